What follows belongs to an exercise in optimizing a design on an open flow for small area; a production flow would make more cautious choices.
Only simulation tests tie the RTL to the original design; equivalence was not proved.
Order is by start time. A run may have started before the one above it ended, and the first run may already hold edits.
Not every run is shown, and edits may drop behaviour that the tests do not exercise.
Power figures rest on the tool's default switching activity, not on a simulated workload. No driver is modelled on the clock port, so clocking that relies on it looks cheaper here than on a real chip.

## design/flow/run.sh

```bash
#!/bin/bash
# synth_recipe.tcl (not shown) runs the flow's synth.tcl, then flattens the netlist and writes it again
# the make line also repeats each setting of config.mk as NAME=value (left out here)
make -C /OpenROAD-flow-scripts/flow DESIGN_CONFIG=/design/flow/config.mk WORK_HOME=/design/flow/orfs CLKGATE_MAP_FILE= SYNTH_SCRIPT=/design/flow/synth_recipe.tcl finish
```

## design/flow/config.mk

```make
export PLATFORM = sky130hd
export DESIGN_NAME = alu_unit
export DESIGN_NICKNAME = alu_unit
export VERILOG_FILES = /design/flow/design.v
export SDC_FILE = /design/flow/constraint.sdc
export NUM_CORES = 4
export LEC_CHECK = 0
export CAP_MARGIN = 20
export CORE_MARGIN = 2
export CORE_UTILIZATION = 40
export SLEW_MARGIN = 20
```

## design/flow/constraint.sdc

```tcl
create_clock -name core_clock -period 10.5 [get_ports {clk}]
set_input_delay 2.1000 -clock core_clock [delete_from_list [all_inputs] [get_ports {clk}]]
set_output_delay 2.1000 -clock core_clock [all_outputs]
set_load 0.01 [all_outputs]
```

## design/flow/design.v

```verilog
`default_nettype none
package alu_pkg;
    parameter int DEF_NUM_SLOTS    = 8;     
    parameter int DEF_RESULT_DEPTH = 32;    
    parameter int TAG_W            = 5;     
    typedef logic [31:0]      word_t;
    typedef logic [4:0]       reg_addr_t;
    typedef logic [5:0]       opcode_t;
    typedef logic [2:0]       status_t;
    typedef logic [2:0]       slot_idx_t;
    typedef logic [TAG_W-1:0] tag_t;
    localparam opcode_t OP_ADD  = 6'b000000;
    localparam opcode_t OP_SUB  = 6'b000001;
    localparam opcode_t OP_AND  = 6'b000010;
    localparam opcode_t OP_OR   = 6'b000011;
    localparam opcode_t OP_XOR  = 6'b000100;
    localparam opcode_t OP_SLT  = 6'b000101;    
    localparam opcode_t OP_ADDI = 6'b000110;
    localparam opcode_t OP_ANDI = 6'b000111;
    localparam opcode_t OP_ORI  = 6'b001000;
    localparam opcode_t OP_SLL  = 6'b010110;
    localparam opcode_t OP_SRL  = 6'b010111;
    localparam opcode_t OP_SRA  = 6'b011000;
    localparam status_t ST_EXEC_READY = 3'b100;    
    localparam status_t ST_WB_READY   = 3'b001;
    typedef struct packed {
        opcode_t   opcode;
        reg_addr_t rs;
        reg_addr_t rt;
        reg_addr_t rd;
        word_t     imm;
        tag_t      tag;       
        status_t   stamp;
    } slot_entry_t;
    typedef struct packed {
        logic    stamp_en;
        status_t stamp;
        logic    take_en;
        tag_t    take;
    } slot_update_t;
    typedef struct packed {
        logic      valid;
        slot_idx_t slot;
        status_t   stamp;     
        tag_t      tag;
    } pick_t;
    function automatic logic op_supported(opcode_t op);
        case (op)
            OP_ADD, OP_SUB, OP_AND, OP_OR, OP_XOR, OP_SLT,
            OP_ADDI, OP_ANDI, OP_ORI,
            OP_SLL, OP_SRL, OP_SRA: op_supported = 1'b1;
            default:                op_supported = 1'b0;
        endcase
    endfunction
    localparam int STATUS_W = 3;     
    localparam int ENTRY_W  = 61;    
    localparam int UPDATE_W = 10;    
    function automatic opcode_t entry_opcode(slot_entry_t e);
        entry_opcode = e.opcode;
    endfunction
    function automatic logic op_uses_imm(opcode_t op);
        op_uses_imm = (op == OP_ADDI) || (op == OP_ANDI) || (op == OP_ORI);
    endfunction
endpackage
`default_nettype wire
`timescale 1ns/10ps
`default_nettype none
module alu_result_buffer #(
    parameter int RESULT_DEPTH = 32
) (
    input  wire            clk,
    input  wire            arst_n,
    input  wire            wr_en,
    input  alu_pkg::word_t wr_data,
    output alu_pkg::tag_t  alloc_tag,
    input  alu_pkg::tag_t  rd_tag,
    output alu_pkg::word_t rd_data
);
    alu_pkg::word_t mem [RESULT_DEPTH];
    alu_pkg::tag_t  alloc_ptr;              
    alu_pkg::tag_t  alloc_ptr_nxt;
    always_comb begin
        if (alloc_ptr == alu_pkg::tag_t'(RESULT_DEPTH - 1)) begin
            alloc_ptr_nxt = '0;
        end else begin
            alloc_ptr_nxt = alloc_ptr + 1'b1;
        end
    end
    always_ff @(posedge clk or negedge arst_n) begin
        if (!arst_n) begin
            alloc_ptr <= '0;
            for (int i = 0; i < RESULT_DEPTH; i++) begin
                mem[i] <= '0;
            end
        end else if (wr_en) begin
            mem[alloc_ptr] <= wr_data;      
            alloc_ptr      <= alloc_ptr_nxt;
        end
    end
    assign alloc_tag = alloc_ptr;
    assign rd_data   = mem[rd_tag];         
endmodule
`default_nettype wire
`timescale 1ns/10ps
`default_nettype none
module alu_execute #(
    parameter int NUM_SLOTS = 8
) (
    input  wire [NUM_SLOTS*alu_pkg::STATUS_W-1:0]  slot_status,
    input  wire [NUM_SLOTS*alu_pkg::ENTRY_W-1:0]   slot_entry,
    output alu_pkg::reg_addr_t                   rs_addr,
    output alu_pkg::reg_addr_t                   rt_addr,
    input  alu_pkg::word_t                       rs_data,
    input  alu_pkg::word_t                       rt_data,
    input  alu_pkg::tag_t                        alloc_tag,
    output logic                                 res_wr_en,
    output alu_pkg::word_t                       res_data,
    output alu_pkg::pick_t                       exec_pick
);
    logic                 sel_found;
    alu_pkg::slot_idx_t   sel_idx;
    alu_pkg::slot_entry_t sel_entry;
    alu_pkg::word_t       op_a;
    alu_pkg::word_t       op_b;
    logic [4:0]           shamt;
    alu_pkg::word_t       result;
    always_comb begin
        sel_found = 1'b0;
        sel_idx   = '0;
        for (int i = NUM_SLOTS - 1; i >= 0; i--) begin
            if (!sel_found && slot_status[i*alu_pkg::STATUS_W +: alu_pkg::STATUS_W] == alu_pkg::ST_EXEC_READY &&
                alu_pkg::op_supported(alu_pkg::entry_opcode(slot_entry[i*alu_pkg::ENTRY_W +: alu_pkg::ENTRY_W]))) begin
                sel_found = 1'b1;
                sel_idx   = alu_pkg::slot_idx_t'(i);
            end
        end
    end
    assign sel_entry = slot_entry[sel_idx*alu_pkg::ENTRY_W +: alu_pkg::ENTRY_W];
    assign rs_addr = sel_entry.rs;
    assign rt_addr = sel_entry.rt;
    assign op_a    = rs_data;
    assign op_b    = alu_pkg::op_uses_imm(sel_entry.opcode) ? sel_entry.imm : rt_data;
    assign shamt   = op_b[4:0];
    always_comb begin
        case (sel_entry.opcode)
            alu_pkg::OP_ADD,
            alu_pkg::OP_ADDI: result = op_a + op_b;
            alu_pkg::OP_SUB:  result = op_a - op_b;
            alu_pkg::OP_AND,
            alu_pkg::OP_ANDI: result = op_a & op_b;
            alu_pkg::OP_OR,
            alu_pkg::OP_ORI:  result = op_a | op_b;
            alu_pkg::OP_XOR:  result = op_a ^ op_b;
            alu_pkg::OP_SLT:  result = (op_a < op_b) ? '1 : '0;    
            alu_pkg::OP_SLL:  result = op_a << shamt;
            alu_pkg::OP_SRL:  result = op_a >> shamt;
            alu_pkg::OP_SRA:  result = alu_pkg::word_t'($signed(op_a) >>> shamt);
            default:          result = '0;
        endcase
    end
    assign res_wr_en = sel_found;
    assign res_data  = result;
    always_comb begin
        exec_pick       = '0;
        exec_pick.valid = sel_found;
        exec_pick.slot  = sel_idx;
        exec_pick.stamp = sel_entry.stamp;
        exec_pick.tag   = alloc_tag;       
    end
endmodule
`default_nettype wire
`timescale 1ns/10ps
`default_nettype none
module alu_writeback #(
    parameter int NUM_SLOTS = 8
) (
    input  wire [NUM_SLOTS*alu_pkg::STATUS_W-1:0]  slot_status,
    input  wire [NUM_SLOTS*alu_pkg::ENTRY_W-1:0]   slot_entry,
    output alu_pkg::tag_t                        rd_tag,
    input  alu_pkg::word_t                       rd_data_buf,
    output logic                                 rd_wr_en,
    output alu_pkg::reg_addr_t                   rd_addr,
    output alu_pkg::word_t                       rd_data,
    output alu_pkg::pick_t                       wb_pick
);
    logic                 sel_found;
    alu_pkg::slot_idx_t   sel_idx;
    alu_pkg::slot_entry_t sel_entry;
    always_comb begin
        sel_found = 1'b0;
        sel_idx   = '0;
        for (int i = NUM_SLOTS - 1; i >= 0; i--) begin
            if (!sel_found && slot_status[i*alu_pkg::STATUS_W +: alu_pkg::STATUS_W] == alu_pkg::ST_WB_READY &&
                alu_pkg::op_supported(alu_pkg::entry_opcode(slot_entry[i*alu_pkg::ENTRY_W +: alu_pkg::ENTRY_W]))) begin
                sel_found = 1'b1;
                sel_idx   = alu_pkg::slot_idx_t'(i);
            end
        end
    end
    assign sel_entry = slot_entry[sel_idx*alu_pkg::ENTRY_W +: alu_pkg::ENTRY_W];
    assign rd_tag   = sel_entry.tag;
    assign rd_wr_en = sel_found;
    assign rd_addr  = sel_entry.rd;
    assign rd_data  = rd_data_buf;
    always_comb begin
        wb_pick       = '0;
        wb_pick.valid = sel_found;
        wb_pick.slot  = sel_idx;
        wb_pick.stamp = sel_entry.stamp;
        wb_pick.tag   = sel_entry.tag;
    end
endmodule
`default_nettype wire
`timescale 1ns/10ps
`default_nettype none
module alu_status_merge #(
    parameter int NUM_SLOTS = 8
) (
    input  alu_pkg::pick_t                        exec_pick,
    input  alu_pkg::pick_t                        wb_pick,
    output logic [NUM_SLOTS*alu_pkg::UPDATE_W-1:0] slot_update
);
    alu_pkg::status_t exec_stamp;
    alu_pkg::status_t wb_stamp;
    alu_pkg::slot_update_t upd;
    assign exec_stamp = {1'b1, exec_pick.stamp[1:0]};
    assign wb_stamp   = {wb_pick.stamp[2:1], 1'b1};
    always_comb begin
        for (int s = 0; s < NUM_SLOTS; s++) begin
            upd = '0;                              
            if (exec_pick.valid && exec_pick.slot == alu_pkg::slot_idx_t'(s)) begin
                upd.stamp_en = 1'b1;
                upd.stamp    = exec_stamp;
                upd.take_en  = 1'b1;
                upd.take     = exec_pick.tag;
            end
            if (wb_pick.valid && wb_pick.slot == alu_pkg::slot_idx_t'(s)) begin
                upd.stamp_en = 1'b1;
                upd.stamp    = wb_stamp;
            end
            slot_update[s*alu_pkg::UPDATE_W +: alu_pkg::UPDATE_W] = upd;
        end
    end
endmodule
`default_nettype wire
`timescale 1ns/10ps
`default_nettype none
module alu_unit #(
    parameter int NUM_SLOTS    = alu_pkg::DEF_NUM_SLOTS,
    parameter int RESULT_DEPTH = alu_pkg::DEF_RESULT_DEPTH
) (
    input  wire                                       clk,
    input  wire                                       arst_n,
    input  wire  [NUM_SLOTS*alu_pkg::STATUS_W-1:0]    slot_status,
    input  wire  [NUM_SLOTS*alu_pkg::ENTRY_W-1:0]     slot_entry,
    output logic [NUM_SLOTS*alu_pkg::UPDATE_W-1:0]    slot_update,
    output logic [4:0]                                rs_addr,
    input  wire  [31:0]                               rs_data,
    output logic [4:0]                                rt_addr,
    input  wire  [31:0]                               rt_data,
    output logic                                      rd_wr_en,
    output logic [4:0]                                rd_addr,
    output logic [31:0]                               rd_data
);
    logic           res_wr_en;
    alu_pkg::word_t res_data;
    alu_pkg::tag_t  alloc_tag;
    alu_pkg::tag_t  buf_rd_tag;
    alu_pkg::word_t buf_rd_data;
    alu_pkg::pick_t exec_pick;
    alu_pkg::pick_t wb_pick;
    alu_execute #(.NUM_SLOTS(NUM_SLOTS)) u_execute (
        .slot_status (slot_status),
        .slot_entry  (slot_entry),
        .rs_addr     (rs_addr),
        .rt_addr     (rt_addr),
        .rs_data     (rs_data),
        .rt_data     (rt_data),
        .alloc_tag   (alloc_tag),
        .res_wr_en   (res_wr_en),
        .res_data    (res_data),
        .exec_pick   (exec_pick)
    );
    alu_result_buffer #(.RESULT_DEPTH(RESULT_DEPTH)) u_result_buffer (
        .clk       (clk),
        .arst_n    (arst_n),
        .wr_en     (res_wr_en),
        .wr_data   (res_data),
        .alloc_tag (alloc_tag),
        .rd_tag    (buf_rd_tag),
        .rd_data   (buf_rd_data)
    );
    alu_writeback #(.NUM_SLOTS(NUM_SLOTS)) u_writeback (
        .slot_status (slot_status),
        .slot_entry  (slot_entry),
        .rd_tag      (buf_rd_tag),
        .rd_data_buf (buf_rd_data),
        .rd_wr_en    (rd_wr_en),
        .rd_addr     (rd_addr),
        .rd_data     (rd_data),
        .wb_pick     (wb_pick)
    );
    alu_status_merge #(.NUM_SLOTS(NUM_SLOTS)) u_status_merge (
        .exec_pick   (exec_pick),
        .wb_pick     (wb_pick),
        .slot_update (slot_update)
    );
endmodule
`default_nettype wire
```

==> results.tsv, run 1 <==
stage	metric	value	unit
status	run status	timing/DRC/antenna clean	
finish	Filler Cell Count	13500	
die	Rows	138	
detailed_routing	DR vias/cell	6.20	
sta	Final Hold Viols	0	
sta	RSZ-0062 raised after global routing	no	
power	logic gate share of total power	27.8	%
global_routing	pin count of the biggest net entering global routing	161	
yosys	Syn Area/Cell	8.48	um^2
placed_design	Routability Congestion	1.15	
setup_path	CP peak stage delay	640	ps
setup_path	RR Endpoint	u_result_buffer.mem[16][3]	
die	initial core utilization	40.2	%
yosys	Synth cell types	100	
finish	# nets final	7981	
setup_path	CP Max Fanout	9	
clock_network	H-tree depth	3	
power	Sw Ratio	34.3	%
power	Leak	31.7	nW
yosys	Synth Flop Type	dfrtp_1	
die	die width	380	um
clock_network	TritonCTS clock tree	done	
sta	Worst slew margin	12.3	%
clock_network	Worst-Skew Late Latency	720	ps
yosys	Synth Register Bits	1029	
finish	Post-Layout Cell Count	9314	
yosys	largest area contributor in the netlist	dfrtp_1	
placed_design	dpl cells	9079	
sta	Min Clock Period, post-route	10360	ps
setup_path	setup slack, reg-to-reg	6670	ps
clock_network	Sink Count	1029	
yosys	Post-synth EDFFs	0	
die	I/O Pins	706	
job	Max-Cap Viols	0	
setup_path	slowest CP cell	or3b_2	
finish	commonest non-fill, non-tap cells in the layout	nand2_1, dfrtp_1, o21ai_0	
power	Internal Power	8.27	mW
finish	share of layout cells above drive strength 1	10.4	%
die	Core ar.	0.141	mm^2
yosys	Synth top area share	45.4	%
global_routing	vias in the first global route	55282	
clock_network	clock buffer depth	3	
sta	FMAX	96.5	MHz
setup_path	R2R cell count	6	
setup_path	CP cell instances	clkdlybuf4s50_1 -> a21bo_1 -> a22o_1 -> nand3b_1 -> and4_1 -> or4b_2 -> and2_1 -> buf_12 -> mux2_2 -> a21oi_1 -> o21ai_1 -> or3b_2 -> nor2_4 -> buf_4 -> buf_4 -> a22oi_1 -> nand3_1 -> nor3_1 -> a21oi_1 -> clkdlybuf4s50_1	
power	Tot Pwr	12.6	mW
power	worst vdd ir	0.150	mV
detailed_routing	Initial DRC Count	7620	
setup_path	Setup CP Type	in2out	
detailed_routing	Detailed Routing Iterations Pass 1	6	
power	pwr/cell area	174	mW/mm^2
setup_path	Startpoint Class	input pin	
setup_path	worst endpoint data arrival time	8260	ps
hold_path	Hold Path Class	reg2reg	
yosys	Synth async-reset ratio	100	%
yosys	Syn Nets	7364	
power	sequential power share	41.1	%
global_routing	Overflow after GRT	0	
die	die area	0.145	mm^2
sta	max-slew violation count	0	
finish	P&R area growth vs syn	27.3	%
power	clock power share	31.2	%
power	Net Sw Power	4.31	mW
global_routing	initial antenna violation count	27	
sta	final setup vio count	0	
clock_network	Clk pin slew, worst setup/hold paths	60	ps
placed_design	Cell Area, Placed	0.0684	mm^2
yosys	sequential cell area fraction in the yosys report	45.4	%
sta	clk_skew	77.1	ps
detailed_routing	vias	57784	
finish	commonest non-fill, non-tap cell in the layout	nand2_1	
hold_path	Hold Crit Depth	2	
setup_path	CP endpoint kind	output pin	
global_routing	overall routing resource usage	41.8	%
detailed_routing	Remaining DRCs	0	
yosys	top cells by area, synth	dfrtp_1, nand2_1, o21ai_0	
hold_path	Hold Path Sink	u_result_buffer.mem[0][12]	
setup_path	startpoint of the worst register-to-register path	u_result_buffer.alloc_ptr[4]	
sta	worst hold margin	476	ps
finish	Finished Cell Area	0.0722	mm^2
detailed_routing	final antenna-violating net count	0	
sta	fin crit share	98.7	%
detailed_routing	final wirelength	310	mm
placed_design	hpwl dp	224	mm
hold_path	hold path start	u_result_buffer.mem[0][12]	
yosys	synthesized area	0.0567	mm^2
sta	setup TNS	0	ps
yosys	Mapped Cells	6688	
yosys	Synth Warn #	5	
placed_design	port bufs	705	
clock_network	CTS root buf	clkbuf_16	
clock_network	TritonCTS Buffers	109	
detailed_routing	drt wl/cell	33.3	um
global_routing	first-pass GRT wire length	431	mm
die	Die H	380	um
setup_path	Critical Path RT	8400	ps
sta	Slew @ Worst Pin	1310	ps
## cells in the mapped netlist, types with 19 or more instances
cell type,instances
a211oi_1,29
a21o_1,24
a21oi_1,289
a221oi_1,156
a222oi_1,35
a22o_1,127
a22oi_1,228
a311oi_1,29
a31oi_1,50
and2_1,26
and3_1,51
buf_1,44
buf_2,38
clkbuf_1,488
dfrtp_1,1029
ha_1,97
inv_1,104
mux2_2,51
mux2i_1,168
nand2_1,1393
nand2b_1,19
nand3_1,188
nand4_1,58
nor2_1,410
nor3_1,71
nor4_1,21
o211ai_1,46
o21ai_0,956
o21ai_1,109
o22ai_1,21
xnor2_1,21
## metrics by stage
step,setup WS [ps],utilization (%)
detailed placement,-208,48.5
floorplan,75.8,-
finish,136,51.2
global route,43.3,51.1
global placement,-239,48.5
CTS,38.1,51.1
## critical path, delay by kind of cell
family	cells	cell delay (ps)
multiplexers	1	260
AND/OR/NAND/NOR	8	2450
buffers and inverters	5	1850
AO/OA/AOI/OAI	6	1580
## power by group through the flow
| stage | Combinational (mW) | Clock (mW) | Sequential [mW] |
|---|---|---|---|
| 2_1_floorplan | 1.78 | 0 | 5.09 |
| 3_3_place_gp | 3.36 | 0 | 5.18 |
| 3_5_place_dp | 3.40 | 0 | 5.21 |
| 4_1_cts | 3.41 | 3.94 | 5.14 |
| 5_1_grt | 3.75 | 4.11 | 5.24 |
| 6_report | 3.49 | 3.92 | 5.16 |
## registers in the layout, indices dropped and copies added (netlist names)
signal                     flops
u_result_buffer.mem         1024
u_result_buffer.alloc_ptr      5
## cell type report
type                       instances  area, um^2  area share, %
timing repair buffer            1100       11000           15.3
inverter                         115         432          0.598
antenna                           27        67.6         0.0936
sequential                      1029       25700           35.7
clock inverter                    33         382          0.529
multi-input combinational       4950       28800           40.0
tap                             1890        2360           3.28
clock buffer                     170        3300           4.57
## cell families (layout without fill, tap and decap cells)
kind of cell / Yosys count / in the layout / synth area share [%]
AND/OR/NAND/NOR: 2323 / 2323 / 17.3
AO/OA/AOI/OAI: 2278 / 2279 / 25.5
flip-flops: 1029 / 1029 / 45.4
buffers and inverters: 710 / 1418 / 4.94
multiplexers: 227 / 227 / 4.27
adder cells (fa/ha/maj): 98 / 98 / 2.18
XOR/XNOR: 23 / 23 / 0.355
other: 0 / 27 / 0
## how the worst max path moves through the flow
stage,from,to,slack [ps],cells after the start
after floorplan,slot_entry[238],u_result_buffer.mem[0][28],80,34
after global placement,slot_entry[486],u_result_buffer.mem[1][31],-240,33
after detailed placement,slot_entry[486],u_result_buffer.mem[1][31],-210,35
after CTS,slot_entry[486],rd_data[1],40,21
after global routing,slot_entry[239],u_result_buffer.mem[8][31],40,36
final,slot_entry[486],rd_data[8],140,20
## per-layer routing
metal / global-route usage [%] / share of wire (%)
met1: 52.4 / 38
met2: 64.2 / 44
met3: 9.73 / 9.4
met4: 28.1 / 7.9
met5: 0 / 0.0048
## timing repair
action / 4_1_cts / 5_1_grt
hold buffers: 0 / 0
setup buffers: 0 / 4
endpoints found under the setup margin: 0 / 37
resized for setup: 0 / 4
==> run 2, diff against run 1 <==
==> design/flow/design.v (replaced) <==
`default_nettype none
package alu_pkg;
    parameter int DEF_NUM_SLOTS    = 8;     
    parameter int DEF_RESULT_DEPTH = 32;    
    parameter int TAG_W            = 5;     
    localparam int STATUS_W = 3;     
    localparam int ENTRY_W  = 61;    
    localparam int UPDATE_W = 10;    
    function automatic logic op_supported(logic [5:0] op);
        op_supported = !op[5] && (op[4] ? (op[3:0] == 4'b0110 || op[3:0] == 4'b0111 || op[3:0] == 4'b1000)
                                        : (!op[3] || op[2:0] == 3'b000));
    endfunction
endpackage
`default_nettype wire
`timescale 1ns/10ps
`default_nettype none
module alu_result_buffer #(
    parameter int RESULT_DEPTH = 32
) (
    input  wire         clk,
    input  wire         arst_n,
    input  wire         wr_en,
    input  wire  [31:0] wr_data,
    output logic [4:0]  alloc_tag,
    input  wire  [4:0]  rd_tag,
    output logic [31:0] rd_data
);
    logic [31:0] mem [RESULT_DEPTH];
    logic [4:0]  alloc_ptr;
    always_ff @(posedge clk or negedge arst_n) begin
        if (!arst_n)    alloc_ptr <= '0;
        else if (wr_en) alloc_ptr <= alloc_ptr + 5'd1;    
    end
    always_ff @(posedge clk) begin
        if (wr_en) mem[alloc_ptr] <= wr_data;
    end
    assign alloc_tag = alloc_ptr;
    always_comb begin
        rd_data = '0;
        for (int r = 0; r < RESULT_DEPTH; r++)
            rd_data = rd_data | ({32{rd_tag == 5'(r)}} & mem[r]);
    end
endmodule
`default_nettype wire
`timescale 1ns/10ps
`default_nettype none
module alu_execute #(
    parameter int NUM_SLOTS = 8
) (
    input  wire [NUM_SLOTS*alu_pkg::STATUS_W-1:0] slot_status,
    input  wire [NUM_SLOTS*alu_pkg::ENTRY_W-1:0]  slot_entry,
    output logic [4:0]                            rs_addr,
    output logic [4:0]                            rt_addr,
    input  wire  [31:0]                           rs_data,
    input  wire  [31:0]                           rt_data,
    output logic                                  res_wr_en,
    output logic [31:0]                           res_data,
    output logic [NUM_SLOTS-1:0]                  exec_sel       
);
    localparam int EW = alu_pkg::ENTRY_W;
    localparam int SW = alu_pkg::STATUS_W;
    logic [NUM_SLOTS-1:0] elig;
    logic [NUM_SLOTS-1:0] sel;
    logic [NUM_SLOTS-1:0] sel_imm;     
    logic [NUM_SLOTS-1:0] sel_reg;     
    logic [5:0]  op;
    logic [31:0] imm_b;
    always_comb begin
        for (int i = 0; i < NUM_SLOTS; i++)
            elig[i] = slot_status[i*SW +: SW] == 3'b100 &&
                      alu_pkg::op_supported(slot_entry[i*EW + 55 +: 6]);
    end
    always_comb begin
        logic taken;
        taken = 1'b0;
        for (int i = NUM_SLOTS - 1; i >= 0; i--) begin
            sel[i] = elig[i] && !taken;
            taken  = taken || elig[i];
        end
    end
    always_comb begin
        for (int i = 0; i < NUM_SLOTS; i++) begin
            logic [5:0] o;
            o = slot_entry[i*EW + 55 +: 6];
            sel_imm[i] = sel[i] && !o[4] && (o[3] || o[2:1] == 2'b11);
            sel_reg[i] = sel[i] && !(!o[4] && (o[3] || o[2:1] == 2'b11));
        end
    end
    always_comb begin
        op      = '0;
        rs_addr = '0;
        rt_addr = '0;
        imm_b   = '0;
        for (int i = 0; i < NUM_SLOTS; i++) begin
            op      = op      | ({6{sel[i]}}     & slot_entry[i*EW + 55 +: 6]);
            rs_addr = rs_addr | ({5{sel[i]}}     & slot_entry[i*EW + 50 +: 5]);
            rt_addr = rt_addr | ({5{sel[i]}}     & slot_entry[i*EW + 45 +: 5]);
            imm_b   = imm_b   | ({32{sel_imm[i]}} & slot_entry[i*EW + 8 +: 32]);
        end
    end
    assign res_wr_en = |elig;
    assign exec_sel  = sel;
    logic [31:0] a, b;
    assign a = rs_data;
    assign b = imm_b | ({32{|sel_reg}} & rt_data);
    logic is_shift, is_sub, is_slt, is_and, is_or, is_xor, is_add;
    logic sh_left, sh_arith;
    assign is_shift = op[4];
    assign is_sub   = !op[4] && !op[3] && op[0] && !op[1];           
    assign is_slt   = !op[4] && !op[3] && op[2:0] == 3'b101;
    assign is_and   = !op[4] && !op[3] && op[1] && (op[2:0] == 3'b010 || op[2:0] == 3'b111);
    assign is_or    = !op[4] && (op[3] || op[2:0] == 3'b011);
    assign is_xor   = !op[4] && !op[3] && op[2:0] == 3'b100;
    assign is_add   = !op[4] && !op[3] && (op[2:0] == 3'b000 || op[2:0] == 3'b001 || op[2:0] == 3'b110);
    assign sh_left  = !op[3] && !op[0];
    assign sh_arith = op[3];
    logic [32:0] sum;
    assign sum = {1'b0, a} + {1'b0, b ^ {32{is_sub}}} + {32'b0, is_sub};
    logic [31:0] sh_in, sh_out, sh_res;
    logic        fill;
    always_comb begin
        for (int i = 0; i < 32; i++) sh_in[i] = sh_left ? a[31-i] : a[i];
    end
    assign fill   = sh_arith && a[31];
    assign sh_out = 32'($signed({fill, sh_in}) >>> b[4:0]);
    always_comb begin
        for (int i = 0; i < 32; i++) sh_res[i] = sh_left ? sh_out[31-i] : sh_out[i];
    end
    assign res_data = ({32{is_add}}   & sum[31:0])
                    | ({32{is_slt}}   & {32{!sum[32]}})
                    | ({32{is_and}}   & (a & b))
                    | ({32{is_or}}    & (a | b))
                    | ({32{is_xor}}   & (a ^ b))
                    | ({32{is_shift}} & sh_res);
endmodule
`default_nettype wire
`timescale 1ns/10ps
`default_nettype none
module alu_writeback #(
    parameter int NUM_SLOTS = 8
) (
    input  wire [NUM_SLOTS*alu_pkg::STATUS_W-1:0] slot_status,
    input  wire [NUM_SLOTS*alu_pkg::ENTRY_W-1:0]  slot_entry,
    output logic [4:0]                            rd_tag,
    output logic                                  rd_wr_en,
    output logic [4:0]                            rd_addr,
    output logic [NUM_SLOTS-1:0]                  wb_sel         
);
    localparam int EW = alu_pkg::ENTRY_W;
    localparam int SW = alu_pkg::STATUS_W;
    logic [NUM_SLOTS-1:0] elig;
    always_comb begin
        for (int i = 0; i < NUM_SLOTS; i++)
            elig[i] = slot_status[i*SW +: SW] == 3'b001 &&
                      alu_pkg::op_supported(slot_entry[i*EW + 55 +: 6]);
    end
    always_comb begin
        logic taken;
        taken = 1'b0;
        for (int i = NUM_SLOTS - 1; i >= 0; i--) begin
            wb_sel[i] = elig[i] && !taken;
            taken     = taken || elig[i];
        end
    end
    always_comb begin
        rd_tag  = '0;
        rd_addr = '0;
        for (int i = 0; i < NUM_SLOTS; i++) begin
            rd_tag  = rd_tag  | ({5{wb_sel[i]}} & slot_entry[i*EW + 3 +: 5]);
            rd_addr = rd_addr | ({5{wb_sel[i]}} & slot_entry[i*EW + 40 +: 5]);
        end
    end
    assign rd_wr_en = |elig;
endmodule
`default_nettype wire
`timescale 1ns/10ps
`default_nettype none
module alu_status_merge #(
    parameter int NUM_SLOTS = 8
) (
    input  wire [NUM_SLOTS*alu_pkg::STATUS_W-1:0]  slot_status,
    input  wire [NUM_SLOTS*alu_pkg::ENTRY_W-1:0]   slot_entry,
    input  wire [NUM_SLOTS-1:0]                    exec_sel,
    input  wire [NUM_SLOTS-1:0]                    wb_sel,
    input  wire [4:0]                              alloc_tag,
    output logic [NUM_SLOTS*alu_pkg::UPDATE_W-1:0] slot_update
);
    localparam int EW = alu_pkg::ENTRY_W;
    localparam int SW = alu_pkg::STATUS_W;
    always_comb begin
        for (int s = 0; s < NUM_SLOTS; s++) begin
            logic [2:0] st, stamp;
            st    = slot_entry[s*EW +: 3];
            stamp = {st[2] | slot_status[s*SW + 2], st[1], st[0] | slot_status[s*SW]};
            slot_update[s*alu_pkg::UPDATE_W +: alu_pkg::UPDATE_W] =
                {exec_sel[s] | wb_sel[s], stamp, exec_sel[s], alloc_tag};
        end
    end
endmodule
`default_nettype wire
`timescale 1ns/10ps
`default_nettype none
module alu_unit #(
    parameter int NUM_SLOTS    = alu_pkg::DEF_NUM_SLOTS,
    parameter int RESULT_DEPTH = alu_pkg::DEF_RESULT_DEPTH
) (
    input  wire                                       clk,
    input  wire                                       arst_n,
    input  wire  [NUM_SLOTS*alu_pkg::STATUS_W-1:0]    slot_status,
    input  wire  [NUM_SLOTS*alu_pkg::ENTRY_W-1:0]     slot_entry,
    output logic [NUM_SLOTS*alu_pkg::UPDATE_W-1:0]    slot_update,
    output logic [4:0]                                rs_addr,
    input  wire  [31:0]                               rs_data,
    output logic [4:0]                                rt_addr,
    input  wire  [31:0]                               rt_data,
    output logic                                      rd_wr_en,
    output logic [4:0]                                rd_addr,
    output logic [31:0]                               rd_data
);
    logic                 res_wr_en;
    logic [31:0]          res_data;
    logic [4:0]           alloc_tag;
    logic [4:0]           buf_rd_tag;
    logic [NUM_SLOTS-1:0] exec_sel;
    logic [NUM_SLOTS-1:0] wb_sel;
    alu_execute #(.NUM_SLOTS(NUM_SLOTS)) u_execute (
        .slot_status (slot_status),
        .slot_entry  (slot_entry),
        .rs_addr     (rs_addr),
        .rt_addr     (rt_addr),
        .rs_data     (rs_data),
        .rt_data     (rt_data),
        .res_wr_en   (res_wr_en),
        .res_data    (res_data),
        .exec_sel    (exec_sel)
    );
    alu_result_buffer #(.RESULT_DEPTH(RESULT_DEPTH)) u_result_buffer (
        .clk       (clk),
        .arst_n    (arst_n),
        .wr_en     (res_wr_en),
        .wr_data   (res_data),
        .alloc_tag (alloc_tag),
        .rd_tag    (buf_rd_tag),
        .rd_data   (rd_data)
    );
    alu_writeback #(.NUM_SLOTS(NUM_SLOTS)) u_writeback (
        .slot_status (slot_status),
        .slot_entry  (slot_entry),
        .rd_tag      (buf_rd_tag),
        .rd_wr_en    (rd_wr_en),
        .rd_addr     (rd_addr),
        .wb_sel      (wb_sel)
    );
    alu_status_merge #(.NUM_SLOTS(NUM_SLOTS)) u_status_merge (
        .slot_status (slot_status),
        .slot_entry  (slot_entry),
        .exec_sel    (exec_sel),
        .wb_sel      (wb_sel),
        .alloc_tag   (alloc_tag),
        .slot_update (slot_update)
    );
endmodule
`default_nettype wire
==> run 2 against run 1 <==
Effect of this change:
- fmax shrank 0.40%
- area after synthesis shrank 15%
- first-iteration DRC count shrank 30%
- core utilization is 1.3 points higher
- hold slack gained 330 ps
- clock power fell by about 10%
- critical path type unchanged
- still clean on timing, DRC and antenna
- highest routed layer unchanged
- synthesized cell count is 48% lower
- count of clock-buffer cells in the layout decreased by 59
==> results.tsv, run 2 <==
stage	metric	value	unit
clock_network	Sink Count	1029	
sta	fin crit share	99.1	%
global_routing	Overflow after GRT	0	
placed_design	Routability Congestion	1.07	
yosys	Synth top cells by count	edfxtp_1, a22oi_1, nor2_1	
global_routing	initial antenna violation count	31	
detailed_routing	vias	38400	
die	I/O Pins	706	
yosys	Synth Flop Type	edfxtp_1	
finish	commonest non-fill, non-tap cell in the layout	edfxtp_1	
detailed_routing	Initial DRC Count	5349	
setup_path	CP endpoint kind	output pin	
finish	share of layout cells above drive strength 1	13.9	%
yosys	sequential cell area fraction in the yosys report	64.5	%
yosys	largest area contributor in the netlist	edfxtp_1	
job	Max-Cap Viols	0	
yosys	Synth Register Bits	1029	
yosys	Synth cell types	100	
sta	FMAX	96.1	MHz
setup_path	worst endpoint data arrival time	8310	ps
hold_path	hold path start	u_result_buffer.alloc_ptr[1]	
clock_network	TritonCTS clock tree	done	
hold_path	Hold Crit Depth	2	
sta	final setup vio count	0	
setup_path	Critical Path RT	8400	ps
finish	max reg flops	1024	
hold_path	Hold Path Sink	u_result_buffer.alloc_ptr[3]	
clock_network	clock buffer depth	3	
yosys	Synth async-reset ratio	0.486	%
sta	max-slew violation count	0	
yosys	Syn Area/Cell	13.7	um^2
power	clock power share	30.9	%
yosys	Mapped Cells	3485	
placed_design	port bufs	689	
die	die area	0.123	mm^2
finish	Final Core Density	52.5	%
placed_design	hpwl dp	169	mm
detailed_routing	DR vias/cell	6.39	
power	Net Sw Power	3.21	mW
global_routing	vias in the first global route	37120	
setup_path	R2R cell count	4	
die	Die H	350	um
global_routing	first-pass GRT wire length	314	mm
finish	P&R area growth vs syn	29.8	%
detailed_routing	Remaining DRCs	0	
power	worst vdd ir	0.137	mV
placed_design	Cell Area, Placed	0.0588	mm^2
global_routing	overall routing resource usage	37.8	%
die	Core ar.	0.118	mm^2
yosys	synthesized area	0.0479	mm^2
die	die width	350	um
finish	Regs by FF count	u_result_buffer.mem: 1024 flops, u_result_buffer.alloc_ptr: 5 flops	
yosys	Syn Nets	4163	
clock_network	CTS root buf	clkbuf_16	
yosys	Synth top area share	64.2	%
setup_path	setup slack, reg-to-reg	7210	ps
sta	Slew @ Worst Pin	1210	ps
sta	clk_skew	31.1	ps
power	Sw Ratio	28.3	%
yosys	Post-synth EDFFs	1024	
yosys	top cells by area, synth	edfxtp_1, a22oi_1, ha_1	
power	sequential power share	45.7	%
die	Rows	126	
yosys	top-count cell post-synth	edfxtp_1	
clock_network	TritonCTS Buffers	91	
clock_network	Worst-Skew Late Latency	670	ps
hold_path	Hold Path Class	reg2reg	
sta	RSZ-0062 raised after global routing	no	
detailed_routing	final antenna-violating net count	0	
yosys	Synth Warn #	4	
global_routing	pin count of the biggest net entering global routing	44	
setup_path	Setup CP Type	in2out	
setup_path	CP Max Fanout	11	
setup_path	RR Endpoint	u_result_buffer.mem[3][22]	
sta	Worst slew margin	19.5	%
power	pwr/cell area	182	mW/mm^2
detailed_routing	drt wl/cell	39.4	um
setup_path	Startpoint Class	input pin	
power	Leak	21.1	nW
die	initial core utilization	40.5	%
status	run status	timing/DRC/antenna clean	
detailed_routing	final wirelength	237	mm
clock_network	H-tree depth	3	
detailed_routing	Detailed Routing Iterations Pass 1	8	
setup_path	startpoint of the worst register-to-register path	u_result_buffer.alloc_ptr[0]	
sta	Min Clock Period, post-route	10410	ps
finish	largest reg by FF count	u_result_buffer.mem	
clock_network	Clk pin slew, worst setup/hold paths	70	ps
sta	Final Hold Viols	0	
finish	Finished Cell Area	0.0622	mm^2
power	logic gate share of total power	23.4	%
finish	commonest non-fill, non-tap cells in the layout	edfxtp_1, clkdlybuf4s50_1, a22oi_1	
power	Internal Power	8.12	mW
finish	# nets final	4962	
## run 2: cells by family (layout without fill, tap and decap cells)
family / after synthesis / after routing / synth area share [%]
AO/OA/AOI/OAI: 1095 / 1095 / 17.9
XOR/XNOR: 65 / 65 / 1.19
adder cells (fa/ha/maj): 100 / 100 / 2.63
buffers and inverters: 336 / 1209 / 3.20
flip-flops: 1029 / 1029 / 64.5
multiplexers: 117 / 117 / 2.83
other: 0 / 50 / 0
AND/OR/NAND/NOR: 743 / 744 / 7.80
## run 2: final cells by class
type                            instances  area [um^2]
Fill cell                           10007        56200
Sequential cell                      1029        30900
Multi-Input combinational cell       2121        16300
Timing Repair Buffer                  954         9440
Clock buffer                          111         2420
Tap cell                             1600         2000
Clock inverter                         57          708
Inverter                               87          327
Antenna cell                           50          125
## run 2: worst max-delay path by stage
stage                          from                     endpoint  slack, ps  depth (start not counted)
floorplan           slot_status[10]    u_result_buffer.mem[0][3]        540                         28
global placement    slot_entry[486]  u_result_buffer.mem[23][25]        -80                         31
detailed placement  slot_entry[486]   u_result_buffer.mem[2][25]       -100                         31
CTS                 slot_entry[486]                  rd_data[17]        110                         16
global route        slot_entry[304]                  rd_data[18]         10                         15
finish              slot_entry[482]                  rd_data[18]         90                         15
## run 2: metal layers
metal / global-route usage [%] / wire length [um] / up-vias
met5: 0 / 79 / -
met4: 30.2 / 21200 / 12
met3: 8.01 / 23100 / 537
met2: 60.5 / 110000 / 2585
met1: 44.2 / 82300 / 19318
li1: - / - / 15948
## run 2: what timing repair did
action,4_1_cts,5_1_grt
resized for setup,0,2
endpoints found under the setup margin,0,11
setup buffers,0,3
hold buffers,0,0
## run 2: metrics by stage
stage                     power [mW]  cells  hold slack, ps  worst slack (ps)  setup TNS, ps
after floorplan                 6.40   3485             722               538              0
after global placement          7.84   5781             775             -76.2          -2690
after detailed placement        7.86   5781             796              -100          -6220
after CTS                       11.3   5949             808               114              0
after global routing            11.6   6005             847              10.1              0
final                           11.3   6009             806              93.6              0
## run 2: critical path, cell delays in order
cell and delay (ps):
clkdlybuf4s50_1 720, or4b_1 650, o21a_1 240, buf_4 210
o22ai_2 350, nand4b_1 320, nor3b_4 140, buf_4 180
a2111o_1 510, nand2_1 520, nor2_4 280, a221oi_1 670
nand3_1 200, or4_1 650, clkdlybuf4s50_1 530
## run 2: power by group through the flow
stage / combinational, mW / sequential, mW / clock [mW]
after CTS: 2.60 / 5.17 / 3.52
final: 2.65 / 5.18 / 3.51
after floorplan: 1.13 / 5.27 / 0
after global placement: 2.58 / 5.26 / 0
after detailed placement: 2.60 / 5.26 / 0
after global routing: 2.76 / 5.18 / 3.67
==> run 3, diff against run 2 <==
==> design/flow/flow/run.sh (new file) <==
#!/bin/bash
# The standard ORFS layout (standard.sh, unchanged synthesis) with these changes:
#  - port buffers are buf_1 instead of the tool's default pick
#  - CTS without dummy loads and with smaller clock buffers
#  - global placement not timing driven
set -euo pipefail
bash standard.sh \
  "BUFFER_PORTS_ARGS=-buffer_cell sky130_fd_sc_hd__buf_1" \
  "CTS_ARGS=-sink_clustering_enable -repair_clock_nets -dont_use_dummy_load -buf_list {sky130_fd_sc_hd__clkbuf_4 sky130_fd_sc_hd__clkbuf_8}" \
  "GPL_TIMING_DRIVEN=0" \
  finish > make_finish.log 2>&1
==> design/flow/standard.sh (new file) <==
#!/bin/bash
# synth_recipe.tcl (not shown) runs the flow's synth.tcl, then flattens the netlist and writes it again
# the make line also repeats each setting of config.mk as NAME=value (left out here)
make -C /OpenROAD-flow-scripts/flow DESIGN_CONFIG=/design/flow/config.mk WORK_HOME=/design/flow/orfs CLKGATE_MAP_FILE= SYNTH_SCRIPT=/design/flow/synth_recipe.tcl "${@:-finish}"
removed: design/flow/run.sh
==> run 3 against run 2 <==
Effect of this change:
- the layout now fails its checks (setup timing)
- total power down 9.3%
- fmax shrank 1.8%
- count of clock-buffer cells in the layout grew 36
- sequential cell count unchanged
- clock skew increased by 16 ps
- cell count increased by 1.4%
- critical path type unchanged
- critical endpoint is now rd_data[29]
- largest cell class unchanged
==> results.tsv, run 3 <==
stage	metric	value	unit
status	run status	complete, but fails checks	
status	SO Viols	setup timing	
sta	Slew @ Worst Pin	1290	ps
clock_network	Sink Count	1029	
sta	Final Hold Viols	0	
setup_path	CP endpoint kind	output pin	
sta	max-slew violation count	0	
yosys	Synth Warn #	4	
detailed_routing	final antenna-violating net count	0	
hold_path	Hold Path Class	reg2reg	
detailed_routing	drt wl/cell	42.3	um
setup_path	Critical Path RT	8400	ps
power	worst vdd ir	0.131	mV
global_routing	pin count of the biggest net entering global routing	33	
yosys	Mapped Cells	3485	
detailed_routing	DRT met1 WL	85.7	mm
die	die width	350	um
clock_network	Worst-Skew Late Latency	810	ps
clock_network	cts hold-fix bufs	0	
finish	Regs by FF count	u_result_buffer.mem: 1024 flops, u_result_buffer.alloc_ptr: 5 flops	
yosys	Post-synth EDFFs	1024	
finish	share of layout cells above drive strength 1	14.3	%
job	Max-Cap Viols	0	
sta	final setup vio count	4	
sta	fin crit share	101	%
power	Leak	19.1	nW
die	Rows	126	
clock_network	CTS root buf	clkbuf_8	
die	initial core utilization	40.5	%
detailed_routing	vias	39945	
global_routing	Overflow after GRT	0	
yosys	Synth Flop Type	edfxtp_1	
yosys	synthesized area	0.0479	mm^2
yosys	Synth top area share	64.2	%
finish	largest reg by FF count	u_result_buffer.mem	
global_routing	first-pass GRT wire length	336	mm
placed_design	Routability Congestion	1.07	
yosys	Synth Register Bits	1029	
yosys	Syn Area/Cell	13.7	um^2
yosys	top-count cell post-synth	edfxtp_1	
yosys	Synth top cells by count	edfxtp_1, a22oi_1, nor2_1	
power	sequential power share	50.3	%
global_routing	initial antenna violation count	48	
sta	clk_skew	47.2	ps
clock_network	TritonCTS Buffers	147	
die	die area	0.123	mm^2
power	Net Sw Power	3.19	mW
power	clock power share	25.3	%
global_routing	overall routing resource usage	41.3	%
power	Internal Power	7.09	mW
yosys	largest area contributor in the netlist	edfxtp_1	
placed_design	port bufs	697	
clock_network	clock buffer depth	3	
sta	Worst slew margin	14.3	%
die	Die H	350	um
yosys	sequential cell area fraction in the yosys report	64.5	%
power	Tot Pwr	10.3	mW
setup_path	worst endpoint data arrival time	8500	ps
detailed_routing	Remaining DRCs	0	
setup_path	Setup CP Type	in2out	
yosys	Synth cell types	100	
yosys	Syn Nets	4163	
global_routing	vias in the first global route	37888	
power	logic gate share of total power	24.4	%
die	I/O Pins	706	
detailed_routing	met3 wire len	27.5	mm
sta	worst setup margin	-98.9	ps
yosys	Synth async-reset ratio	0.486	%
finish	commonest non-fill, non-tap cells in the layout	edfxtp_1, buf_1, a22oi_1	
detailed_routing	met2 WL	118	mm
power	Sw Ratio	31.0	%
clock_network	TritonCTS clock tree	done	
yosys	top cells by area, synth	edfxtp_1, a22oi_1, ha_1	
sta	setup TNS	-203	ps
placed_design	Cell Area, Placed	0.0551	mm^2
power	pwr/cell area	178	mW/mm^2
detailed_routing	Detailed Routing Iterations Pass 1	8	
detailed_routing	DR vias/cell	6.55	
sta	FMAX	94.3	MHz
finish	P&R area growth vs syn	20.3	%
setup_path	Startpoint Class	input pin	
finish	commonest non-fill, non-tap cell in the layout	edfxtp_1	
sta	Min Clock Period, post-route	10600	ps
finish	max reg flops	1024	
die	Core ar.	0.118	mm^2
detailed_routing	Max Used Layer	met5	
finish	# nets final	5129	
clock_network	Clk pin slew, worst setup/hold paths	50	ps
placed_design	hpwl dp	198	mm
finish	Final Core Density	48.7	%
detailed_routing	Initial DRC Count	6276	
detailed_routing	final wirelength	258	mm
setup_path	CP Max Fanout	10	
finish	Finished Cell Area	0.0576	mm^2
clock_network	H-tree depth	4	
-- run 3: cell counts after synthesis --
Identical to the previous run, type by type.
-- run 3: final cells by class --
type	instances	area, um^2
inverter	87	335
fill	10597	60800
clock buffer	147	2020
multi-input combinational	2120	16200
timing repair buffer	822	4790
buffer	244	1300
tap	1600	2000
sequential	1029	30900
antenna	47	118
-- run 3: worst max-delay path: stages --
cell	delay (ps)
clkdlybuf4s15_1	420
or4b_2	860
a211oi_4	400
nor2_1	110
nor4b_1	190
clkbuf_1	350
a221oi_2	590
nand3_1	530
nor2_1	930
buf_2	590
buf_2	600
a22oi_1	190
nand4_1	130
or4_1	270
buf_1	190
-- run 3: final timing paths --
path	startpoint	endpoint	slack (ps)	depth (start not counted)
max reg2reg	u_result_buffer.alloc_ptr[4]	u_result_buffer.mem[17][22]	7530	5
min in group asynchronous	arst_n	u_result_buffer.alloc_ptr[1]	1140	1
max	slot_status[14]	rd_data[29]	-100	15
max in group asynchronous	arst_n	u_result_buffer.alloc_ptr[4]	9140	1
min reg2reg	u_result_buffer.alloc_ptr[1]	u_result_buffer.alloc_ptr[3]	790	2
min	u_result_buffer.alloc_ptr[1]	u_result_buffer.alloc_ptr[3]	790	2
-- run 3: power by group through the flow --
stage               registers [mW]  clock network (mW)  logic (mW)
floorplan                     5.27                   0        1.13
global route                  5.18                2.74        2.59
detailed placement            5.26                   0        2.38
CTS                           5.17                2.59        2.42
global placement              5.33                   0        2.11
finish                        5.17                2.60        2.50
-- run 3: stage by stage --
step	cells	hold WS (ps)	worst slack, ps
2_1_floorplan	3485	722	538
3_3_place_gp	5782	782	-5600
3_5_place_dp	5893	792	-4070
4_1_cts	6043	803	10.1
5_1_grt	6081	847	-30.7
6_report	6096	795	-98.9
-- run 3: kinds of logic (layout without fill, tap and decap cells) --
kind of cell / after synthesis / count (layout) / synth area share, %
flip-flops: 1029 / 1029 / 64.5
AO/OA/AOI/OAI: 1095 / 1095 / 17.9
adder cells (fa/ha/maj): 100 / 100 / 2.63
buffers and inverters: 336 / 1300 / 3.20
AND/OR/NAND/NOR: 743 / 743 / 7.80
XOR/XNOR: 65 / 65 / 1.19
multiplexers: 117 / 117 / 2.83
other: 0 / 47 / 0
-- run 3: metal layers --
metal,track usage (%),vias to the layer above
li1,-,16198
met1,46.3,19863
met2,65.2,3090
met3,11.1,777
met4,36.2,17
met5,0,-
-- run 3: timing repair --
action	4_1_cts	5_1_grt
endpoints found under the hold margin	0	0
resized for setup	61	55
setup buffers	7	5
pin swaps	4	4
setup endpoints to repair	1056	1055
==> run 4, diff against run 3 <==
==> design/flow/flow/run.sh (replaced) <==
#!/bin/bash
# The standard ORFS layout (standard.sh, unchanged synthesis) with these changes:
#  - port buffers are buf_1 instead of the tool's default pick
#  - CTS without dummy loads, larger sink clusters
set -euo pipefail
bash standard.sh \
  "BUFFER_PORTS_ARGS=-buffer_cell sky130_fd_sc_hd__buf_1" \
  "CTS_ARGS=-sink_clustering_enable -repair_clock_nets -dont_use_dummy_load -buf_list {sky130_fd_sc_hd__clkbuf_8 sky130_fd_sc_hd__clkbuf_16} -sink_clustering_size 30 -sink_clustering_max_diameter 60" \
  finish > make_finish.log 2>&1
==> run 4 against run 3 <==
Effect of this change:
- now clean on timing, DRC and antenna
- clock skew increased by 24 ps
- fmax up 8.1%
- routed wire length is 7.2% lower
- count of clock-buffer cells in the layout shrank 99
- synthesized cell count stayed put
- cell area down 3.3%
- first-iteration DRC count down 17%
- die area stayed put
- clock power fell by 22%
- non-clock buffer count down 128
- sequential share of layout area rose by 1.9 points
- critical path depth rose by 4
- critical path type unchanged
- critical endpoint is now rd_data[15]
==> results.tsv, run 4 <==
stage	metric	value	unit
status	run status	timing/DRC/antenna clean	
global_routing	first-pass GRT wire length	316	mm
clock_network	CTS root buf	clkbuf_16	
die	Core ar.	0.118	mm^2
yosys	Syn Nets	4163	
sta	Worst slew margin	25.8	%
yosys	Synth Flop Type	edfxtp_1	
power	clock power share	21.1	%
yosys	Mapped Cells	3485	
detailed_routing	final wirelength	239	mm
global_routing	vias in the first global route	35901	
yosys	synthesized area	0.0479	mm^2
power	Internal Power	6.64	mW
finish	P&R area growth vs syn	16.3	%
sta	clk_skew	71.2	ps
sta	setup TNS	0	ps
die	Rows	126	
hold_path	Hold Path Class	reg2reg	
finish	commonest non-fill, non-tap cells in the layout	edfxtp_1, buf_1, a22oi_1	
placed_design	hpwl dp	169	mm
detailed_routing	Initial DRC Count	5185	
yosys	top-count cell post-synth	edfxtp_1	
detailed_routing	final antenna-violating net count	0	
power	worst vdd ir	0.118	mV
yosys	largest area contributor in the netlist	edfxtp_1	
setup_path	Setup CP Type	in2out	
job	Max-Cap Viols	0	
placed_design	dpl cells	5771	
clock_network	Clk pin slew, worst setup/hold paths	80	ps
die	die width	350	um
detailed_routing	Remaining DRCs	0	
clock_network	Setup Fix Bufs, Post-CTS	0	
sta	FMAX	102	MHz
finish	commonest non-fill, non-tap cell in the layout	edfxtp_1	
yosys	sequential cell area fraction in the yosys report	64.5	%
global_routing	pin count of the biggest net entering global routing	44	
hold_path	Hold Crit Depth	2	
clock_network	Worst-Skew Late Latency	670	ps
setup_path	CP endpoint kind	output pin	
clock_network	H-tree depth	2	
yosys	Synth Register Bits	1029	
yosys	Synth cell types	100	
die	initial core utilization	40.5	%
finish	Regs by FF count	u_result_buffer.mem: 1024 flops, u_result_buffer.alloc_ptr: 5 flops	
finish	share of layout cells above drive strength 1	11.9	%
sta	Final Hold Viols	0	
die	I/O Pins	706	
clock_network	TritonCTS clock tree	done	
yosys	Syn Area/Cell	13.7	um^2
detailed_routing	vias	38471	
yosys	Synth Warn #	4	
global_routing	initial antenna violation count	42	
setup_path	Critical Path RT	8400	ps
sta	fin crit share	93.4	%
yosys	Post-synth EDFFs	1024	
finish	Filler Cell Count	10670	
clock_network	Sink Count	1029	
yosys	top cells by area, synth	edfxtp_1, a22oi_1, ha_1	
yosys	Synth async-reset ratio	0.486	%
die	die area	0.123	mm^2
detailed_routing	Detailed Routing Iterations Pass 1	6	
power	sequential power share	53.8	%
clock_network	TritonCTS Buffers	48	
placed_design	port bufs	689	
global_routing	overall routing resource usage	38.2	%
power	logic gate share of total power	25.0	%
setup_path	Startpoint Class	input pin	
setup_path	R2R cell count	5	
finish	max reg flops	1024	
clock_network	CTS resizes	0	
sta	final setup vio count	0	
setup_path	CP Max Fanout	22	
clock_network	clock buffer depth	3	
global_routing	Overflow after GRT	0	
power	Leak	18.2	nW
finish	Final Core Density	47.1	%
sta	RSZ-0062 raised after global routing	no	
placed_design	Routability Congestion	1.08	
power	Net Sw Power	2.95	mW
setup_path	worst endpoint data arrival time	7710	ps
finish	largest reg by FF count	u_result_buffer.mem	
clock_network	cts hold-fix bufs	0	
finish	# nets final	4902	
sta	Min Clock Period, post-route	9810	ps
die	Die H	350	um
power	Sw Ratio	30.8	%
yosys	Synth top cells by count	edfxtp_1, a22oi_1, nor2_1	
sta	Slew @ Worst Pin	1110	ps
detailed_routing	DR vias/cell	6.57	
yosys	Synth top area share	64.2	%
sta	max-slew violation count	0	
detailed_routing	drt wl/cell	40.8	um
finish	Post-Layout Cell Count	5860	
power	pwr/cell area	172	mW/mm^2
run 4: cell counts after synthesis:
No cell type changed its count.
run 4: path summary, 6_finish.rpt:
| check | start | endpoint | slack (ps) |
|---|---|---|---|
| setup / recovery | slot_entry[483] | rd_data[15] | 690 |
| hold / removal | u_result_buffer.alloc_ptr[1] | u_result_buffer.alloc_ptr[3] | 760 |
| setup reg to reg | u_result_buffer.alloc_ptr[1] | u_result_buffer.mem[17][23] | 7280 |
| hold reg to reg | u_result_buffer.alloc_ptr[1] | u_result_buffer.alloc_ptr[3] | 760 |
| max in group asynchronous | arst_n | u_result_buffer.alloc_ptr[0] | 8930 |
| min in group asynchronous | arst_n | u_result_buffer.alloc_ptr[3] | 1320 |
run 4: logic make-up after synthesis:
| family | Yosys count | share of synthesized area (%) |
|---|---|---|
| AOI/OAI and AO/OA | 1095 | 17.9 |
| xor gates and xnor gates | 65 | 1.19 |
| adders and majority gates | 100 | 2.63 |
| buffers and inverters | 336 | 3.20 |
| DFF | 1029 | 64.5 |
| muxes | 117 | 2.83 |
| and+or+nand+nor | 743 | 7.80 |
run 4: per-stage QoR:
step | hold WS, ps | power, mW | setup WS, ps | instance area [um^2]
after global placement | 756 | 7.57 | 614 | 54400
after CTS | 749 | 9.52 | 825 | 55600
after detailed placement | 766 | 7.60 | 575 | 54400
after floorplan | 722 | 6.40 | 538 | 47900
after global routing | 800 | 9.84 | 482 | 55700
final | 760 | 9.60 | 693 | 55700
run 4: worst max-delay path, stage by stage:
cell and delay [ps]:
buf_1 250, or4b_1 610, o21a_1 220, buf_4 220
o22ai_2 400, nand4b_1 310, nor2_1 120, buf_4 230
a221oi_2 500, nor2_1 130, o221ai_2 380, buf_4 310
nor2_4 160, buf_12 250, a22o_1 250, a221oi_1 320
nand3_1 130, or4_1 590, buf_1 170
run 4: power groups by stage:
stage               combinational, mW  clock [mW]  sequential, mW
finish                           2.40        2.03            5.17
global route                     2.51        2.15            5.17
CTS                              2.35        2.02            5.16
detailed placement               2.34           0            5.26
global placement                 2.32           0            5.25
floorplan                        1.13           0            5.27
run 4: cell type report:
cell class                 count  area (um^2)  share of cell area, %
clock buffer                  48         1200                   2.16
multi-input combinational   2120        16200                   29.2
sequential                  1029        30900                   55.4
timing repair buffer         938         4960                   8.91
inverter                      87          327                  0.586
tap                         1600         2000                   3.59
antenna                       38         95.1                  0.171
run 4: routing by layer:
layer  part of all wire (%)  track usage [%]  up-vias
met5                  0.043                0        -
met4                    8.4             27.3       16
met3                     10             8.57      548
met2                     47             61.7     2690
met1                     35             45.2    19504
li1                       -                -    15713
==> run 5, diff against run 4 <==
--- a/design/flow/design.v
+++ b/design/flow/design.v
@@ -116,4 +116,25 @@
     assign sh_arith = op[3];
-    logic [32:0] sum;
-    assign sum = {1'b0, a} + {1'b0, b ^ {32{is_sub}}} + {32'b0, is_sub};
+    logic [31:0] bb, p, g, c;
+    logic        cout;
+    assign bb = b ^ {32{is_sub}};
+    assign p  = a ^ bb;
+    assign g  = a & bb;
+    logic [31:0] gg, pp;
+    always_comb begin
+        gg = g;
+        pp = p;
+        for (int l = 0; l < 5; l++) begin
+            for (int i = 0; i < 32; i++) begin
+                if (i[l]) begin
+                    gg[i] = gg[i] | (pp[i] & gg[((i >> l) << l) - 1]);
+                    pp[i] = pp[i] & pp[((i >> l) << l) - 1];
+                end
+            end
+        end
+        c[0] = is_sub;
+        for (int i = 1; i < 32; i++) c[i] = gg[i-1] | (pp[i-1] & is_sub);
+        cout = gg[31] | (pp[31] & is_sub);
+    end
+    logic [31:0] sum;
+    assign sum = p ^ c;
     logic [31:0] sh_in, sh_out, sh_res;
@@ -128,7 +149,7 @@
     end
-    assign res_data = ({32{is_add}}   & sum[31:0])
-                    | ({32{is_slt}}   & {32{!sum[32]}})
-                    | ({32{is_and}}   & (a & b))
-                    | ({32{is_or}}    & (a | b))
-                    | ({32{is_xor}}   & (a ^ b))
+    assign res_data = ({32{is_add}}   & sum)
+                    | ({32{is_slt}}   & {32{!cout}})
+                    | ({32{is_and}}   & g)
+                    | ({32{is_or}}    & (p | g))
+                    | ({32{is_xor}}   & p)
                     | ({32{is_shift}} & sh_res);
--- a/design/flow/flow/run.sh
+++ b/design/flow/flow/run.sh
@@ -8,2 +8,3 @@
   "CTS_ARGS=-sink_clustering_enable -repair_clock_nets -dont_use_dummy_load -buf_list {sky130_fd_sc_hd__clkbuf_8 sky130_fd_sc_hd__clkbuf_16} -sink_clustering_size 30 -sink_clustering_max_diameter 60" \
+  "CAP_MARGIN=0" "SLEW_MARGIN=0" "CORE_UTILIZATION=55" \
   finish > make_finish.log 2>&1
==> run 5 against run 4 <==
Effect of this change:
- the layout now fails its checks (setup timing)
- global-route usage rose by 11 points
- die area fell by 28%
- count of clock-buffer cells in the layout fell by 7
- largest cell class unchanged
- clock power fell by 9%
- worst setup slack got worse by 710 ps
==> results.tsv, run 5 <==
stage	metric	value	unit
status	run status	complete, but fails checks	
status	SO Viols	setup timing	
finish	max reg flops	1024	
sta	final setup vio count	1	
clock_network	H-tree depth	2	
sta	max-slew violation count	0	
clock_network	TritonCTS Buffers	41	
finish	commonest non-fill, non-tap cells in the layout	edfxtp_1, buf_1, a22oi_1	
global_routing	vias in the first global route	39643	
power	Leak	17.2	nW
finish	# nets final	4813	
setup_path	Setup CP Type	in2out	
power	worst vdd ir	0.218	mV
clock_network	Worst-Skew Late Latency	610	ps
die	Die H	297	um
finish	Regs by FF count	u_result_buffer.mem: 1024 flops, u_result_buffer.alloc_ptr: 5 flops	
clock_network	Setup Fix Bufs, Post-CTS	0	
detailed_routing	drt wl/cell	41.7	um
hold_path	hold path start	u_result_buffer.alloc_ptr[1]	
global_routing	first-pass GRT wire length	300	mm
yosys	Synth top cells by count	edfxtp_1, a22oi_1, nand2_1	
sta	Slew @ Worst Pin	1390	ps
setup_path	CP peak stage delay	860	ps
placed_design	dpl cells	5267	
detailed_routing	final antenna-violating net count	0	
global_routing	overall routing resource usage	49.4	%
finish	Multi-input gate area	0.0152	mm^2
global_routing	initial antenna violation count	42	
die	Rows	107	
yosys	Post-synth EDFFs	1024	
yosys	Synth top area share	65.3	%
global_routing	Overflow after GRT	0	
finish	P&R area growth vs syn	12.6	%
sta	worst setup margin	-16.2	ps
sta	Min Clock Period, post-route	10520	ps
clock_network	cts hold-fix bufs	0	
setup_path	CP endpoint kind	output pin	
yosys	Synth Flop Type	edfxtp_1	
setup_path	slowest CP cell	nor3_1	
finish	Finished Cell Area	0.0530	mm^2
setup_path	Startpoint Class	input pin	
yosys	Syn Nets	4165	
power	pwr/cell area	175	mW/mm^2
hold_path	Hold Path Sink	u_result_buffer.alloc_ptr[3]	
yosys	Synth cell types	90	
placed_design	Cell Area, Placed	0.0518	mm^2
clock_network	clock buffer depth	3	
detailed_routing	Initial DRC Count	9161	
setup_path	crit path buf inv count	2	
sta	Final Hold Viols	0	
setup_path	Critical Path RT	8400	ps
detailed_routing	Detailed Routing Iterations Pass 1	13	
placed_design	Routability Congestion	1.16	
placed_design	hpwl dp	148	mm
clock_network	Clk pin slew, worst setup/hold paths	110	ps
yosys	sequential cell area fraction in the yosys report	65.6	%
detailed_routing	final wirelength	223	mm
setup_path	CP Max Fanout	17	
yosys	Synth Warn #	4	
die	initial core utilization	55.4	%
detailed_routing	vias	41933	
finish	Sequential Area	0.0309	mm^2
die	die width	297	um
global_routing	pin count of the biggest net entering global routing	45	
finish	Filler Cell Count	6115	
yosys	Mapped Cells	3519	
finish	share of layout cells above drive strength 1	9.05	%
die	I/O Pins	706	
job	Max-Cap Viols	0	
clock_network	Sink Count	1029	
finish	Post-Layout Cell Count	5338	
hold_path	Hold Crit Depth	2	
yosys	top-count cell post-synth	edfxtp_1	
yosys	Synth Register Bits	1029	
sta	clk_skew	108	ps
clock_network	CTS root buf	clkbuf_16	
yosys	largest area contributor in the netlist	edfxtp_1	
detailed_routing	DR vias/cell	7.86	
placed_design	port bufs	689	
yosys	Synth async-reset ratio	0.486	%
hold_path	Hold Path Class	reg2reg	
finish	commonest non-fill, non-tap cell in the layout	edfxtp_1	
sta	Worst slew margin	7.16	%
setup_path	setup slack, reg-to-reg	7190	ps
setup_path	worst endpoint data arrival time	8420	ps
sta	FMAX	95.1	MHz
yosys	Syn Area/Cell	13.4	um^2
yosys	synthesized area	0.0471	mm^2
setup_path	startpoint of the worst register-to-register path	u_result_buffer.alloc_ptr[0]	
setup_path	family with the most delay on the worst path	compound AO/OA/AOI/OAI gates	
die	Core ar.	0.0850	mm^2
sta	RSZ-0062 raised after global routing	no	
setup_path	CP cell instances	buf_1 -> or4b_2 -> a211oi_1 -> nand2b_1 -> o32ai_1 -> a2111o_1 -> a2111o_1 -> nor2_4 -> a22o_1 -> a221oi_1 -> nand4_1 -> nor3_1 -> nand2_1 -> buf_1	
setup_path	RR Endpoint	u_result_buffer.mem[7][0]	
detailed_routing	Remaining DRCs	0	
clock_network	TritonCTS clock tree	done	
finish	largest reg by FF count	u_result_buffer.mem	
setup_path	R2R cell count	4	
yosys	top cells by area, synth	edfxtp_1, a22oi_1, a221oi_1	
die	die area	0.0879	mm^2
sta	fin crit share	100	%
-- run 5: cell count changes after synthesis, moves of 31 or more --
| cell | change |
|---|---|
| nand2_1 | +106 |
| ha_1 | -31 |
| a222oi_1 | +85 |
| a22oi_1 | -119 |
| nor2_1 | -42 |
| xor2_1 | -33 |
| mux2i_1 | -72 |
| a22o_1 | -32 |
| o21ai_0 | +36 |
-- run 5: kinds of logic (layout without fill, tap and decap cells) --
kind of cell	Yosys count	count (layout)	share of synthesized area, %
fa+ha+maj	68	68	1.81
simple gates	876	876	9.19
other cells	0	29	0
compound gates	1112	1112	18.4
buf+inv	357	1003	3.39
flops	1029	1029	65.6
mux	19	19	0.524
xor+xnor	58	58	1.08
-- run 5: how the worst max path moves through the flow --
stage,from,end,slack (ps),cells past startpoint
after detailed placement,slot_entry[302],rd_data[6],580,14
after global placement,slot_status[12],u_result_buffer.mem[28][2],800,24
after CTS,slot_entry[302],rd_data[6],530,14
after floorplan,slot_status[13],u_result_buffer.mem[0][23],1280,28
after global routing,slot_status[8],rd_data[6],120,14
final,slot_status[8],rd_data[6],-20,14
-- run 5: metrics by stage --
stage	total power, mW	hold slack [ps]	setup slack, ps	TNS, ps	util (%)
2_1_floorplan	6.43	738	1280	0	-
3_3_place_gp	7.28	728	803	0	60.9
3_5_place_dp	7.38	806	578	0	60.9
4_1_cts	9.10	821	533	0	62.2
5_1_grt	9.43	863	118	0	62.3
6_report	9.28	834	-16.2	-16.2	62.3
-- run 5: final cells by class --
class	count	share of cell area, %
timing repair buffer	868	7.51
multi-input combinational	2133	28.7
clock buffer	41	1.94
antenna	29	0.137
inverter	94	0.666
sequential	1029	58.3
tap	1144	2.70
-- run 5: worst reg2reg max path: stages, from the launching register on --
cell and delay [ps]:
dfrtp_1 620, ha_1 240, nand2_1 500, nor2_4 860, buf_4 680
-- run 5: repair_timing --
action	in CTS	in global routing
resized for setup	0	1
hold endpoints to repair	0	0
setup endpoints to repair	0	1
-- run 5: layer usage --
layer  vias up  global-route usage (%)  share of wire [%]
li1      15724                       -                  -
met1     19593                    61.5                 32
met2      5182                    71.4                 42
met3      1408                    19.6                 17
met4        26                    32.3                8.4
met5         -                   0.554               0.11
-- run 5: power by group --
| part | total [mW] | internal, mW | switching (mW) | leakage [nW] |
|---|---|---|---|---|
| clock network | 1.84 | 0.706 | 1.13 | 0.505 |
| logic | 2.23 | 0.532 | 1.70 | 7.37 |
| registers | 5.22 | 5.14 | 0.0731 | 9.32 |
==> run 6, diff against run 5 <==
==> design/flow/flow/run.sh (replaced) <==
#!/bin/bash
# The standard ORFS layout (standard.sh, unchanged synthesis) with these changes:
#  - port buffers are buf_1 instead of the tool's default pick
#  - CTS without dummy loads, larger sink clusters
#  - repair aims at 10% cap/slew margin and 0.2 ns setup margin, denser core
set -euo pipefail
bash standard.sh \
  "BUFFER_PORTS_ARGS=-buffer_cell sky130_fd_sc_hd__buf_1" \
  "CTS_ARGS=-sink_clustering_enable -repair_clock_nets -dont_use_dummy_load -buf_list {sky130_fd_sc_hd__clkbuf_8 sky130_fd_sc_hd__clkbuf_16} -sink_clustering_size 25 -sink_clustering_max_diameter 50" \
  "CAP_MARGIN=10" "SLEW_MARGIN=10" "CORE_UTILIZATION=50" "SETUP_SLACK_MARGIN=0.2" \
  finish > make_finish.log 2>&1
==> run 6 against run 5 <==
Effect of this change:
- now clean on timing, DRC and antenna
- total power rose by 4.8%
- cell count rose by 2.4%
- count of clock-buffer cells in the layout rose by 25
- die area rose by 9.9%
- cell area rose by 1.7%
- area after synthesis did not move
==> results.tsv, run 6 <==
stage	metric	value	unit
yosys	post-synthesis simple-gate area fraction	9.19	%
setup_path	CP endpoint kind	output pin	
detailed_routing	drt wl/cell	38.2	um
global_routing	first-pass GRT wire length	286	mm
placed_design	Cell Area, Placed	0.0521	mm^2
die	die area	0.0966	mm^2
sta	FMAX	100	MHz
placed_design	hpwl dp	141	mm
placed_design	port bufs	689	
setup_path	slowest CP cell	o2111ai_1	
global_routing	vias in the first global route	36187	
clock_network	CTS root buf	clkbuf_16	
finish	Finished Cell Area	0.0539	mm^2
yosys	post-synthesis mux area share	0.524	%
yosys	Syn Area/Cell	13.4	um^2
detailed_routing	vias	38803	
clock_network	CTS resizes	0	
finish	P&R area growth vs syn	14.5	%
detailed_routing	Max Used Layer	met5	
yosys	Synth Flop Type	edfxtp_1	
finish	share of layout cells above drive strength 1	9.80	%
finish	commonest non-fill, non-tap cell in the layout	edfxtp_1	
yosys	Synth Register Bits	1029	
sta	final setup vio count	0	
power	worst vdd ir	0.100	mV
job	Max-Cap Viols	0	
die	Core ar.	0.0933	mm^2
setup_path	family with the most delay on the worst path	simple AND/OR/NAND/NOR gates	
finish	Final Core Density	57.7	%
sta	clk_skew	72.7	ps
yosys	Syn Nets	4165	
die	Die H	311	um
yosys	Synth top area share	65.3	%
detailed_routing	Detailed Routing Iterations Pass 1	13	
clock_network	H-tree depth	3	
yosys	Synth top cells by count	edfxtp_1, a22oi_1, nand2_1	
setup_path	CP peak stage delay	840	ps
yosys	post-synthesis xor/xnor area fraction	1.08	%
clock_network	Sink Count	1029	
yosys	top cells by area, synth	edfxtp_1, a22oi_1, a221oi_1	
clock_network	Clk pin slew, worst setup/hold paths	70	ps
global_routing	pin count of the biggest net entering global routing	37	
status	run status	timing/DRC/antenna clean	
yosys	Post-synth EDFFs	1024	
yosys	adder-cell share of the synthesized area	1.81	%
die	die width	311	um
finish	largest reg by FF count	u_result_buffer.mem	
yosys	top-count cell post-synth	edfxtp_1	
sta	Worst slew margin	15.8	%
placed_design	Routability Congestion	1.13	
setup_path	Critical Path RT	8400	ps
yosys	Synth async-reset ratio	0.486	%
sta	fin crit share	95.3	%
setup_path	crit path buf inv count	4	
setup_path	Startpoint Class	input pin	
die	I/O Pins	706	
yosys	Synth Warn #	4	
global_routing	overall routing resource usage	42.1	%
die	Rows	112	
detailed_routing	final wirelength	209	mm
finish	Regs by FF count	u_result_buffer.mem: 1024 flops, u_result_buffer.alloc_ptr: 5 flops	
setup_path	CP Max Fanout	26	
detailed_routing	DRT met1 WL	77.2	mm
clock_network	Setup Fix Bufs, Post-CTS	0	
finish	# nets final	4840	
sta	RSZ-0062 raised after global routing	no	
clock_network	TritonCTS clock tree	done	
global_routing	Overflow after GRT	0	
clock_network	Worst-Skew Late Latency	620	ps
yosys	Synth cell types	90	
yosys	main combinational cell family by area after synthesis	compound AO/OA/AOI/OAI gates	
detailed_routing	Remaining DRCs	0	
detailed_routing	met2 WL	95.8	mm
power	pwr/cell area	181	mW/mm^2
detailed_routing	met3 wire len	24.2	mm
setup_path	worst endpoint data arrival time	7900	ps
hold_path	Hold Path Class	reg2reg	
sta	Slew @ Worst Pin	1260	ps
power	Leak	17.6	nW
setup_path	Setup CP Type	in2out	
detailed_routing	DR vias/cell	7.10	
finish	max reg flops	1024	
yosys	post-synthesis compound-gate area fraction	18.4	%
global_routing	initial antenna violation count	24	
clock_network	TritonCTS Buffers	66	
sta	Final Hold Viols	0	
clock_network	cts hold-fix bufs	0	
setup_path	CP cell instances	buf_1 -> nor2b_1 -> o2111ai_2 -> buf_4 -> nand4_1 -> nor2_1 -> a2111o_1 -> o2111ai_1 -> nor2_4 -> buf_4 -> a221oi_1 -> nand4_1 -> nor3_1 -> nand2_1 -> buf_4	
setup_path	Worst path most repeated cell	buf_4	
sta	Min Clock Period, post-route	10000	ps
die	initial core utilization	50.4	%
clock_network	clock buffer depth	3	
yosys	synthesized area	0.0471	mm^2
yosys	sequential cell area fraction in the yosys report	65.6	%
yosys	Mapped Cells	3519	
yosys	largest area contributor in the netlist	edfxtp_1	
detailed_routing	Initial DRC Count	6524	
detailed_routing	final antenna-violating net count	0	
sta	max-slew violation count	0	
finish	commonest non-fill, non-tap cells in the layout	edfxtp_1, buf_1, a22oi_1	
power	Tot Pwr	9.72	mW
==> run 6: final cells by class <==
type	count	area (um^2)
flip-flops and latches	1029	30900
repair buffers	870	4170
clock buffers	66	1650
fillers	7747	39500
diodes	20	50.0
multi-input cells	2133	15200
inverters	94	353
well taps	1254	1570
==> run 6: logic make-up after synthesis <==
| kind of cell | after synthesis |
|---|---|
| AO/OA/AOI/OAI | 1112 |
| flip-flops | 1029 |
| AND/OR/NAND/NOR | 876 |
| buffers and inverters | 357 |
| adder cells (fa/ha/maj) | 68 |
| XOR/XNOR | 58 |
| multiplexers | 19 |
==> run 6: worst min-delay path: cells and delay by family (launching register included) <==
kind                      cells  cell delay [ps]
xor gates and xnor gates      1               70
and+or+nand+nor               1              160
DFF                           1              500
==> run 6: final timing paths <==
check                                                  start                            to  slack (ps)  depth (start not counted)
worst min-delay path            u_result_buffer.alloc_ptr[1]  u_result_buffer.alloc_ptr[3]         760                          2
min in group asynchronous                             arst_n  u_result_buffer.alloc_ptr[3]        1350                          1
max in group asynchronous                             arst_n  u_result_buffer.alloc_ptr[1]        8880                          1
worst max-delay path                         slot_status[21]                   rd_data[15]         500                         15
worst min register to register  u_result_buffer.alloc_ptr[1]  u_result_buffer.alloc_ptr[3]         760                          2
worst max register to register  u_result_buffer.alloc_ptr[1]    u_result_buffer.mem[11][7]        7240                          4
==> run 6: per-layer routing <==
layer,vias to the layer above,global-route usage [%]
met5,-,0
met4,10,19.9
met3,556,8.50
met2,3064,66.7
met1,19408,56.0
li1,15765,-
==> run 6: stage by stage <==
step	hold WS [ps]	setup TNS, ps	setup WS (ps)	instances
after global routing	831	0	283	5460
after detailed placement	767	-7490	-235	5380
after global placement	745	-5790	-182	5380
final	762	0	496	5466
after CTS	761	0	305	5446
after floorplan	738	0	1280	3519
==> run 6: where the power goes <==
group / internal (mW) / total [mW] / switching (mW)
registers: 5.14 / 5.20 / 0.0558
logic: 0.530 / 2.16 / 1.63
clock network: 1.12 / 2.36 / 1.25
==> run 7, diff against run 6 <==
==> design/flow/design.v (replaced) <==
`default_nettype none
package alu_pkg;
    parameter int DEF_NUM_SLOTS    = 8;     
    parameter int DEF_RESULT_DEPTH = 32;    
    parameter int TAG_W            = 5;     
    localparam int STATUS_W = 3;     
    localparam int ENTRY_W  = 61;    
    localparam int UPDATE_W = 10;    
    function automatic logic op_supported(logic [5:0] op);
        op_supported = !op[5] && (op[4] ? (op[3:0] == 4'b0110 || op[3:0] == 4'b0111 || op[3:0] == 4'b1000)
                                        : (!op[3] || op[2:0] == 3'b000));
    endfunction
endpackage
`default_nettype wire
`timescale 1ns/10ps
`default_nettype none
module alu_result_row (
    input  wire         clk,
    input  wire         load,
    input  wire         pass,
    input  wire  [31:0] d_new,
    input  wire  [31:0] d_prv,
    output logic [31:0] q
);
    always_ff @(posedge clk) begin
        q <= ~((d_prv | {32{load}}) & (d_new | {32{pass}}));
    end
endmodule
`default_nettype wire
`timescale 1ns/10ps
`default_nettype none
module alu_unit #(
    parameter int NUM_SLOTS    = alu_pkg::DEF_NUM_SLOTS,
    parameter int RESULT_DEPTH = alu_pkg::DEF_RESULT_DEPTH
) (
    input  wire                                       clk,
    input  wire                                       arst_n,
    input  wire  [NUM_SLOTS*alu_pkg::STATUS_W-1:0]    slot_status,
    input  wire  [NUM_SLOTS*alu_pkg::ENTRY_W-1:0]     slot_entry,
    output logic [NUM_SLOTS*alu_pkg::UPDATE_W-1:0]    slot_update,
    output logic [4:0]                                rs_addr,
    input  wire  [31:0]                               rs_data,
    output logic [4:0]                                rt_addr,
    input  wire  [31:0]                               rt_data,
    output logic                                      rd_wr_en,
    output logic [4:0]                                rd_addr,
    output logic [31:0]                               rd_data
);
    localparam int EW = alu_pkg::ENTRY_W;
    localparam int SW = alu_pkg::STATUS_W;
    localparam int UW = alu_pkg::UPDATE_W;
    logic [NUM_SLOTS-1:0] x_elig, x_sel;     
    logic [NUM_SLOTS-1:0] w_elig, w_sel;     
    always_comb begin
        logic x_taken, w_taken;
        for (int i = 0; i < NUM_SLOTS; i++) begin
            x_elig[i] = slot_status[i*SW +: SW] == 3'b100 &&
                        alu_pkg::op_supported(slot_entry[i*EW + 55 +: 6]);
            w_elig[i] = slot_status[i*SW +: SW] == 3'b001 &&
                        alu_pkg::op_supported(slot_entry[i*EW + 55 +: 6]);
        end
        x_taken = 1'b0;
        w_taken = 1'b0;
        for (int i = NUM_SLOTS - 1; i >= 0; i--) begin
            x_sel[i] = x_elig[i] && !x_taken;
            x_taken  = x_taken || x_elig[i];
            w_sel[i] = w_elig[i] && !w_taken;
            w_taken  = w_taken || w_elig[i];
        end
    end
    logic [NUM_SLOTS-1:0] sel_imm;     
    logic [NUM_SLOTS-1:0] sel_reg;     
    logic [5:0]  op;
    logic [31:0] imm_b;
    logic        res_wr_en;
    always_comb begin
        for (int i = 0; i < NUM_SLOTS; i++) begin
            logic [5:0] o;
            o = slot_entry[i*EW + 55 +: 6];
            sel_imm[i] = x_sel[i] && !o[4] && (o[3] || o[2:1] == 2'b11);
            sel_reg[i] = x_sel[i] && !(!o[4] && (o[3] || o[2:1] == 2'b11));
        end
    end
    always_comb begin
        op      = '0;
        rs_addr = '0;
        rt_addr = '0;
        imm_b   = '0;
        for (int i = 0; i < NUM_SLOTS; i++) begin
            op      = op      | ({6{x_sel[i]}}    & slot_entry[i*EW + 55 +: 6]);
            rs_addr = rs_addr | ({5{x_sel[i]}}    & slot_entry[i*EW + 50 +: 5]);
            rt_addr = rt_addr | ({5{x_sel[i]}}    & slot_entry[i*EW + 45 +: 5]);
            imm_b   = imm_b   | ({32{sel_imm[i]}} & slot_entry[i*EW + 8 +: 32]);
        end
    end
    assign res_wr_en = |x_elig;
    logic [31:0] a, b;
    assign a = rs_data;
    assign b = imm_b | ({32{|sel_reg}} & rt_data);
    logic is_shift, is_sub, is_slt, is_and, is_or, is_xor, is_add;
    logic sh_left, sh_arith;
    assign is_shift = op[4];
    assign is_sub   = !op[4] && !op[3] && op[0] && !op[1];           
    assign is_slt   = !op[4] && !op[3] && op[2:0] == 3'b101;
    assign is_and   = !op[4] && !op[3] && op[1] && (op[2:0] == 3'b010 || op[2:0] == 3'b111);
    assign is_or    = !op[4] && (op[3] || op[2:0] == 3'b011);
    assign is_xor   = !op[4] && !op[3] && op[2:0] == 3'b100;
    assign is_add   = !op[4] && !op[3] && (op[2:0] == 3'b000 || op[2:0] == 3'b001 || op[2:0] == 3'b110);
    assign sh_left  = !op[3] && !op[0];
    assign sh_arith = op[3];
    logic [31:0] bb, p, g, c, sum;
    logic        cout;
    assign bb = b ^ {32{is_sub}};
    assign p  = a ^ bb;
    assign g  = a & bb;
    logic [31:0] gg, pp;
    always_comb begin
        gg = g;
        pp = p;
        for (int l = 0; l < 5; l++) begin
            for (int i = 0; i < 32; i++) begin
                if (i[l]) begin
                    gg[i] = gg[i] | (pp[i] & gg[((i >> l) << l) - 1]);
                    pp[i] = pp[i] & pp[((i >> l) << l) - 1];
                end
            end
        end
        c[0] = is_sub;
        for (int i = 1; i < 32; i++) c[i] = gg[i-1] | (pp[i-1] & is_sub);
        cout = gg[31] | (pp[31] & is_sub);
    end
    assign sum = p ^ c;
    logic [31:0] sh_in, sh_out, sh_res;
    logic        fill;
    always_comb begin
        for (int i = 0; i < 32; i++) sh_in[i] = sh_left ? a[31-i] : a[i];
    end
    assign fill   = sh_arith && a[31];
    assign sh_out = 32'($signed({fill, sh_in}) >>> b[4:0]);
    always_comb begin
        for (int i = 0; i < 32; i++) sh_res[i] = sh_left ? sh_out[31-i] : sh_out[i];
    end
    logic [31:0] res_data;
    assign res_data = ({32{is_add}}   & sum)
                    | ({32{is_slt}}   & {32{!cout}})
                    | ({32{is_and}}   & g)
                    | ({32{is_or}}    & (p | g))
                    | ({32{is_xor}}   & p)
                    | ({32{is_shift}} & sh_res);
    logic [4:0] alloc_ptr;    
    logic [4:0] base;         
    always_ff @(posedge clk or negedge arst_n) begin
        if (!arst_n) begin
            alloc_ptr <= '0;
            base      <= '0;
        end else begin
            base <= base + 5'd1;
            if (res_wr_en) alloc_ptr <= alloc_ptr + 5'd1;    
        end
    end
    logic [4:0] wr_row;
    assign wr_row = base + alloc_ptr + 5'd1;
    logic [RESULT_DEPTH-1:0]       load;      
    logic [RESULT_DEPTH-1:0]       pass;      
    logic [RESULT_DEPTH-1:0][31:0] row_q;
    always_comb begin
        for (int r = 0; r < RESULT_DEPTH; r++) begin
            load[r] = res_wr_en && wr_row == 5'(r);
            pass[r] = !load[r];
        end
    end
    for (genvar r = 0; r < RESULT_DEPTH; r++) begin : g_row
        alu_result_row u_row (
            .clk   (clk),
            .load  (load[r]),
            .pass  (pass[r]),
            .d_new (r % 2 == 0 ? ~res_data : res_data),    
            .d_prv (row_q[(r + RESULT_DEPTH - 1) % RESULT_DEPTH]),
            .q     (row_q[r])
        );
    end
    logic [4:0] wb_tag, rd_row;
    always_comb begin
        wb_tag  = '0;
        rd_addr = '0;
        for (int i = 0; i < NUM_SLOTS; i++) begin
            wb_tag  = wb_tag  | ({5{w_sel[i]}} & slot_entry[i*EW + 3 +: 5]);
            rd_addr = rd_addr | ({5{w_sel[i]}} & slot_entry[i*EW + 40 +: 5]);
        end
    end
    assign rd_wr_en = |w_elig;
    assign rd_row   = base + wb_tag;
    logic [31:0] rd_even, rd_odd;
    always_comb begin
        rd_even = '0;
        rd_odd  = '0;
        for (int r = 0; r < RESULT_DEPTH; r += 2) begin
            rd_even = rd_even | ({32{rd_row == 5'(r)}}     & row_q[r]);
            rd_odd  = rd_odd  | ({32{rd_row == 5'(r + 1)}} & row_q[r + 1]);
        end
    end
    assign rd_data = rd_even | ({32{rd_row[0]}} & ~rd_odd);
    always_comb begin
        for (int s = 0; s < NUM_SLOTS; s++) begin
            logic [2:0] st, stamp;
            st    = slot_entry[s*EW +: 3];
            stamp = {st[2] | slot_status[s*SW + 2], st[1], st[0] | slot_status[s*SW]};
            slot_update[s*UW +: UW] = {x_sel[s] | w_sel[s], stamp, x_sel[s], alloc_ptr};
        end
    end
endmodule
`default_nettype wire
--- a/design/flow/flow/run.sh
+++ b/design/flow/flow/run.sh
@@ -9,3 +9,3 @@
   "CTS_ARGS=-sink_clustering_enable -repair_clock_nets -dont_use_dummy_load -buf_list {sky130_fd_sc_hd__clkbuf_8 sky130_fd_sc_hd__clkbuf_16} -sink_clustering_size 25 -sink_clustering_max_diameter 50" \
-  "CAP_MARGIN=10" "SLEW_MARGIN=10" "CORE_UTILIZATION=50" "SETUP_SLACK_MARGIN=0.2" \
+  "CAP_MARGIN=10" "SLEW_MARGIN=10" "CORE_UTILIZATION=45" "SETUP_SLACK_MARGIN=0.2" \
   finish > make_finish.log 2>&1
--- a/design/flow/config.mk
+++ b/design/flow/config.mk
@@ -11 +11,2 @@
 export SLEW_MARGIN = 20
+export SYNTH_HIERARCHICAL = 1
==> run 7 against run 6 <==
Effect of this change:
- still clean on timing, DRC and antenna
- clock power rose by 17%
- synthesized cell count rose by 34%
- core utilization fell by 5.5 points
- register-to-register slack got worse by 1300 ps
- hold slack got worse by 380 ps
- fmax fell by 2.2%
- sequential cell count rose by 5
- global-route usage rose by 10 points
- non-clock buffer count rose by 132
- largest cell class is now multi-input combinational cells
==> results.tsv, run 7 <==
stage	metric	value	unit
clock_network	H-tree depth	3	
hold_path	hold path start	g_row[28].u_row.q[11]	
setup_path	CP cell instances	buf_1 -> or4b_2 -> a211oi_2 -> inv_1 -> nor2_2 -> a22oi_1 -> o21ai_0 -> a221oi_1 -> nand2_1 -> ha_2 -> inv_1 -> fa_1 -> inv_1 -> a21o_1 -> a21oi_1 -> xnor2_1 -> xnor2_2 -> nand2b_4 -> nor2_2 -> a221oi_1 -> nand4_1 -> o21bai_1 -> buf_1	
finish	max reg flops	1024	
sta	Final Hold Viols	0	
finish	commonest non-fill, non-tap cells in the layout	o22ai_1, dfxtp_1, buf_1	
yosys	Mapped Cells	4717	
clock_network	CTS root buf	clkbuf_16	
sta	Min Clock Period, post-route	10230	ps
detailed_routing	final antenna-violating net count	0	
clock_network	Clk pin slew, worst setup/hold paths	100	ps
setup_path	crit path buf inv count	5	
finish	# nets final	6006	
detailed_routing	Remaining DRCs	0	
clock_network	Worst-Skew Late Latency	650	ps
sta	Worst slew margin	7.40	%
finish	commonest non-fill, non-tap cell in the layout	o22ai_1	
die	die width	323	um
clock_network	TritonCTS Buffers	80	
yosys	sequential cell area fraction in the yosys report	45.4	%
die	I/O Pins	706	
yosys	Synth async-reset ratio	0.967	%
setup_path	Setup CP Type	in2out	
setup_path	startpoint of the worst register-to-register path	alloc_ptr[0]	
finish	P&R area growth vs syn	14.8	%
clock_network	TritonCTS clock tree	done	
yosys	Post-synth EDFFs	0	
setup_path	Startpoint Class	input pin	
setup_path	worst endpoint data arrival time	8130	ps
setup_path	R2R cell count	13	
placed_design	port bufs	689	
clock_network	cts hold-fix bufs	0	
yosys	Synth top area share	44.9	%
yosys	Synth top cells by count	o22ai_1, dfxtp_1, a221oi_1	
yosys	Synth cell types	107	
setup_path	Worst path most repeated cell	inv_1	
setup_path	CP endpoint kind	output pin	
power	worst vdd ir	0.145	mV
yosys	synthesized area	0.0457	mm^2
clock_network	clock buffer depth	3	
sta	max-slew violation count	0	
global_routing	vias in the first global route	48975	
sta	FMAX	97.8	MHz
setup_path	CP Max Fanout	11	
global_routing	overall routing resource usage	52.4	%
job	Max-Cap Viols	0	
sta	final setup vio count	0	
die	die area	0.104	mm^2
detailed_routing	DR vias/cell	7.86	
yosys	Syn Nets	5371	
die	Core ar.	0.100	mm^2
detailed_routing	drt wl/cell	42.6	um
placed_design	Routability Congestion	1.10	
finish	share of layout cells above drive strength 1	11.8	%
setup_path	setup slack, reg-to-reg	5970	ps
power	Leak	19.1	nW
setup_path	slowest CP cell	nor2_2	
sta	RSZ-0062 raised after global routing	no	
yosys	Synth Register Bits	1034	
sta	setup TNS	0	ps
yosys	Synth Flop Type	dfxtp_1	
detailed_routing	Detailed Routing Iterations Pass 1	13	
setup_path	Critical Path RT	8400	ps
setup_path	CP peak stage delay	1120	ps
die	initial core utilization	45.5	%
detailed_routing	final wirelength	287	mm
detailed_routing	vias	52850	
sta	worst hold margin	386	ps
finish	largest reg by FF count	g_row.u_row.q	
hold_path	Hold Path Class	reg2reg	
sta	clk_skew	51.1	ps
power	pwr/cell area	258	mW/mm^2
sta	Slew @ Worst Pin	1390	ps
hold_path	Hold Crit Depth	1	
yosys	top-count cell post-synth	o22ai_1	
detailed_routing	Initial DRC Count	10783	
die	Rows	116	
yosys	Syn Area/Cell	9.69	um^2
clock_network	Sink Count	1034	
global_routing	pin count of the biggest net entering global routing	42	
placed_design	hpwl dp	189	mm
finish	Regs by FF count	g_row.u_row.q: 1024 flops, alloc_ptr: 5 flops, base: 5 flops	
status	run status	timing/DRC/antenna clean	
global_routing	first-pass GRT wire length	386	mm
hold_path	Hold Path Sink	g_row[29].u_row.q[11]	
setup_path	RR Endpoint	g_row[28].u_row.q[21]	
yosys	Synth Warn #	8	
global_routing	initial antenna violation count	32	
die	Die H	323	um
yosys	largest area contributor in the netlist	dfxtp_1	
global_routing	Overflow after GRT	0	
yosys	top cells by area, synth	dfxtp_1, o22ai_1, a221oi_1	
sta	fin crit share	97.4	%
setup_path	family with the most delay on the worst path	simple AND/OR/NAND/NOR gates	
[run 7: repair_timing]
item | CTS | global route
setup endpoints to repair | 0 | 32
resized for setup | 0 | 12
setup buffers | 0 | 19
[run 7: power breakdown]
group	switching (mW)	total [mW]	internal, mW
registers	1.11	6.65	5.54
clock network	1.41	2.75	1.34
logic	2.57	4.12	1.55
[run 7: area by class of cell]
type	instances	area, um^2
inverters	118	443
fillers	9576	48000
repair buffers	1002	5260
well taps	1357	1700
diodes	21	52.6
flip-flops and latches	1034	20700
clock buffers	80	2000
multi-input cells	3116	22300
[run 7: worst max path at each step]
stage                     slack, ps           to  cells after the start       startpoint
final                           270  rd_data[16]                     23  slot_status[16]
after global routing            220  rd_data[25]                     26  slot_status[16]
after CTS                       210  rd_data[18]                     25  slot_status[15]
after detailed placement        240  rd_data[18]                     25  slot_status[16]
after global placement          250  rd_data[18]                     25  slot_status[16]
after floorplan                1520  rd_data[26]                     22  slot_entry[425]
[run 7: kinds of logic after synthesis]
group                      share of synthesized area, %
xor gates and xnor gates                           1.44
buffers and inverters                              7.14
AOI/OAI and AO/OA                                  33.7
muxes                                              1.88
DFF                                                45.4
adders and majority gates                          2.11
and+or+nand+nor                                    8.30
[run 7: stage by stage]
step	std cells	area (um^2)	power [mW]	util (%)	worst slack, ps
after global placement	6603	50100	10.4	49.9	253
after detailed placement	6604	50100	10.5	49.9	237
final	6728	52500	13.5	52.2	273
after CTS	6684	52100	13.1	51.9	209
after floorplan	4717	45700	8.74	-	1520
after global routing	6715	52400	13.8	52.2	222
[run 7: routing by layer]
layer  global-route usage (%)  vias up  share of wire (%)
met5                    0.833        -               0.18
met4                     39.3       36                9.9
met3                     23.9     1780                 16
met2                     71.4     5691                 39
met1                     64.1    25166                 35
li1                         -    20177                  -
[run 7: Yosys stat by module (local to each module, per instance)]
module	flip-flops and latches	copies in the design
alu_result_row	32	32
alu_unit	10	1
==> run 8, diff against run 7 <==
==> design/flow/flow/run.sh (replaced) <==
#!/bin/bash
# The standard ORFS layout (standard.sh, unchanged synthesis) with these changes:
#  - port buffers are buf_1 instead of the tool's default pick
#  - CTS without dummy loads, larger sink clusters
#  - repair aims at 0.2 ns setup margin, denser core
set -euo pipefail
bash standard.sh \
  "BUFFER_PORTS_ARGS=-buffer_cell sky130_fd_sc_hd__buf_1" \
  "CTS_ARGS=-sink_clustering_enable -repair_clock_nets -dont_use_dummy_load -buf_list {sky130_fd_sc_hd__clkbuf_8 sky130_fd_sc_hd__clkbuf_16} -sink_clustering_size 30 -sink_clustering_max_diameter 60" \
  "CORE_UTILIZATION=45" "SETUP_SLACK_MARGIN=0.2" \
  finish > make_finish.log 2>&1
==> run 8 against run 7 <==
Effect of this change:
- cell count decreased by 0.30%
- highest routed layer unchanged
- clock power decreased by 22%
- still clean
- largest power group unchanged
- sequential cell count unchanged
- via count decreased by 0.40%
- combinational power about the same
- synthesized cell count unchanged
- cell area decreased by 1.4%
- largest cell class unchanged
- routed wire length decreased by 0.24%
- non-clock buffer count increased by 3
==> results.tsv, run 8 <==
stage	metric	value	unit
status	run status	timing/DRC/antenna clean	
finish	commonest non-fill, non-tap cell in the layout	o22ai_1	
finish	P&R area growth vs syn	13.2	%
finish	Sequential Area	0.0207	mm^2
finish	Final Core Density	51.5	%
sta	worst setup margin	219	ps
clock_network	cts hold-fix bufs	0	
global_routing	most used routing layer	met2	
setup_path	family with the most delay on the worst path	simple AND/OR/NAND/NOR gates	
placed_design	Routability Congestion	1.10	
die	I/O Pins	706	
global_routing	Overflow after GRT	0	
sta	FMAX	97.3	MHz
yosys	post-synthesis simple-gate area fraction	8.30	%
setup_path	crit path buf inv count	5	
setup_path	CP peak stage delay	800	ps
detailed_routing	Detailed Routing Iterations Pass 1	12	
yosys	largest area contributor in the netlist	dfxtp_1	
die	Core ar.	0.100	mm^2
die	initial core utilization	45.5	%
power	logic gate share of total power	31.9	%
power	pwr/cell area	249	mW/mm^2
clock_network	Clk pin slew, worst setup/hold paths	120	ps
hold_path	Hold Path Class	reg2reg	
yosys	Synth async-reset ratio	0.967	%
clock_network	TritonCTS Buffers	50	
power	sequential power share	51.5	%
yosys	post-synthesis mux area share	1.88	%
yosys	Syn Area/Cell	9.69	um^2
power	worst vdd ir	0.168	mV
yosys	Synth top cells by count	o22ai_1, dfxtp_1, a221oi_1	
sta	Min Clock Period, post-route	10280	ps
yosys	Mapped Cells	4717	
yosys	Synth Register Bits	1034	
global_routing	met1 global-route usage	64.6	%
setup_path	Critical Path RT	8400	ps
die	die width	323	um
yosys	adder-cell share of the synthesized area	2.11	%
finish	Multi-input gate area	0.0222	mm^2
yosys	Post-synth EDFFs	0	
yosys	synthesized area	0.0457	mm^2
clock_network	clock buffer depth	3	
global_routing	initial antenna violation count	36	
setup_path	CP cell instances	buf_1 -> or4b_2 -> a211oi_2 -> buf_4 -> nor3b_1 -> a221oi_1 -> nand2_1 -> a221o_1 -> ha_1 -> a21o_1 -> a21oi_1 -> xor2_1 -> nand2_1 -> buf_4 -> nor2_4 -> buf_4 -> a22o_1 -> a221oi_1 -> nand4_1 -> o21bai_1 -> buf_1	
yosys	Syn Nets	5371	
detailed_routing	final antenna-violating net count	0	
setup_path	Startpoint Class	input pin	
global_routing	first-pass GRT wire length	386	mm
yosys	Synth top area share	44.9	%
yosys	Synth cell types	107	
detailed_routing	vias	52639	
power	Net Sw Power	4.96	mW
clock_network	TritonCTS clock tree	done	
global_routing	met3 Usage GRT	23.4	%
finish	Filler Cell Count	9606	
detailed_routing	Remaining DRCs	0	
setup_path	worst endpoint data arrival time	8180	ps
finish	largest reg by FF count	g_row.u_row.q	
setup_path	Setup CP Type	in2out	
placed_design	hpwl dp	189	mm
sta	Worst slew margin	9.89	%
sta	clk_skew	114	ps
power	Leak	18.8	nW
global_routing	vias in the first global route	48583	
yosys	Synth Flop Type	dfxtp_1	
detailed_routing	final wirelength	286	mm
power	clock power share	16.7	%
setup_path	Worst path most repeated cell	buf_4	
die	Die H	323	um
yosys	top-count cell post-synth	o22ai_1	
power	Sw Ratio	38.5	%
finish	max reg flops	1024	
detailed_routing	Initial DRC Count	11161	
finish	share of layout cells above drive strength 1	11.2	%
setup_path	CP Max Fanout	11	
yosys	post-synthesis compound-gate area fraction	33.7	%
yosys	post-synthesis xor/xnor area fraction	1.44	%
global_routing	GR Util met2	71.1	%
placed_design	Post-Place Setup Slack	257	ps
clock_network	Sink Count	1034	
detailed_routing	drt wl/cell	42.6	um
sta	Slew @ Worst Pin	1350	ps
setup_path	CP endpoint kind	output pin	
sta	setup TNS	0	ps
sta	fin crit share	97.9	%
placed_design	port bufs	689	
yosys	Synth Warn #	8	
finish	# nets final	5977	
sta	final setup vio count	0	
clock_network	Worst-Skew Late Latency	710	ps
sta	RSZ-0062 raised after global routing	no	
sta	max-slew violation count	0	
yosys	sequential cell area fraction in the yosys report	45.4	%
power	Internal Power	7.93	mW
clock_network	H-tree depth	2	
sta	Final Hold Viols	0	
setup_path	slowest CP cell	or4b_2	
clock_network	CTS root buf	clkbuf_16	
finish	commonest non-fill, non-tap cells in the layout	o22ai_1, dfxtp_1, buf_1	
global_routing	overall routing resource usage	52.6	%
job	Max-Cap Viols	0	
die	die area	0.104	mm^2
yosys	top cells by area, synth	dfxtp_1, o22ai_1, a221oi_1	
detailed_routing	DR vias/cell	7.85	
yosys	main combinational cell family by area after synthesis	compound AO/OA/AOI/OAI gates	
die	Rows	116	
global_routing	pin count of the biggest net entering global routing	42	
finish	Regs by FF count	g_row.u_row.q: 1024 flops, alloc_ptr: 5 flops, base: 5 flops	
## run 8: repair_timing
item                       in CTS  in global routing
resized for setup               1                  6
pin swaps                       3                  7
setup buffers                   4                 17
cloned                          2                  0
setup endpoints to repair       1                 32
## run 8: path summary, 6_finish.rpt
path,slack (ps),cells after the start,endpoint,from
hold reg to reg,330,1,g_row[16].u_row.q[7],g_row[15].u_row.q[7]
setup reg to reg,5950,12,g_row[15].u_row.q[15],alloc_ptr[0]
hold / removal,330,1,g_row[16].u_row.q[7],g_row[15].u_row.q[7]
setup / recovery,220,21,rd_data[13],slot_status[16]
min in group asynchronous,1350,1,base[0],arst_n
max in group asynchronous,8750,1,base[1],arst_n
## run 8: cell families after synthesis
family,Yosys count
AND/OR/NAND/NOR,735
adder cells (fa/ha/maj),76
multiplexers,79
XOR/XNOR,75
flip-flops,1034
AO/OA/AOI/OAI,2147
buffers and inverters,571
## run 8: worst register-to-register path: cells and delay by family, from the launching register on
kind	cells	cell delay, ps
buffers and inverters	3	1430
AND/OR/NAND/NOR	4	1300
adder cells (fa/ha/maj)	2	690
flip-flops	1	590
AO/OA/AOI/OAI	2	240
XOR/XNOR	1	120
## run 8: metal layers
metal / vias to the layer above / part of all wire [%] / routed length [um]
li1: 20120 / - / -
met1: 25138 / 36 / 102000
met2: 5668 / 38 / 110000
met3: 1693 / 16 / 45400
met4: 20 / 10 / 28600
met5: - / 0.067 / 192
## run 8: modules after synthesis, one instance, submodules excluded
module,flops+latches,times used
alu_result_row,32,32
alu_unit,10,1
## run 8: power by group through the flow
| stage | registers (mW) | clock network (mW) | logic [mW] |
|---|---|---|---|
| global route | 6.70 | 2.23 | 4.23 |
| finish | 6.64 | 2.15 | 4.11 |
| detailed placement | 6.59 | 0 | 3.87 |
| CTS | 6.52 | 2.10 | 3.88 |
| global placement | 6.61 | 0 | 3.82 |
| floorplan | 6.22 | 0 | 2.52 |
## run 8: cell type report
cell class / count / area share, %
Antenna cell: 30 / 0.145
Timing Repair Buffer: 1005 / 10.2
Tap cell: 1357 / 3.28
Sequential cell: 1034 / 40.1
Clock buffer: 50 / 2.42
Multi-Input combinational cell: 3114 / 43.0
Inverter: 118 / 0.856
## run 8: metrics by stage
stage                     power [mW]  cell area [um^2]  cells  hold slack, ps
after floorplan                 8.74             45700   4717             421
after global routing            13.2             51700   6689             368
final                           12.9             51700   6708             331
after global placement          10.4             50100   6603             426
after detailed placement        10.5             50200   6604             431
after CTS                       12.5             51500   6660             334
==> run 9, diff against run 8 <==
--- a/design/flow/flow/run.sh
+++ b/design/flow/flow/run.sh
@@ -4,3 +4,3 @@
 #  - CTS without dummy loads, larger sink clusters
-#  - repair aims at 0.2 ns setup margin, denser core
+#  - repair aims at 0.2 ns setup margin, denser core and placement
 set -euo pipefail
@@ -9,3 +9,3 @@
   "CTS_ARGS=-sink_clustering_enable -repair_clock_nets -dont_use_dummy_load -buf_list {sky130_fd_sc_hd__clkbuf_8 sky130_fd_sc_hd__clkbuf_16} -sink_clustering_size 30 -sink_clustering_max_diameter 60" \
-  "CORE_UTILIZATION=45" "SETUP_SLACK_MARGIN=0.2" \
+  "CORE_UTILIZATION=45" "PLACE_DENSITY=0.72" "SETUP_SLACK_MARGIN=0.2" \
   finish > make_finish.log 2>&1
==> run 9 against run 8 <==
Effect of this change:
- critical path depth up 4
- register-to-register slack worse by 900 ps
- highest routed layer unchanged
- total power up 0.66%
- still clean
- clock skew down 26 ps
- via count up 2.1%
- clock power down 3%
- die area unchanged
- sequential power up 0.9%
- critical endpoint is now rd_data[10]
- largest power group unchanged
- count of clock-buffer cells in the layout down 2
- sequential cell count unchanged
- cell area about the same
- first-iteration DRC count up 15%
==> results.tsv, run 9 <==
stage	metric	value	unit
yosys	Post-synth EDFFs	0	
clock_network	TritonCTS clock tree	done	
clock_network	Worst-Skew Late Latency	670	ps
sta	final setup vio count	0	
power	logic gate share of total power	32.2	%
detailed_routing	Remaining DRCs	0	
die	initial core utilization	45.5	%
finish	Multi-input gate area	0.0222	mm^2
yosys	top cells by area, synth	dfxtp_1, o22ai_1, a221oi_1	
yosys	Syn Nets	5371	
sta	Slew @ Worst Pin	1410	ps
yosys	synthesized area	0.0457	mm^2
setup_path	family with the most delay on the worst path	simple AND/OR/NAND/NOR gates	
die	Die H	323	um
clock_network	H-tree depth	2	
finish	Post-Layout Cell Count	6710	
yosys	Syn Area/Cell	9.69	um^2
job	Max-Cap Viols	0	
sta	Worst slew margin	5.86	%
global_routing	overall routing resource usage	53.1	%
clock_network	clock buffer depth	3	
setup_path	Worst path most repeated cell	buf_4	
status	run status	timing/DRC/antenna clean	
detailed_routing	drt wl/cell	43.2	um
global_routing	initial antenna violation count	48	
power	Leak	18.7	nW
yosys	Synth Flop Type	dfxtp_1	
detailed_routing	DRT met1 WL	97.0	mm
placed_design	port bufs	689	
setup_path	CP endpoint kind	output pin	
finish	Sequential Area	0.0207	mm^2
finish	largest reg by FF count	g_row.u_row.q	
power	Sw Ratio	38.7	%
sta	FMAX	97.1	MHz
power	worst vdd ir	0.173	mV
yosys	Synth cell types	107	
placed_design	dpl cells	6606	
detailed_routing	Max Used Layer	met5	
global_routing	Overflow after GRT	0	
yosys	largest area contributor in the netlist	dfxtp_1	
finish	commonest non-fill, non-tap cell in the layout	o22ai_1	
placed_design	hpwl dp	192	mm
clock_network	CTS root buf	clkbuf_16	
clock_network	TritonCTS Buffers	48	
setup_path	slowest CP cell	or4b_2	
detailed_routing	vias	53723	
finish	Regs by FF count	g_row.u_row.q: 1024 flops, alloc_ptr: 5 flops, base: 5 flops	
finish	Filler Cell Count	9532	
setup_path	crit path buf inv count	8	
yosys	Synth Register Bits	1034	
clock_network	Sink Count	1034	
setup_path	CP peak stage delay	760	ps
setup_path	Startpoint Class	input pin	
detailed_routing	Detailed Routing Iterations Pass 1	22	
finish	share of layout cells above drive strength 1	10.9	%
detailed_routing	final antenna-violating net count	0	
yosys	Mapped Cells	4717	
setup_path	Critical Path RT	8400	ps
yosys	top-count cell post-synth	o22ai_1	
hold_path	Hold Path Class	reg2reg	
sta	Min Clock Period, post-route	10300	ps
detailed_routing	Initial DRC Count	12821	
power	clock power share	16.1	%
power	sequential power share	51.6	%
sta	max-slew violation count	0	
die	I/O Pins	706	
die	die area	0.104	mm^2
sta	clk_skew	88.0	ps
global_routing	vias in the first global route	50101	
sta	setup TNS	0	ps
die	die width	323	um
sta	Final Hold Viols	0	
finish	# nets final	5959	
global_routing	first-pass GRT wire length	389	mm
yosys	sequential cell area fraction in the yosys report	45.4	%
die	Rows	116	
sta	RSZ-0062 raised after global routing	no	
placed_design	Routability Congestion	1.10	
clock_network	cts hold-fix bufs	0	
finish	max reg flops	1024	
yosys	Synth Warn #	8	
clock_network	Clk pin slew, worst setup/hold paths	100	ps
detailed_routing	final wirelength	290	mm
setup_path	CP Max Fanout	10	
detailed_routing	DR vias/cell	8.01	
yosys	Synth async-reset ratio	0.967	%
finish	P&R area growth vs syn	13.2	%
detailed_routing	met2 WL	108	mm
power	pwr/cell area	251	mW/mm^2
detailed_routing	met3 wire len	50.3	mm
finish	commonest non-fill, non-tap cells in the layout	o22ai_1, dfxtp_1, buf_1	
setup_path	worst endpoint data arrival time	8200	ps
global_routing	pin count of the biggest net entering global routing	42	
power	Internal Power	7.95	mW
setup_path	Setup CP Type	in2out	
yosys	Synth top cells by count	o22ai_1, dfxtp_1, a221oi_1	
yosys	Synth top area share	44.9	%
power	Net Sw Power	5.03	mW
sta	fin crit share	98.1	%
die	Core ar.	0.100	mm^2
==> run 9: cell families after synthesis <==
kind of cell,synth area share [%]
fa+ha+maj,2.11
buf+inv,7.14
simple gates,8.30
compound gates,33.7
flops,45.4
xor+xnor,1.44
mux,1.88
==> run 9: metal layers <==
| layer | vias up | global-route usage [%] |
|---|---|---|
| li1 | 20084 | - |
| met1 | 25231 | 61.1 |
| met2 | 6150 | 69.4 |
| met3 | 2228 | 29.2 |
| met4 | 30 | 47.4 |
| met5 | - | 2.82 |
==> run 9: final cells by class <==
type	count	share of cell area, %
inverter	118	0.868
tap	1357	3.28
antenna	50	0.242
multi-input combinational	3113	42.9
clock buffer	48	2.32
timing repair buffer	990	10.3
sequential	1034	40.1
==> run 9: what timing repair did <==
action / in CTS / in global routing
setup endpoints to repair: 1 / 32
gates cloned: 1 / 0
pin swaps: 1 / 1
resized for setup: 0 / 3
setup buffers: 0 / 2
==> run 9: worst paths after layout <==
| path | start | end | slack, ps | cells after the start |
|---|---|---|---|---|
| min | g_row[7].u_row.q[7] | g_row[8].u_row.q[7] | 400 | 1 |
| min reg2reg | g_row[7].u_row.q[7] | g_row[8].u_row.q[7] | 400 | 1 |
| min in group asynchronous | arst_n | base[1] | 1390 | 1 |
| max reg2reg | alloc_ptr[0] | g_row[28].u_row.q[2] | 5050 | 12 |
| max | slot_status[14] | rd_data[10] | 200 | 25 |
| max in group asynchronous | arst_n | alloc_ptr[4] | 8680 | 1 |
==> run 9: through the flow <==
stage                     hold WS, ps  area [um^2]  utilization [%]  setup slack [ps]  total power [mW]
after CTS                         393        51500             51.3               208              12.5
after global routing              395        51700             51.5               285              13.2
after detailed placement          431        50300             50.1               190              10.6
after floorplan                   421        45700                -              1520              8.74
after global placement            425        50200             50.0               184              10.5
final                             396        51700             51.5               198              13.0
==> run 9: Yosys stat by module, one instance, submodules excluded <==
module | copies in the design | flip-flops and latches | cells | cell area [um^2]
alu_result_row | 32 | 32 | 70 | 890
alu_unit | 1 | 10 | 2477 | 17200
==> run 9: power groups by stage <==
stage / Sequential (mW) / Combinational [mW] / Clock (mW)
after floorplan: 6.22 / 2.52 / 0
after global placement: 6.65 / 3.86 / 0
after detailed placement: 6.64 / 3.93 / 0
after CTS: 6.57 / 3.94 / 2.02
after global routing: 6.74 / 4.29 / 2.16
final: 6.70 / 4.18 / 2.09
==> run 10, diff against run 9 <==
==> design/flow/flow/run.sh (replaced) <==
#!/bin/bash
# The standard ORFS layout (standard.sh, unchanged synthesis) with these changes:
#  - port buffers are buf_1 instead of the tool's default pick
#  - CTS without dummy loads, larger sink clusters
#  - repair aims at 0.2 ns setup margin, denser core
set -euo pipefail
bash standard.sh \
  "BUFFER_PORTS_ARGS=-buffer_cell sky130_fd_sc_hd__buf_1" \
  "CTS_ARGS=-sink_clustering_enable -repair_clock_nets -dont_use_dummy_load -buf_list {sky130_fd_sc_hd__clkbuf_8 sky130_fd_sc_hd__clkbuf_16} -sink_clustering_size 30 -sink_clustering_max_diameter 60" \
  "CORE_UTILIZATION=50" "SETUP_SLACK_MARGIN=0.2" \
  finish > make_finish.log 2>&1
==> run 10 against run 9 <==
Effect of this change:
- critical path depth fell by 2
- register-to-register slack improved by 240 ps
- core utilization rose by 5.4 points
- routed wire length rose by 0.68%
- synthesized cell count did not move
- die area fell by 9.9%
- sequential power barely moved
- combinational power barely moved
==> results.tsv, run 10 <==
stage	metric	value	unit
detailed_routing	Detailed Routing Iterations Pass 1	14	
status	run status	timing/DRC/antenna clean	
yosys	Synth Flop Type	dfxtp_1	
sta	clk_skew	91.1	ps
global_routing	Overflow after GRT	0	
job	Max-Cap Viols	0	
finish	Filler Cell Count	8176	
power	Leak	18.6	nW
finish	commonest non-fill, non-tap cells in the layout	o22ai_1, dfxtp_1, buf_1	
die	die width	306	um
placed_design	Cell Area, Placed	0.0496	mm^2
yosys	Syn Nets	5371	
yosys	Synth top cells by count	o22ai_1, dfxtp_1, a221oi_1	
yosys	Synth top area share	44.9	%
global_routing	first-pass GRT wire length	391	mm
finish	max reg flops	1024	
die	Rows	110	
setup_path	worst endpoint data arrival time	8150	ps
setup_path	Startpoint Class	input pin	
setup_path	startpoint of the worst register-to-register path	alloc_ptr[1]	
detailed_routing	Initial DRC Count	13215	
finish	commonest non-fill, non-tap cell in the layout	o22ai_1	
clock_network	H-tree depth	2	
finish	Regs by FF count	g_row.u_row.q: 1024 flops, alloc_ptr: 5 flops, base: 5 flops	
sta	FMAX	97.5	MHz
finish	share of layout cells above drive strength 1	10.8	%
sta	Slew @ Worst Pin	1360	ps
clock_network	clock buffer depth	3	
detailed_routing	drt wl/cell	44.8	um
detailed_routing	final wirelength	292	mm
detailed_routing	final antenna-violating net count	0	
sta	fin crit share	97.7	%
clock_network	TritonCTS clock tree	done	
yosys	Syn Area/Cell	9.69	um^2
sta	final setup vio count	0	
clock_network	CTS root buf	clkbuf_16	
placed_design	port bufs	689	
detailed_routing	Remaining DRCs	0	
clock_network	TritonCTS Buffers	48	
sta	RSZ-0062 raised after global routing	no	
global_routing	vias in the first global route	49914	
clock_network	Sink Count	1034	
yosys	Synth Warn #	8	
yosys	Mapped Cells	4717	
sta	max-slew violation count	0	
clock_network	Worst-Skew Late Latency	690	ps
setup_path	critical path startpoint	slot_status[6]	
global_routing	pin count of the biggest net entering global routing	42	
setup_path	CP Max Fanout	11	
sta	Min Clock Period, post-route	10250	ps
yosys	largest area contributor in the netlist	dfxtp_1	
yosys	Synth cell types	107	
power	pwr/cell area	252	mW/mm^2
hold_path	hold path start	g_row[26].u_row.q[8]	
power	Sw Ratio	39.0	%
power	worst vdd ir	0.137	mV
setup_path	Setup CP Type	in2out	
finish	# nets final	5947	
global_routing	initial antenna violation count	61	
sta	Final Hold Viols	0	
sta	Worst slew margin	9.24	%
power	Net Sw Power	5.06	mW
yosys	Synth async-reset ratio	0.967	%
die	initial core utilization	50.6	%
setup_path	Critical Path RT	8400	ps
detailed_routing	DR vias/cell	8.33	
power	clock power share	16.2	%
power	sequential power share	51.6	%
clock_network	cts hold-fix bufs	0	
die	Core ar.	0.0903	mm^2
die	die area	0.0938	mm^2
yosys	sequential cell area fraction in the yosys report	45.4	%
global_routing	overall routing resource usage	58.9	%
power	logic gate share of total power	32.2	%
placed_design	Routability Congestion	1.10	
yosys	synthesized area	0.0457	mm^2
yosys	top cells by area, synth	dfxtp_1, o22ai_1, a221oi_1	
yosys	Synth Register Bits	1034	
finish	largest reg by FF count	g_row.u_row.q	
finish	P&R area growth vs syn	12.4	%
setup_path	CP endpoint kind	output pin	
power	Internal Power	7.90	mW
hold_path	Hold Path Class	reg2reg	
finish	Finished Cell Area	0.0514	mm^2
clock_network	Clk pin slew, worst setup/hold paths	100	ps
die	Die H	306	um
detailed_routing	vias	54326	
die	I/O Pins	706	
yosys	top-count cell post-synth	o22ai_1	
placed_design	hpwl dp	194	mm
yosys	Post-synth EDFFs	0	
sta	worst hold margin	400	ps
run 10: metrics by stage:
stage,setup TNS (ps),instances,total power [mW],util (%),setup WS (ps)
floorplan,0,4717,8.74,-,1520
detailed placement,-90.6,6381,10.5,54.9,-73.6
CTS,0,6443,12.5,56.4,208
global route,0,6489,13.2,56.8,194
global placement,-5700,6379,10.4,54.8,-349
finish,0,6519,13.0,56.9,247
run 10: power by group through the flow:
stage	logic [mW]	clock network [mW]	registers (mW)
6_report	4.17	2.10	6.68
5_1_grt	4.25	2.18	6.72
2_1_floorplan	2.52	0	6.22
3_5_place_dp	3.88	0	6.61
3_3_place_gp	3.80	0	6.64
4_1_cts	3.89	2.03	6.54
run 10: final timing paths:
kind	endpoint	slack (ps)	depth (start not counted)
worst max register to register	g_row[14].u_row.q[8]	5290	12
worst min register to register	g_row[27].u_row.q[8]	400	1
min in group asynchronous	alloc_ptr[1]	1460	1
worst min-delay path	g_row[27].u_row.q[8]	400	1
worst max-delay path	rd_data[2]	250	23
max in group asynchronous	base[3]	8670	1
run 10: cell type report:
type,count,area (um^2),area share [%]
multi-input cells,3116,22300,43.4
flip-flops and latches,1034,20700,40.4
repair buffers,975,5100,9.92
well taps,1176,1470,2.86
clock buffers,48,1200,2.34
inverters,118,449,0.874
diodes,52,130,0.253
run 10: timing repair:
| item | in CTS | in global routing |
|---|---|---|
| endpoints found under the setup margin | 30 | 32 |
| setup buffers | 11 | 22 |
| gates cloned | 3 | 1 |
| pin swaps | 6 | 8 |
| gates resized for setup | 2 | 10 |
run 10: per-module statistics from Yosys, one instance, submodules excluded:
module          area (um^2)  cells inside  times used
alu_result_row          890            70          32
alu_unit              17200          2477           1
run 10: per-layer routing:
layer,GRT usage (%),up-vias,share of wire [%]
li1,-,20105,-
met4,45.4,41,11
met2,78.8,6408,38
met3,33.1,2202,18
met1,68.4,25570,33
met5,5.32,-,0.27
run 10: cells by family after synthesis:
family	count (synthesis)	synth area share [%]
AO/OA/AOI/OAI	2147	33.7
flip-flops	1034	45.4
AND/OR/NAND/NOR	735	8.30
buffers and inverters	571	7.14
multiplexers	79	1.88
adder cells (fa/ha/maj)	76	2.11
XOR/XNOR	75	1.44
run 10: worst max-delay path, cell delays in order:
cell	delay (ps)
buf_1	430
or4b_2	650
a211oi_2	340
nor3_1	100
and3_1	360
a222oi_1	320
nand2_1	140
ha_2	200
inv_1	80
fa_1	200
inv_1	50
a21o_1	170
a21oi_1	180
xnor2_1	160
xnor2_1	170
buf_4	200
or3b_2	570
nor2_4	640
buf_4	430
a22oi_1	150
nand4_1	110
o21bai_1	190
buf_1	190

-- re-timing with driven ports --
No port has a modelled driver above. Below, the same layouts with a new extraction and two added sets of constraints. Step 1 sets driving cells, clkbuf_16 on the clock port and buf_2 on the other inputs (assumed; they add their load-dependent delay and slew). Step 2 adds t to the input delays and takes it off the output delays; t is the mean of the earliest and latest rising clock arrival at the registers after step 1. Input paths then give back, and output paths get back, about the clock's delay inside the block. Three values: ideal, step 1, step 2; two values: the first two.
| run | shift t [ns] | setup WS [ns] | slew at the worst register clock pin (ns) |
|---|---|---|---|
| run 1 | 0.774 | 0.136 / -0.098 / -0.362 | 0.06 / 0.06 |
| run 2 | 0.723 | 0.094 / 0.070 / -0.156 | 0.07 / 0.07 |
| run 3 | 0.871 | -0.099 / -0.122 / -0.632 | 0.07 / 0.07 |
| run 4 | 0.693 | 0.693 / 0.668 / 0.155 | 0.12 / 0.12 |
| run 5 | 0.634 | -0.016 / -0.042 / -0.042 | 0.12 / 0.12 |
| run 6 | 0.651 | 0.496 / 0.461 / 0.092 | 0.09 / 0.09 |
| run 7 | 0.710 | 0.273 / 0.246 / 0.243 | 0.10 / 0.10 |
| run 8 | 0.709 | 0.219 / 0.191 / 0.191 | 0.12 / 0.12 |
| run 9 | 0.712 | 0.198 / 0.129 / 0.129 | 0.12 / 0.12 |
| run 10 | 0.709 | 0.247 / 0.216 / -0.141 | 0.12 / 0.12 |
Met with ideal ports but missed after step 2: setup timing in run 1, run 2 and run 10. The setup slack of run 4, which loses most, moves by -0.025 ns with the drivers and by -0.538 ns with both steps.
